Source: an optimization exercise on an open RTL-to-GDS flow (aim: small area and a short achievable clock period). Production flows keep margins and buffers that such runs may drop. Only simulation tests tie the RTL to the original design; equivalence was not proved. Order is by start time. A run may have started before the one above it ended, and the first run may already hold edits. Some runs may be left out. An edit can pass the tests and still lose a function that they never use. Power and IR drop assume default switching activity.

### flow/config.mk
export PLATFORM = sky130hd
export DESIGN_NAME = limb_link_top
export DESIGN_NICKNAME = limb_link_top
export VERILOG_FILES = /design/flow/design.v
export SDC_FILE = /design/flow/constraint.sdc
export NUM_CORES = 4
export LEC_CHECK = 0
export CAP_MARGIN = 20
export CORE_MARGIN = 2
export CORE_UTILIZATION = 35
export SLEW_MARGIN = 20
export SYNTH_MEMORY_MAX_BITS = 16384
### flow/constraint.sdc
create_clock -name core_clock -period 5.5 [get_ports {ep50trig}]
set_input_delay 1.1000 -clock core_clock [delete_from_list [all_inputs] [get_ports {ep50trig}]]
set_output_delay 1.1000 -clock core_clock [all_outputs]
set_load 0.01 [all_outputs]
### flow/design.v
`default_nettype none
module sim_clock_gen
(
    input  logic       ep50trig,
    input  logic       reset_global,
    input  logic [15:0]  trig,
    input  logic [15:0] rate_word,
    output logic            sim_tick,
    output logic            spindle_tick
);
    localparam int TRIG_RATE = 7;
    localparam logic [17:0] DEFAULT_HALF_CNT = 18'd500;
    logic [17:0] half_cnt;
    logic [18:0] period_cnt;
    logic [18:0] period_last;
    logic                       rate_load;
    assign rate_load = trig[TRIG_RATE];
    always_ff @(posedge ep50trig or posedge reset_global)
    begin
        if (reset_global)
            half_cnt <= DEFAULT_HALF_CNT;
        else if (rate_load)
            half_cnt <= 18'(rate_word);
    end
    assign period_last = {half_cnt, 1'b1};
    always_ff @(posedge ep50trig or posedge reset_global)
    begin
        if (reset_global)
            period_cnt <= '0;
        else if (rate_load)
            period_cnt <= '0;
        else if (sim_tick)
            period_cnt <= '0;
        else
            period_cnt <= period_cnt + 1'b1;
    end
    assign sim_tick = (period_cnt == period_last);
    assign spindle_tick = (period_cnt == {1'b0, half_cnt});
endmodule
`default_nettype wire
`default_nettype none
module length_waveform
(
    input  logic       ep50trig,
    input  logic       reset_global,
    input  logic       reset_sim,
    input  logic       pipe_write,
    input  logic [15:0] pipe_data,
    input  logic       sim_tick,
    output logic [31:0]          muscle_len,
    output logic            lce_valid
);
    localparam int WAVE_DEPTH = 256;
    logic       have_low;
    logic [15:0] low_half;
    logic [31:0]     wave_mem [WAVE_DEPTH];
    logic [8:0]  stored_cnt;
    logic [7:0] wr_addr;
    logic [7:0] rd_addr;
    logic       pair_done;
    logic       room_left;
    logic       replay_step;
    logic       rd_last;
    assign pair_done = pipe_write && have_low;
    assign room_left = (stored_cnt < 9'(WAVE_DEPTH));
    always_ff @(posedge ep50trig)
    begin
        if (pipe_write && !have_low)
            low_half <= pipe_data;
        if (pair_done && room_left && !reset_sim)
            wave_mem[wr_addr] <= {pipe_data, low_half};
    end
    assign replay_step = sim_tick && (stored_cnt != '0);
    assign rd_last = ((9'(rd_addr) + 1'b1) == stored_cnt);
    always_ff @(posedge ep50trig or posedge reset_global)
    begin
        if (reset_global)
        begin
            have_low   <= 1'b0;
            stored_cnt <= '0;
            wr_addr    <= '0;
            rd_addr    <= '0;
            lce_valid  <= 1'b0;
            muscle_len <= '0;
        end
        else if (reset_sim)
        begin
            have_low   <= 1'b0;
            stored_cnt <= '0;
            wr_addr    <= '0;
            rd_addr    <= '0;
            lce_valid  <= 1'b0;
            muscle_len <= '0;
        end
        else
        begin
            if (pipe_write)
                have_low <= !have_low;
            if (pair_done && room_left)
            begin
                stored_cnt <= stored_cnt + 1'b1;
                wr_addr    <= wr_addr + 1'b1;
            end
            if (replay_step)
            begin
                muscle_len <= wave_mem[rd_addr];
                lce_valid  <= 1'b1;
                if (rd_last)
                    rd_addr <= '0;
                else
                    rd_addr <= rd_addr + 1'b1;
            end
        end
    end
endmodule
`default_nettype wire
`default_nettype none
module spi_frame_tx
(
    input  logic   ep50trig,
    input  logic   reset_global,
    input  logic   sim_tick,
    input  logic [31:0] muscle_len,
    output logic        sck,
    output logic        mosi,
    output logic        ssel
);
    localparam int FRAME_BITS = 32;
    localparam int SPI_CLK_DIV = 13;
    typedef enum logic [1:0] {
        TX_IDLE,
        TX_SHIFT,
        TX_GAP
    } tx_state_t;
    tx_state_t state;
    logic [31:0]    shift_reg;
    logic [4:0]  div_cnt;
    logic [5:0]  bit_cnt;
    logic      div_done;
    assign div_done = (div_cnt == 5'(SPI_CLK_DIV - 1));
    always_ff @(posedge ep50trig or posedge reset_global)
    begin
        if (reset_global)
        begin
            state   <= TX_IDLE;
            sck     <= 1'b0;
            mosi    <= 1'b0;
            ssel    <= 1'b1;
            div_cnt <= '0;
            bit_cnt <= '0;
        end
        else
        begin
            case (state)
                TX_IDLE:
                begin
                    if (sim_tick)
                    begin
                        state   <= TX_SHIFT;
                        ssel    <= 1'b0;
                        mosi    <= muscle_len[FRAME_BITS-1];
                        div_cnt <= '0;
                        bit_cnt <= '0;
                    end
                end
                TX_SHIFT:
                begin
                    if (div_done)
                    begin
                        div_cnt <= '0;
                        sck     <= !sck;
                        if (sck)
                        begin
                            if (bit_cnt == 6'(FRAME_BITS - 1))
                            begin
                                state <= TX_GAP;
                                mosi  <= 1'b0;
                            end
                            else
                            begin
                                bit_cnt <= bit_cnt + 1'b1;
                                mosi    <= shift_reg[FRAME_BITS-2];
                            end
                        end
                    end
                    else
                        div_cnt <= div_cnt + 1'b1;
                end
                TX_GAP:
                begin
                    if (div_done)
                    begin
                        state   <= TX_IDLE;
                        ssel    <= 1'b1;
                        div_cnt <= '0;
                    end
                    else
                        div_cnt <= div_cnt + 1'b1;
                end
                default:
                    state <= TX_IDLE;
            endcase
        end
    end
    always_ff @(posedge ep50trig)
    begin
        if (state == TX_IDLE && sim_tick)
            shift_reg <= muscle_len;
        else if (state == TX_SHIFT && div_done && sck)
            shift_reg <= {shift_reg[FRAME_BITS-2:0], 1'b0};
    end
endmodule
`default_nettype wire
`default_nettype none
module rate_receiver
(
    input  logic ep50trig,
    input  logic reset_global,
    input  logic reset_sim,
    input  logic sck,
    input  logic mosi,
    input  logic ssel,
    input  logic spindle_tick,
    input  logic sim_tick,
    output logic [31:0]    rawfr_ia
);
    localparam int FRAME_BITS = 32;
    logic [1:0] sck_sync;
    logic [1:0] ssel_sync;
    logic [1:0] mosi_sync;
    logic       sck_prev;
    logic       sck_rise;
    logic       frame_active;
    logic [31:0]     shift_reg;
    logic [31:0]     shift_next;
    logic [5:0]   bit_cnt;
    logic       last_bit;
    logic [31:0]     rx_word;
    logic [31:0]     rx_safe;
    always_ff @(posedge ep50trig or posedge reset_global)
    begin
        if (reset_global)
        begin
            sck_sync  <= 2'b00;
            sck_prev  <= 1'b0;
            ssel_sync <= 2'b11;
        end
        else
        begin
            sck_sync  <= {sck_sync[0], sck};
            sck_prev  <= sck_sync[1];
            ssel_sync <= {ssel_sync[0], ssel};
        end
    end
    always_ff @(posedge ep50trig)
        mosi_sync <= {mosi_sync[0], mosi};
    assign sck_rise     = sck_sync[1] && !sck_prev;
    assign frame_active = !ssel_sync[1];
    assign shift_next = {shift_reg[FRAME_BITS-2:0], mosi_sync[1]};
    assign last_bit   = (bit_cnt == 6'(FRAME_BITS - 1));
    always_ff @(posedge ep50trig)
    begin
        if (frame_active && sck_rise)
            shift_reg <= shift_next;
    end
    always_ff @(posedge ep50trig or posedge reset_global)
    begin
        if (reset_global)
        begin
            bit_cnt <= '0;
            rx_word <= '0;
        end
        else if (!frame_active)
            bit_cnt <= '0;
        else if (sck_rise)
        begin
            if (last_bit)
            begin
                bit_cnt <= '0;
                rx_word <= shift_next;
            end
            else
                bit_cnt <= bit_cnt + 1'b1;
        end
    end
    always_ff @(posedge ep50trig or posedge reset_global)
    begin
        if (reset_global)
        begin
            rx_safe  <= '0;
            rawfr_ia <= '0;
        end
        else if (reset_sim)
        begin
            rx_safe  <= '0;
            rawfr_ia <= '0;
        end
        else
        begin
            if (spindle_tick)
                rx_safe <= rx_word;
            if (sim_tick)
                rawfr_ia <= rx_safe;
        end
    end
endmodule
`default_nettype wire
`default_nettype none
module limb_link_top
(
    input  logic       ep50trig,
    input  logic       reset_global,
    input  logic       reset_sim,
    input  logic [15:0]  trig,
    input  logic [15:0] rate_word,
    input  logic       pipe_write,
    input  logic [15:0] pipe_data,
    input  logic       spi_in_sck,
    input  logic       spi_in_mosi,
    input  logic       spi_in_ssel,
    output logic            spi_out_sck,
    output logic            spi_out_mosi,
    output logic            spi_out_ssel,
    output logic [31:0]          muscle_len,
    output logic            lce_valid,
    output logic [31:0]          rawfr_ia
);
    logic sim_tick;
    logic spindle_tick;
    sim_clock_gen clock_gen_i (
        .ep50trig     (ep50trig),
        .reset_global (reset_global),
        .trig         (trig),
        .rate_word    (rate_word),
        .sim_tick     (sim_tick),
        .spindle_tick (spindle_tick)
    );
    length_waveform waveform_i (
        .ep50trig     (ep50trig),
        .reset_global (reset_global),
        .reset_sim    (reset_sim),
        .pipe_write   (pipe_write),
        .pipe_data    (pipe_data),
        .sim_tick     (sim_tick),
        .muscle_len   (muscle_len),
        .lce_valid    (lce_valid)
    );
    spi_frame_tx spi_tx_i (
        .ep50trig     (ep50trig),
        .reset_global (reset_global),
        .sim_tick     (sim_tick),
        .muscle_len   (muscle_len),
        .sck          (spi_out_sck),
        .mosi         (spi_out_mosi),
        .ssel         (spi_out_ssel)
    );
    rate_receiver rate_rx_i (
        .ep50trig     (ep50trig),
        .reset_global (reset_global),
        .reset_sim    (reset_sim),
        .sck          (spi_in_sck),
        .mosi         (spi_in_mosi),
        .ssel         (spi_in_ssel),
        .spindle_tick (spindle_tick),
        .sim_tick     (sim_tick),
        .rawfr_ia     (rawfr_ia)
    );
endmodule
`default_nettype wire
### flow/run.sh
#!/bin/bash
# synth_recipe.tcl (not shown) runs the flow's synth.tcl, then flattens the netlist and writes it again
# the make line also repeats each setting of config.mk as NAME=value (left out here)
make -C /OpenROAD-flow-scripts/flow DESIGN_CONFIG=/design/flow/config.mk WORK_HOME=/design/flow/orfs CLKGATE_MAP_FILE= SYNTH_SCRIPT=/design/flow/synth_recipe.tcl finish
==> results of run 1 <==
-- how the worst max path moves through the flow --
stage                                      from                           to  slack (ps)
after floorplan                      pipe_write  waveform_i.wave_mem[204][0]        1290
after detailed placement             pipe_write  waveform_i.wave_mem[203][1]         720
after global routing      waveform_i.rd_addr[1]     waveform_i.muscle_len[0]         810
after CTS                 waveform_i.rd_addr[0]    waveform_i.muscle_len[30]         830
after global placement    waveform_i.rd_addr[0]     waveform_i.muscle_len[6]         540
final                     waveform_i.rd_addr[0]    waveform_i.muscle_len[30]         830
-- cell usage after synthesis (9+ instances only) --
master / number / area [µm²]
o2bb2ai_1: 27 / 236
inv_1: 17 / 63.8
a221oi_1: 117 / 1020
nor3_1: 74 / 370
dfstp_2: 9 / 236
xor2_1: 34 / 298
a221o_1: 45 / 450
or2_2: 31 / 194
o21bai_1: 10 / 75.1
edfxtp_1: 8270 / 248000
buf_1: 95 / 357
mux2_2: 548 / 6170
o22ai_1: 372 / 2330
a21o_1: 12 / 90.1
xnor2_1: 39 / 342
nand4_1: 68 / 425
mux2i_1: 420 / 4200
buf_6: 55 / 619
nand3_1: 132 / 661
nand2b_1: 54 / 338
or3_1: 9 / 56.3
dfrtp_1: 208 / 5200
o311a_1: 11 / 110
o21a_1: 12 / 90.1
nor2_1: 506 / 1900
buf_4: 73 / 548
a31oi_1: 34 / 213
ha_1: 16 / 200
a21oi_1: 170 / 851
o31ai_1: 42 / 315
o21ai_0: 317 / 1590
nand2_1: 437 / 1640
and3_1: 11 / 68.8
o211ai_1: 17 / 128
buf_2: 281 / 1410
mux4_2: 1825 / 41100
a22oi_1: 91 / 683
nor2b_1: 11 / 68.8
clkbuf_1: 392 / 1470
a22o_1: 28 / 245
a211oi_1: 64 / 480
nor4_1: 69 / 432
-- layer usage --
metal  vias up  GRT usage, %  share of wire (%)
met5         -             0             0.0073
met4        10          6.08                3.6
met3      1312          3.91                9.9
met2      8287          30.4                 46
met1     89000          27.6                 40
li1      65300             -                  -
-- metrics by stage --
step	utilization (%)	cell area (µm²)	power [µW]
2_1_floorplan	-	326000	73300
3_3_place_gp	37.8	351000	74500
3_5_place_dp	37.8	351000	74600
4_1_cts	40.6	377000	129000
5_1_grt	40.6	377000	132000
6_report	40.6	377000	128000
-- worst register-to-register path, cell delays in order (launching register included) --
cell and delay, ps:
dfrtp_4 1020, buf_12 350, nand2b_2 740, o21ai_0 230, a221oi_1 700, nor4_1 270
buf_4 230, o21ai_0 160, nand4_1 580, nand3_1 300
-- kinds of logic (layout without fill, tap and decap cells) --
kind of cell / after synthesis / in the layout
fa+ha+maj: 17 / 17
xor+xnor: 75 / 75
compound gates: 1402 / 1402
flops: 8489 / 8489
simple gates: 1432 / 1432
buf+inv: 918 / 2518
other cells: 0 / 17
mux: 2793 / 2793
-- power groups by stage --
stage | Combinational, µW | Clock, µW | Sequential (µW)
2_1_floorplan | 280 | 0 | 73000
3_3_place_gp | 1850 | 0 | 72600
3_5_place_dp | 1950 | 0 | 72600
4_1_cts | 1940 | 55900 | 71200
5_1_grt | 2060 | 58300 | 71200
6_report | 1950 | 55200 | 71300
-- cell type report --
class / count / share of cell area, %
Sequential cell: 8489 / 67.3
Clock buffer: 1028 / 5.72
Antenna cell: 17 / 0.0113
Clock inverter: 499 / 1.21
Tap cell: 12300 / 4.07
Multi-Input combinational cell: 5719 / 18.8
Timing Repair Buffer: 972 / 2.92
Inverter: 19 / 0.0239
==> flow_metrics.py, run 1 <==
metrics = {
    "run_status": {
        "status": "complete, no violations",
    },
    "placed_design": {
        "dp.cells": 27500,
        "globalplace.congestion": 0.857,
        "hpwl_mm": 550,
        "place_ws_ps": 725,
        "port_buffers": 107,
    },
    "power_and_ir_drop": {
        "power_frac_comb_pct": 1.5,
        "pwr_density_cell_mw_per_mm2": 340,
        "p_sw_uw": 26500,
        "power_frac_seq_pct": 55.5,
        "worst_ir_drop_vdd_uv": 409,
        "p_int_uw": 102000,
        "p_clk_share_pct": 43.0,
        "p_sw_share_pct": 20.6,
        "p_leak_uw": 0.113,
    },
    "global_route": {
        "grt_pass1_wl_mm": 1300,
        "grt_pass1_vias": 161000,
        "grt_usage_pct": 19.4,
        "grt_max_degree": 191,
        "antenna_found_initial": 74,
        "grt-ovfl-total": 0,
    },
    "setup_path": {
        "crit_top_cell": "o21ai_0",
        "path_delay_family": "simple AND/OR/NAND/NOR gates",
        "critPathKind": "flip-flop to flip-flop",
        "r2r_cells": 9,
        "max_stage_delay_ps": 1020,
        "r2r-end": "waveform_i.muscle_len[30]",
        "cp-start-kind": "flip-flop",
        "cp_data_arrival_time_ps": 5730,
        "r2r_setup_slack_ps": 830,
        "required_ps": 6560,
        "critPathMaxFanout": 23,
        "crit_buf_inv": 2,
        "critPathSlowestCell": "dfrtp_4",
        "crit_chain": "buf_12 > nand2b_2 > o21ai_0 > a221oi_1 > nor4_1 > buf_4 > o21ai_0 > nand4_1 > nand3_1",
        "worst_r2r_startpoint": "waveform_i.rd_addr[0]",
        "cp_num_cells": 9,
        "critPathCaptureType": "flip-flop",
    },
    "synth": {
        "synth_edf_count": 8270,
        "synth_compound_area_share_pct": 2.82,
        "yosys.area_share.simple_pct": 1.97,
        "synth_cells": 15100,
        "synth_warnings": 4,
        "synth_flop_cell": "edfxtp_1",
        "synth_fp_nets": 15200,
        "synth_comb_area_leader": "multiplexers",
        "yosysUniqueCellTypes": 74,
        "ys_seq_area_share_pct": 77.8,
        "synth-adder-area-share_pct": 0.0644,
        "synthMuxAreaShare_pct": 15.8,
        "async_reset_ff_share_pct": 2.56,
        "synth_area_per_cell_um2": 21.6,
        "syn_area_mm2": 0.326,
        "synthXorXnorAreaFrac_pct": 0.208,
        "synth_seq_cells": 8489,
    },
    "worst_hold_path": {
        "hold_end": "waveform_i.wave_mem[108][19]",
        "hold_depth": 1,
        "min_from": "pipe_data[3]",
        "hp-class": "input pin to flip-flop",
    },
    "sta": {
        "setup_slack_ps": 830,
        "timing.hold.ws_ps": 186,
        "period_share_pct": 84.9,
        "relSlewSlack_pct": 7.17,
        "hold_viol": 0,
        "worst_pin_slew_ps": 1390,
        "setup_viol": 0,
        "maxSlewViolCount": 0,
        "period_needed_ps": 4670,
        "max_freq_ghz": 0.214,
        "skew_ps": 76.3,
        "rsz0062_at_grt": "false",
        "timing.setup.tns_ps": 0,
    },
    "floorplan": {
        "dieArea_mm2": 0.940,
        "fp.dieH_um": 970,
        "core_area_mm2": 0.929,
        "rows": 354,
        "io_pins": 123,
        "die_w_um": 970,
        "start_util_pct": 35.1,
    },
    "clock_tree": {
        "cts_hold_buf": 0,
        "clk_pin_slew_worst_paths_ps": 60,
        "cts_tree": "built",
        "cts-resized-gates": 0,
        "root_buffer": "clkbuf_16",
        "clkSinkCount": 8489,
        "ctsHtreeMaxLevel": 6,
        "cts_buffers": 825,
        "post_cts_buffers": 0,
        "clkLatencyLatePin_ps": 1190,
        "cts_buffer_depth": 4,
    },
    "cells_and_area": {
        "multi_input_area_mm2": 0.0707,
        "drive_gt1_share_pct": 28.8,
        "layout_commonest_cell": "edfxtp_1",
        "regMostFlops": "waveform_i.wave_mem",
        "largest_reg_flops": 8192,
        "layout_common_cells": "edfxtp_1 (8270), mux4_2 (1825), clkbuf_16 (831)",
        "post_layout_nonfiller_instances": 29000,
        "fillerInstances": 80900,
        "fin_nets": 16100,
        "syn2layout_area_growth_pct": 15.6,
        "register_area_mm2": 0.254,
    },
    "route": {
        "drc": 0,
        "num_vias": 164000,
        "drtAntennaViolNets": 0,
        "vias_per_cell": 5.65,
        "firstDrtPassIters": 5,
        "wl_per_cell_um": 32.6,
        "drtIter0Drc": 24400,
        "drt-total-wl_mm": 945,
    },
    "run": {
        "timing.max_cap.violations": 0,
    },
}
==> run 2: changes to the inputs <==
--- a/flow/design.v
+++ b/flow/design.v
@@ -42,35 +42,123 @@
 module length_waveform
 (
-    input  logic       ep50trig,
-    input  logic       reset_global,
-    input  logic       reset_sim,
-    input  logic       pipe_write,
+    input  logic        ep50trig,
+    input  logic        reset_global,
+    input  logic        reset_sim,
+    input  logic        pipe_write,
     input  logic [15:0] pipe_data,
-    input  logic       sim_tick,
-    output logic [31:0]          muscle_len,
-    output logic            lce_valid
+    input  logic        sim_tick,
+    output logic [31:0] muscle_len,
+    output logic        lce_valid
 );
-    localparam int WAVE_DEPTH = 256;
-    logic       have_low;
+    localparam int DEPTH = 256;
+    localparam int E     = 8;            
+    localparam int NI    = DEPTH / E;    
+    localparam int HK    = 4;            
+    localparam int RK    = 8;            
+    localparam int PK    = 4;            
+    logic        have_low;
     logic [15:0] low_half;
-    logic [31:0]     wave_mem [WAVE_DEPTH];
     logic [8:0]  stored_cnt;
-    logic [7:0] wr_addr;
-    logic [7:0] rd_addr;
-    logic       pair_done;
-    logic       room_left;
-    logic       replay_step;
-    logic       rd_last;
-    assign pair_done = pipe_write && have_low;
-    assign room_left = (stored_cnt < 9'(WAVE_DEPTH));
+    logic [7:0]  rd_addr;
+    logic [7:0]  ph;
+    logic [31:0] wdata;
+    logic        pair_done;
+    logic        wr;
+    logic [7:0]  wa;
+    logic        replay_step;
+    logic        rd_last;
+    logic [8:0]  win_b;
+    assign wdata       = {pipe_data, low_half};
+    assign pair_done   = pipe_write && have_low;
+    assign wr          = pair_done && (stored_cnt < 9'(DEPTH)) && !reset_sim;
+    assign wa          = stored_cnt[7:0];
+    assign replay_step = sim_tick && (stored_cnt != '0);
+    assign rd_last     = ((9'(rd_addr) + 1'b1) == stored_cnt);
+    assign win_b       = (rd_addr < 8'(HK)) ? 9'(HK) : {1'b0, rd_addr};
+    logic [31:0]  ring [DEPTH];
+    logic [NI-1:0] ins_en;
+    logic [31:0]  ins_data;
+    logic [31:0]  dins [NI];
+    always_comb
+        for (int j = 0; j < NI; j++)
+            dins[j] = ins_en[j] ? ins_data : ring[E*j + 1];
+    always_ff @(posedge ep50trig)
+        for (int p = 0; p < DEPTH; p++)
+            if (p % E == 0)
+                ring[p] <= dins[p / E];
+            else
+                ring[p] <= ring[(p + 1) % DEPTH];
+    logic [PK-1:0] pb_v;
+    logic          pb_a2 [PK];
+    logic [4:0]    pb_j  [PK];
+    logic [31:0]   pb_d  [PK];
+    logic [7:0]  ph1;
+    logic [1:0]  ins_i;
+    logic        ins_go;
+    logic [7:0]  wx;
+    assign ph1      = ph + 8'd1;
+    assign ins_i    = ph1[1:0];
+    assign ins_go   = pb_v[ins_i] && (pb_a2[ins_i] == ph1[2]);
+    assign ins_data = pb_d[ins_i];
+    assign wx       = wa - ph - 8'd2;
+    always_comb
+    begin
+        ins_en = '0;
+        if (ins_go)
+            ins_en[pb_j[ins_i]] = 1'b1;
+    end
+    always_ff @(posedge ep50trig)
+        if (wr && wa >= 8'(HK))
+        begin
+            pb_d[wa[1:0]]  <= wdata;
+            pb_a2[wa[1:0]] <= wa[2];
+            pb_j[wa[1:0]]  <= wx[7:3];
+        end
+    always_ff @(posedge ep50trig or posedge reset_global)
+        if (reset_global)
+            pb_v <= '0;
+        else if (reset_sim)
+            pb_v <= '0;
+        else
+            for (int i = 0; i < PK; i++)
+                if (wr && wa >= 8'(HK) && wa[1:0] == 2'(i))
+                    pb_v[i] <= 1'b1;
+                else if (ins_go && ins_i == 2'(i))
+                    pb_v[i] <= 1'b0;
+    logic [31:0] head [HK];
+    logic [31:0] rq   [RK];
+    logic [8:0]  cap_a;
+    logic [4:0]  cap_j;
+    logic [8:0]  nxt_a;
+    logic [7:0]  nxt_x;
+    assign nxt_a = win_b + 9'((ph + 8'd2 - win_b[7:0]) & 8'd7);
+    assign nxt_x = nxt_a[7:0] - ph - 8'd2;
     always_ff @(posedge ep50trig)
     begin
+        cap_a <= nxt_a;
+        cap_j <= nxt_x[7:3];
+    end
+    logic byp;
+    logic cap_ok;
+    assign byp    = wr && wa >= 8'(HK) && (9'(wa) < win_b + 9'(RK));
+    assign cap_ok = (cap_a >= win_b) && (cap_a < stored_cnt);
+    always_ff @(posedge ep50trig)
+    begin
+        if (wr && wa < 8'(HK))
+            head[wa[1:0]] <= wdata;
+        for (int k = 0; k < RK; k++)
+            if (byp && wa[2:0] == 3'(k))
+                rq[k] <= wdata;
+            else if (cap_ok && cap_a[2:0] == 3'(k))
+                rq[k] <= dins[cap_j];
+    end
+    always_ff @(posedge ep50trig)
         if (pipe_write && !have_low)
             low_half <= pipe_data;
-        if (pair_done && room_left && !reset_sim)
-            wave_mem[wr_addr] <= {pipe_data, low_half};
-    end
-    assign replay_step = sim_tick && (stored_cnt != '0);
-    assign rd_last = ((9'(rd_addr) + 1'b1) == stored_cnt);
+    always_ff @(posedge ep50trig or posedge reset_global)
+        if (reset_global)
+            ph <= '0;
+        else
+            ph <= ph + 8'd1;
     always_ff @(posedge ep50trig or posedge reset_global)
     begin
@@ -79,5 +167,4 @@
             have_low   <= 1'b0;
             stored_cnt <= '0;
-            wr_addr    <= '0;
             rd_addr    <= '0;
             lce_valid  <= 1'b0;
@@ -88,5 +175,4 @@
             have_low   <= 1'b0;
             stored_cnt <= '0;
-            wr_addr    <= '0;
             rd_addr    <= '0;
             lce_valid  <= 1'b0;
@@ -97,12 +183,9 @@
             if (pipe_write)
                 have_low <= !have_low;
-            if (pair_done && room_left)
-            begin
+            if (wr)
                 stored_cnt <= stored_cnt + 1'b1;
-                wr_addr    <= wr_addr + 1'b1;
-            end
             if (replay_step)
             begin
-                muscle_len <= wave_mem[rd_addr];
+                muscle_len <= (rd_addr < 8'(HK)) ? head[rd_addr[1:0]] : rq[rd_addr[2:0]];
                 lce_valid  <= 1'b1;
                 if (rd_last)
==> run 2 against run 1 <==
Now fails the layout checks on setup timing; worst hold slack better by 74 ps; first-iteration DRC count down 41%; register-to-register slack worse by 920 ps; routed wire length down 31%.
==> flow_metrics.py, run 2 <==
metrics = {
    "run_status": {
        "status": "failed layout checks",
        "violations": "setup timing",
    },
    "setup_path": {
        "cp_data_arrival_time_ps": 6420,
        "required_ps": 6330,
        "cp-start-kind": "flip-flop",
        "critPathCaptureType": "flip-flop",
        "startpoint": "waveform_i.ph[0]",
        "critPathKind": "flip-flop to flip-flop",
        "worst_r2r_startpoint": "waveform_i.ph[0]",
        "critPathMaxFanout": 32,
    },
    "route": {
        "drt-total-wl_mm": 655,
        "vias_per_cell": 4.72,
        "wl_per_cell_um": 25.3,
        "dr.max_layer_used": "met5",
        "met2_length_mm": 275,
        "drt-met1-wl_mm": 285,
        "drtIter0Drc": 14300,
        "wl_met3_mm": 60.2,
        "firstDrtPassIters": 9,
        "num_vias": 122000,
        "drc": 0,
        "drtAntennaViolNets": 0,
    },
    "sta": {
        "timing.setup.tns_ps": -607,
        "period_share_pct": 102,
        "rsz0062_at_grt": "true",
        "setup_slack_ps": -88.5,
        "skew_ps": 86.6,
        "period_needed_ps": 5590,
        "max_freq_ghz": 0.179,
        "setup_viol": 8,
        "worst_pin_slew_ps": 1310,
        "relSlewSlack_pct": 12.5,
        "maxSlewViolCount": 0,
        "hold_viol": 0,
    },
    "floorplan": {
        "fp.dieH_um": 807,
        "die_w_um": 807,
        "start_util_pct": 35.2,
        "core_area_mm2": 0.642,
        "dieArea_mm2": 0.651,
        "io_pins": 123,
        "rows": 294,
    },
    "cells_and_area": {
        "layout_commonest_cell": "dfxtp_1",
        "fin_area_mm2": 0.275,
        "top_regs": "waveform_i.ring (8192), waveform_i.rq (256)",
        "largest_reg_flops": 8192,
        "drive_gt1_share_pct": 18.3,
        "fin_nets": 16800,
        "post_layout_nonfiller_instances": 26000,
        "syn2layout_area_growth_pct": 21.9,
        "layout_common_cells": "dfxtp_1 (8208), nand2_1 (1205), buf_4 (970)",
        "regMostFlops": "waveform_i.ring",
    },
    "synth": {
        "synth_area_per_cell_um2": 14.8,
        "synth_warnings": 7,
        "syn_area_mm2": 0.226,
        "synthTopCellsByArea": "dfxtp_1 (73%), edfxtp_1 (8.2%), dfrtp_1 (2.4%), nand2_1 (2.1%), o21ai_0 (1.9%)",
        "yosysUniqueCellTypes": 112,
        "synth_edf_count": 614,
        "synth_top_area_share_pct": 72.8,
        "yosysTopAreaCell": "dfxtp_1",
        "synth_fp_nets": 15400,
        "yosys-top-cells-count": "dfxtp_1 (8208), nand2_1 (1247), o21ai_0 (869)",
        "synth_most_common_cell": "dfxtp_1",
        "synth_flop_cell": "dfxtp_1",
        "async_reset_ff_share_pct": 2.44,
        "ys_seq_area_share_pct": 83.4,
        "synth_cells": 15300,
        "synth_seq_cells": 9043,
    },
    "worst_hold_path": {
        "hp-class": "flip-flop to flip-flop",
        "min_from": "waveform_i.ring[148][16]",
    },
    "clock_tree": {
        "clk_pin_slew_worst_paths_ps": 60,
        "root_buffer": "clkbuf_16",
        "clkSinkCount": 9043,
        "clkLatencyLatePin_ps": 1140,
        "cts_buffers": 794,
        "cts_buffer_depth": 4,
        "cts_tree": "built",
        "ctsHtreeMaxLevel": 6,
    },
    "run": {
        "timing.max_cap.violations": 0,
    },
    "placed_design": {
        "dp.cells": 24400,
        "globalplace.congestion": 0.929,
        "port_buffers": 107,
        "post_dp_cell_area_mm2": 0.247,
        "hpwl_mm": 439,
    },
    "global_route": {
        "grt-ovfl-total": 0,
        "grt_pass1_vias": 115000,
        "grt_pass1_wl_mm": 891,
        "antenna_found_initial": 84,
        "grt_max_degree": 138,
        "grt_usage_pct": 19.4,
    },
}
run 2: changes by cell type after synthesis, sizes merged, moves of 284 or more:
cell,previous run,this run
dfxtp,2,8208
inv,17,329
o22ai,372,43
o21ai,322,953
edfxtp,8270,614
buf,507,190
nand2,437,1251
nor2,506,222
mux4,1825,37
run 2: cell families after synthesis:
| family | after synthesis | share of synthesized area (%) |
|---|---|---|
| adders and majority gates | 82 | 0.461 |
| xor gates and xnor gates | 110 | 0.430 |
| and+or+nand+nor | 2187 | 4.37 |
| DFF | 9043 | 83.4 |
| AOI/OAI and AO/OA | 2182 | 6.22 |
| buffers and inverters | 1020 | 1.80 |
| muxes | 654 | 3.29 |
run 2: cell type report:
type                            count  area [µm²]
Fill cell                       57100      367000
Inverter                          329        1240
Timing Repair Buffer             1271       12200
Sequential cell                  9043      188000
Multi-Input combinational cell   5215       34600
Clock inverter                    355        5020
Antenna cell                       38        95.1
Tap cell                         8584       10700
Clock buffer                     1116       23000
run 2: metrics by stage:
stage	utilization [%]	hold WS, ps	setup WS [ps]
6_report	42.9	260	-88.5
3_5_place_dp	38.4	312	-255
2_1_floorplan	-	310	101
3_3_place_gp	38.4	310	-281
4_1_cts	42.8	261	2.52
5_1_grt	42.9	269	-71.8
run 2: final timing paths:
kind                                                   to  cells past startpoint  slack [ps]
worst max-delay path                 waveform_i.rq[7][14]                     15         -90
worst min-delay path             waveform_i.ring[147][16]                      0         260
worst max register to register       waveform_i.rq[7][14]                     15         -90
worst min register to register   waveform_i.ring[147][16]                      0         260
max in group asynchronous       waveform_i.muscle_len[15]                      3        4270
min in group asynchronous           rate_rx_i.rx_safe[17]                      3         600
run 2: what timing repair did:
action	in CTS	in global routing
resized for setup	10	37
pin swaps	5	7
setup endpoints to repair	117	214
setup buffers	11	12
hold buffers	0	0
run 2: worst max-delay path, stage by stage (launching register included):
cell and delay (ps):
dfrtp_4 400, inv_1 70, ha_4 310, buf_12 240, mux4_2 510, or4_1 690, and3_1 410, nand3_1 210
nand4b_1 360, o21ai_0 380, buf_4 270, a211o_1 340, nor4_2 320, a31oi_2 250, buf_12 220, mux2_2 270
run 2: metal layers:
layer  vias to the layer above  track usage [%]
li1                      54400                -
met1                     60600             26.9
met2                      5909             28.8
met3                      1555             4.51
met4                        16             9.07
met5                         -                0
Power of run 2 is not shown: the default activity estimate is doubtful for this run.
==> run 3: changes to the inputs <==
--- a/flow/design.v
+++ b/flow/design.v
@@ -2,10 +2,10 @@
 module sim_clock_gen
 (
-    input  logic       ep50trig,
-    input  logic       reset_global,
-    input  logic [15:0]  trig,
+    input  logic        ep50trig,
+    input  logic        reset_global,
+    input  logic [15:0] trig,
     input  logic [15:0] rate_word,
-    output logic            sim_tick,
-    output logic            spindle_tick
+    output logic        sim_tick,
+    output logic        spindle_tick
 );
     localparam int TRIG_RATE = 7;
@@ -13,7 +13,8 @@
     logic [17:0] half_cnt;
     logic [18:0] period_cnt;
-    logic [18:0] period_last;
-    logic                       rate_load;
+    logic [18:0] cnt_inc;
+    logic        rate_load;
     assign rate_load = trig[TRIG_RATE];
+    assign cnt_inc   = period_cnt + 1'b1;
     always_ff @(posedge ep50trig or posedge reset_global)
     begin
@@ -23,18 +24,36 @@
             half_cnt <= 18'(rate_word);
     end
-    assign period_last = {half_cnt, 1'b1};
     always_ff @(posedge ep50trig or posedge reset_global)
     begin
         if (reset_global)
             period_cnt <= '0;
-        else if (rate_load)
+        else if (rate_load || sim_tick)
             period_cnt <= '0;
+        else
+            period_cnt <= cnt_inc;
+    end
+    always_ff @(posedge ep50trig or posedge reset_global)
+    begin
+        if (reset_global)
+        begin
+            sim_tick     <= 1'b0;
+            spindle_tick <= 1'b0;
+        end
+        else if (rate_load)
+        begin
+            sim_tick     <= 1'b0;
+            spindle_tick <= (rate_word == '0);
+        end
         else if (sim_tick)
-            period_cnt <= '0;
+        begin
+            sim_tick     <= 1'b0;
+            spindle_tick <= (half_cnt == '0);
+        end
         else
-            period_cnt <= period_cnt + 1'b1;
+        begin
+            sim_tick     <= (period_cnt == {half_cnt, 1'b0});
+            spindle_tick <= (cnt_inc == {1'b0, half_cnt});
+        end
     end
-    assign sim_tick = (period_cnt == period_last);
-    assign spindle_tick = (period_cnt == {1'b0, half_cnt});
 endmodule
 `default_nettype wire
@@ -62,22 +81,19 @@
     logic [7:0]  rd_addr;
     logic [7:0]  ph;
+    logic        not_empty;      
+    logic        rd_last;        
+    logic [8:0]  win_b;          
     logic [31:0] wdata;
-    logic        pair_done;
     logic        wr;
     logic [7:0]  wa;
     logic        replay_step;
-    logic        rd_last;
-    logic [8:0]  win_b;
     assign wdata       = {pipe_data, low_half};
-    assign pair_done   = pipe_write && have_low;
-    assign wr          = pair_done && (stored_cnt < 9'(DEPTH)) && !reset_sim;
+    assign wr          = pipe_write && have_low && !stored_cnt[8] && !reset_sim;
     assign wa          = stored_cnt[7:0];
-    assign replay_step = sim_tick && (stored_cnt != '0);
-    assign rd_last     = ((9'(rd_addr) + 1'b1) == stored_cnt);
-    assign win_b       = (rd_addr < 8'(HK)) ? 9'(HK) : {1'b0, rd_addr};
-    logic [31:0]  ring [DEPTH];
+    assign replay_step = sim_tick && not_empty;
+    logic [31:0]   ring [DEPTH];
     logic [NI-1:0] ins_en;
-    logic [31:0]  ins_data;
-    logic [31:0]  dins [NI];
+    logic [31:0]   ins_data;
+    logic [31:0]   dins [NI];
     always_comb
         for (int j = 0; j < NI; j++)
@@ -93,21 +109,19 @@
     logic [4:0]    pb_j  [PK];
     logic [31:0]   pb_d  [PK];
-    logic [7:0]  ph1;
-    logic [1:0]  ins_i;
-    logic        ins_go;
+    logic [7:0]  ph2;
+    logic [1:0]  i2;
+    logic        w_now;
+    logic        pb_now;
+    logic        wpb;
     logic [7:0]  wx;
-    assign ph1      = ph + 8'd1;
-    assign ins_i    = ph1[1:0];
-    assign ins_go   = pb_v[ins_i] && (pb_a2[ins_i] == ph1[2]);
-    assign ins_data = pb_d[ins_i];
-    assign wx       = wa - ph - 8'd2;
-    always_comb
-    begin
-        ins_en = '0;
-        if (ins_go)
-            ins_en[pb_j[ins_i]] = 1'b1;
-    end
+    assign ph2    = ph + 8'd2;
+    assign i2     = ph2[1:0];
+    assign wx     = wa - ph2;
+    assign w_now  = wr && wa >= 8'(HK) && wa[2:0] == ph2[2:0];
+    assign pb_now = pb_v[i2] && (pb_a2[i2] == ph2[2]);
+    assign wpb    = wr && wa >= 8'(HK) && !w_now;
     always_ff @(posedge ep50trig)
-        if (wr && wa >= 8'(HK))
+    begin
+        if (wpb)
         begin
             pb_d[wa[1:0]]  <= wdata;
@@ -115,32 +129,60 @@
             pb_j[wa[1:0]]  <= wx[7:3];
         end
+        ins_data <= w_now ? wdata : pb_d[i2];
+    end
     always_ff @(posedge ep50trig or posedge reset_global)
         if (reset_global)
-            pb_v <= '0;
+        begin
+            pb_v   <= '0;
+            ins_en <= '0;
+        end
         else if (reset_sim)
-            pb_v <= '0;
+        begin
+            pb_v   <= '0;
+            ins_en <= '0;
+        end
         else
+        begin
             for (int i = 0; i < PK; i++)
-                if (wr && wa >= 8'(HK) && wa[1:0] == 2'(i))
+                if (wpb && wa[1:0] == 2'(i))
                     pb_v[i] <= 1'b1;
-                else if (ins_go && ins_i == 2'(i))
+                else if (pb_now && i2 == 2'(i))
                     pb_v[i] <= 1'b0;
+            for (int j = 0; j < NI; j++)
+                ins_en[j] <= (w_now && wx[7:3] == 5'(j)) || (pb_now && pb_j[i2] == 5'(j));
+        end
     logic [31:0] head [HK];
     logic [31:0] rq   [RK];
+    logic        wrap_now;
+    logic [7:0]  u_b;
+    logic [7:0]  u_h;
+    logic [8:0]  a_b;
+    logic [8:0]  a_h;
     logic [8:0]  cap_a;
     logic [4:0]  cap_j;
-    logic [8:0]  nxt_a;
-    logic [7:0]  nxt_x;
-    assign nxt_a = win_b + 9'((ph + 8'd2 - win_b[7:0]) & 8'd7);
-    assign nxt_x = nxt_a[7:0] - ph - 8'd2;
+    logic [8:0]  xb_a;
+    logic        xb_v;
+    logic [31:0] xb;
+    assign wrap_now = replay_step && rd_last;
+    assign u_b      = win_b[7:0] - ph + 8'd5;
+    assign u_h      = 8'(HK + 5) - ph;
+    assign a_b      = win_b + 9'((ph + 8'd2 - win_b[7:0]) & 8'd7);
+    assign a_h      = 9'(HK) + 9'((ph + 8'd2 - 8'(HK)) & 8'd7);
     always_ff @(posedge ep50trig)
     begin
-        cap_a <= nxt_a;
-        cap_j <= nxt_x[7:3];
+        cap_a <= wrap_now ? a_h : a_b;
+        cap_j <= wrap_now ? u_h[7:3] : u_b[7:3];
+        xb_a  <= cap_a;
+        xb    <= dins[cap_j];
     end
+    always_ff @(posedge ep50trig or posedge reset_global)
+        if (reset_global)
+            xb_v <= 1'b0;
+        else
+            xb_v <= !reset_sim && (cap_a < stored_cnt);
     logic byp;
     logic cap_ok;
     assign byp    = wr && wa >= 8'(HK) && (9'(wa) < win_b + 9'(RK));
-    assign cap_ok = (cap_a >= win_b) && (cap_a < stored_cnt);
+    assign cap_ok = xb_v && (xb_a >= win_b) && (xb_a < win_b + 9'(RK));
     always_ff @(posedge ep50trig)
     begin
@@ -150,6 +192,6 @@
             if (byp && wa[2:0] == 3'(k))
                 rq[k] <= wdata;
-            else if (cap_ok && cap_a[2:0] == 3'(k))
-                rq[k] <= dins[cap_j];
+            else if (cap_ok && xb_a[2:0] == 3'(k))
+                rq[k] <= xb;
     end
     always_ff @(posedge ep50trig)
@@ -161,4 +203,24 @@
         else
             ph <= ph + 8'd1;
+    logic [7:0] rd_inc;
+    logic       rd2_is_n;
+    logic       n_is_1;
+    logic       last_nxt;
+    logic [7:0] rd_nxt;
+    assign rd_inc   = rd_addr + 8'd1;
+    assign rd2_is_n = (9'(rd_addr) + 9'd2 == stored_cnt);
+    assign n_is_1   = (stored_cnt == 9'd1);
+    always_comb
+    begin
+        rd_nxt   = rd_addr;
+        last_nxt = rd_last;
+        if (replay_step)
+        begin
+            rd_nxt   = rd_last ? 8'd0 : rd_inc;
+            last_nxt = rd_last ? (n_is_1 && !wr) : (rd2_is_n && !wr);
+        end
+        else if (wr)
+            last_nxt = !not_empty;
+    end
     always_ff @(posedge ep50trig or posedge reset_global)
     begin
@@ -167,5 +229,8 @@
             have_low   <= 1'b0;
             stored_cnt <= '0;
+            not_empty  <= 1'b0;
             rd_addr    <= '0;
+            rd_last    <= 1'b0;
+            win_b      <= 9'(HK);
             lce_valid  <= 1'b0;
             muscle_len <= '0;
@@ -175,5 +240,8 @@
             have_low   <= 1'b0;
             stored_cnt <= '0;
+            not_empty  <= 1'b0;
             rd_addr    <= '0;
+            rd_last    <= 1'b0;
+            win_b      <= 9'(HK);
             lce_valid  <= 1'b0;
             muscle_len <= '0;
@@ -184,13 +252,15 @@
                 have_low <= !have_low;
             if (wr)
+            begin
                 stored_cnt <= stored_cnt + 1'b1;
+                not_empty  <= 1'b1;
+            end
+            rd_addr <= rd_nxt;
+            rd_last <= last_nxt;
+            win_b   <= (rd_nxt < 8'(HK)) ? 9'(HK) : {1'b0, rd_nxt};
             if (replay_step)
             begin
                 muscle_len <= (rd_addr < 8'(HK)) ? head[rd_addr[1:0]] : rq[rd_addr[2:0]];
                 lce_valid  <= 1'b1;
-                if (rd_last)
-                    rd_addr <= '0;
-                else
-                    rd_addr <= rd_addr + 1'b1;
             end
         end
--- a/flow/config.mk
+++ b/flow/config.mk
@@ -6,7 +6,11 @@
 export NUM_CORES = 4
 export LEC_CHECK = 0
+export ABC_AREA = 1
 export CAP_MARGIN = 20
 export CORE_MARGIN = 2
-export CORE_UTILIZATION = 35
+export CORE_UTILIZATION = 55
+export CTS_CLUSTER_DIAMETER = 80
+export CTS_CLUSTER_SIZE = 25
+export SETUP_SLACK_MARGIN = 2.0
 export SLEW_MARGIN = 20
 export SYNTH_MEMORY_MAX_BITS = 16384
==> run 3 against run 2 <==
Now clean on timing, DRC and antenna; first-iteration DRC count decreased by 38%; critical path depth decreased by 5; die area decreased by 37%; cell area decreased by 12%; utilization increased by 17 points; sequential share of layout area increased by 10 points; worst hold slack improved by 44 ps; worst setup slack improved by 2100 ps.
==> flow_metrics.py, run 3 <==
metrics = {
    "run_status": {
        "status": "complete, no violations",
    },
    "power_and_ir_drop": {
        "worst_ir_drop_vdd_uv": 340,
        "p_leak_uw": 0.0958,
        "pwr_density_cell_mw_per_mm2": 415,
    },
    "cells_and_area": {
        "register_area_mm2": 0.191,
        "layout_common_cells": "dfxtp_1 (8281), nand2_1 (2737), o21ai_0 (904)",
        "fillerInstances": 31800,
        "regMostFlops": "waveform_i.ring",
        "drive_gt1_share_pct": 5.66,
        "largest_reg_flops": 8192,
        "layout_commonest_cell": "dfxtp_1",
        "fin_nets": 16600,
        "top_regs": "waveform_i.ring (8192), waveform_i.rq (256)",
        "syn2layout_area_growth_pct": 8.46,
        "multi_input_area_mm2": 0.0294,
        "final_core_util_pct": 59.9,
    },
    "synth": {
        "synth_flop_cell": "dfxtp_1",
        "synth_warnings": 7,
        "synth_fp_nets": 16400,
        "synth_top_area_share_pct": 73.9,
        "yosys-top-cells-count": "dfxtp_1 (8281), nand2_1 (2740), o21ai_0 (916)",
        "ys_seq_area_share_pct": 85.1,
        "synth_area_per_cell_um2": 13.8,
        "synth_most_common_cell": "dfxtp_1",
        "syn_area_mm2": 0.224,
        "yosysUniqueCellTypes": 68,
        "synthTopCellsByArea": "dfxtp_1 (74%), edfxtp_1 (8.2%), nand2_1 (4.6%), dfrtp_1 (2.8%), o21ai_0 (2.0%)",
        "synth_seq_cells": 9159,
        "yosysTopAreaCell": "dfxtp_1",
        "synth_cells": 16300,
        "async_reset_ff_share_pct": 2.88,
        "synth_edf_count": 614,
    },
    "sta": {
        "hold_viol": 0,
        "skew_ps": 41.4,
        "setup_viol": 0,
        "maxSlewViolCount": 0,
        "timing.setup.tns_ps": 0,
        "rsz0062_at_grt": "true",
        "period_needed_ps": 3480,
        "period_share_pct": 63.3,
        "worst_pin_slew_ps": 1140,
        "max_freq_ghz": 0.287,
        "relSlewSlack_pct": 24.1,
    },
    "clock_tree": {
        "cts_tree": "built",
        "cts_buffers": 408,
        "clkLatencyLatePin_ps": 1010,
        "clk_pin_slew_worst_paths_ps": 90,
        "ctsHtreeMaxLevel": 5,
        "clkSinkCount": 9159,
        "cts_buffer_depth": 4,
        "cts_hold_buf": 0,
        "root_buffer": "clkbuf_16",
    },
    "floorplan": {
        "die_w_um": 642,
        "start_util_pct": 55.2,
        "io_pins": 123,
        "core_area_mm2": 0.406,
        "fp.dieH_um": 642,
        "dieArea_mm2": 0.413,
        "rows": 234,
    },
    "route": {
        "met2_length_mm": 211,
        "drt-met1-wl_mm": 223,
        "drc": 0,
        "firstDrtPassIters": 6,
        "vias_per_cell": 4.95,
        "num_vias": 109000,
        "drtIter0Drc": 8928,
        "wl_met3_mm": 22.0,
        "dr.max_layer_used": "met5",
        "drt-total-wl_mm": 473,
        "drtAntennaViolNets": 0,
        "wl_per_cell_um": 21.5,
    },
    "setup_path": {
        "cp_data_arrival_time_ps": 4340,
        "cp-start-kind": "flip-flop",
        "crit_chain": "inv_1 > nand2_1 > inv_1 > nand3_1 > buf_4 > a21oi_1 > nor4_1 > nand4_1 > nor2_2 > nand3_1",
        "max_stage_delay_ps": 720,
        "critPathCaptureType": "flip-flop",
        "critPathKind": "flip-flop to flip-flop",
        "critPathMaxFanout": 7,
        "critPathSlowestCell": "nor4_1",
        "required_ps": 6360,
    },
    "placed_design": {
        "globalplace.congestion": 0.830,
        "hpwl_mm": 308,
        "port_buffers": 107,
    },
    "global_route": {
        "grt_pass1_wl_mm": 686,
        "grt-ovfl-total": 0,
        "antenna_found_initial": 20,
        "grt_max_degree": 126,
        "grt_usage_pct": 22.5,
        "grt_pass1_vias": 104000,
    },
    "run": {
        "timing.max_cap.violations": 0,
    },
    "worst_hold_path": {
        "hp-class": "flip-flop to flip-flop",
    },
}
-- run 3: cell count changes after synthesis, moves of 107 or more --
cell,delta
mux2_2,-304
nor2_1,+334
a21oi_1,+193
a22oi_1,+116
a31oi_1,-107
nand2_1,+1493
mux2i_1,-295
-- run 3: through the flow --
stage                     hold slack (ps)  total power, µW  instances  setup slack (ps)  area [µm²]
after floorplan                       310            69100      16300               925      224000
after global placement                309            69400      21500              1190      232000
after detailed placement              312            69400      21500              1190      232000
after CTS                             286           102000      22000              1910      243000
after global routing                  292           104000      22000              1980      243000
final                                 304           101000      22000              2020      243000
-- run 3: kinds of logic after synthesis --
| group | share of synthesized area [%] |
|---|---|
| DFF | 85.1 |
| xor gates and xnor gates | 0.190 |
| muxes | 0.0703 |
| AOI/OAI and AO/OA | 5.12 |
| adders and majority gates | 0.459 |
| and+or+nand+nor | 7.09 |
| buffers and inverters | 1.94 |
-- run 3: timing repair --
| item | in CTS | in global routing |
|---|---|---|
| endpoints found under the setup margin | 314 | 540 |
| gates cloned | 1 | 1 |
| resized for setup | 19 | 44 |
| pin swaps | 7 | 2 |
| setup buffers | 16 | 6 |
-- run 3: area by class of cell --
cell class / instances / area share [%]
clock inverter: 34 / 0.209
timing repair buffer: 387 / 1.44
tap: 5428 / 2.79
sequential: 9159 / 78.5
multi-input combinational: 6106 / 12.1
antenna: 9 / 0.00926
clock buffer: 457 / 4.35
inverter: 406 / 0.634
-- run 3: path summary, 6_finish.rpt --
check	startpoint	to	slack (ps)	depth (start not counted)
worst max-delay path	waveform_i.cap_j[0]	waveform_i.xb[19]	2020	10
worst min-delay path	waveform_i.ring[117][8]	waveform_i.ring[116][8]	300	0
worst max register to register	waveform_i.cap_j[0]	waveform_i.xb[19]	2020	10
worst min register to register	waveform_i.ring[117][8]	waveform_i.ring[116][8]	300	0
max in group asynchronous	reset_global	clock_gen_i.period_cnt[11]	3770	3
min in group asynchronous	reset_global	rate_rx_i.rx_safe[16]	620	2
-- run 3: worst max-delay path: cells and delay by family (launching register included) --
family                 cells  cell delay (ps)
AND/OR/NAND/NOR            6             2370
buffers and inverters      3              510
flip-flops                 1              390
AO/OA/AOI/OAI              1               60
-- run 3: power by group --
group | switching (µW) | internal [µW]
sequential | 167 | 67100
combinational | 392 | 190
clock | 19200 | 13900
-- run 3: metal layers --
metal / vias up / track usage, %
met1: 53000 / 32.6
li1: 52700 / -
met4: 2 / 7.63
met5: - / 0
met3: 682 / 2.36
met2: 2556 / 35.5
==> run 4: changes to the inputs <==
--- a/flow/design.v
+++ b/flow/design.v
@@ -78,29 +78,33 @@
     logic        have_low;
     logic [15:0] low_half;
-    logic [8:0]  stored_cnt;
+    logic [8:0]  stored_cnt;     
     logic [7:0]  rd_addr;
-    logic [7:0]  ph;
     logic        not_empty;      
     logic        rd_last;        
-    logic [8:0]  win_b;          
+    logic [7:0]  q;              
+    logic [7:0]  wxr;            
+    logic [7:0]  r7;             
+    logic [7:0]  h7;             
+    logic [8:0]  dnb;            
+    logic [8:0]  dnh;            
     logic [31:0] wdata;
     logic        wr;
     logic [7:0]  wa;
     logic        replay_step;
+    logic        wrap;           
+    logic        adv;            
     assign wdata       = {pipe_data, low_half};
     assign wr          = pipe_write && have_low && !stored_cnt[8] && !reset_sim;
     assign wa          = stored_cnt[7:0];
     assign replay_step = sim_tick && not_empty;
+    assign wrap        = replay_step && rd_last;
+    assign adv         = replay_step && !rd_last && (rd_addr[7:2] != '0);
     logic [31:0]   ring [DEPTH];
     logic [NI-1:0] ins_en;
     logic [31:0]   ins_data;
-    logic [31:0]   dins [NI];
-    always_comb
-        for (int j = 0; j < NI; j++)
-            dins[j] = ins_en[j] ? ins_data : ring[E*j + 1];
     always_ff @(posedge ep50trig)
         for (int p = 0; p < DEPTH; p++)
             if (p % E == 0)
-                ring[p] <= dins[p / E];
+                ring[p] <= ins_en[p / E] ? ins_data : ring[p + 1];
             else
                 ring[p] <= ring[(p + 1) % DEPTH];
@@ -109,16 +113,16 @@
     logic [4:0]    pb_j  [PK];
     logic [31:0]   pb_d  [PK];
-    logic [7:0]  ph2;
     logic [1:0]  i2;
     logic        w_now;
     logic        pb_now;
     logic        wpb;
-    logic [7:0]  wx;
-    assign ph2    = ph + 8'd2;
-    assign i2     = ph2[1:0];
-    assign wx     = wa - ph2;
-    assign w_now  = wr && wa >= 8'(HK) && wa[2:0] == ph2[2:0];
-    assign pb_now = pb_v[i2] && (pb_a2[i2] == ph2[2]);
-    assign wpb    = wr && wa >= 8'(HK) && !w_now;
+    logic        ins_go_nxt;
+    logic [4:0]  ins_j_nxt;
+    assign i2         = q[1:0];
+    assign w_now      = wr && wa >= 8'(HK) && wa[2:0] == q[2:0];
+    assign pb_now     = pb_v[i2] && (pb_a2[i2] == q[2]);
+    assign wpb        = wr && wa >= 8'(HK) && !w_now;
+    assign ins_go_nxt = w_now || pb_now;
+    assign ins_j_nxt  = w_now ? wxr[7:3] : pb_j[i2];
     always_ff @(posedge ep50trig)
     begin
@@ -127,5 +131,5 @@
             pb_d[wa[1:0]]  <= wdata;
             pb_a2[wa[1:0]] <= wa[2];
-            pb_j[wa[1:0]]  <= wx[7:3];
+            pb_j[wa[1:0]]  <= wxr[7:3];
         end
         ins_data <= w_now ? wdata : pb_d[i2];
@@ -150,39 +154,44 @@
                     pb_v[i] <= 1'b0;
             for (int j = 0; j < NI; j++)
-                ins_en[j] <= (w_now && wx[7:3] == 5'(j)) || (pb_now && pb_j[i2] == 5'(j));
+                ins_en[j] <= ins_go_nxt && ins_j_nxt == 5'(j);
         end
     logic [31:0] head [HK];
     logic [31:0] rq   [RK];
-    logic        wrap_now;
-    logic [7:0]  u_b;
-    logic [7:0]  u_h;
-    logic [8:0]  a_b;
-    logic [8:0]  a_h;
-    logic [8:0]  cap_a;
+    logic [2:0]  o1;
+    logic [8:0]  dsel;
+    logic        lt1;
     logic [4:0]  cap_j;
-    logic [8:0]  xb_a;
-    logic        xb_v;
+    logic [2:0]  xo2;
+    logic [2:0]  idx2;
+    logic        hit2;
+    logic        v2;
     logic [31:0] xb;
-    assign wrap_now = replay_step && rd_last;
-    assign u_b      = win_b[7:0] - ph + 8'd5;
-    assign u_h      = 8'(HK + 5) - ph;
-    assign a_b      = win_b + 9'((ph + 8'd2 - win_b[7:0]) & 8'd7);
-    assign a_h      = 9'(HK) + 9'((ph + 8'd2 - 8'(HK)) & 8'd7);
+    logic [2:0]  idx3;
+    logic        v3;
+    assign o1   = wrap ? ~h7[2:0] : ~r7[2:0];
+    assign dsel = wrap ? dnh : dnb;
+    assign lt1  = !dsel[8] && ((dsel[7:3] != '0) || (o1 < dsel[2:0]));
     always_ff @(posedge ep50trig)
     begin
-        cap_a <= wrap_now ? a_h : a_b;
-        cap_j <= wrap_now ? u_h[7:3] : u_b[7:3];
-        xb_a  <= cap_a;
-        xb    <= dins[cap_j];
+        cap_j <= wrap ? h7[7:3] : r7[7:3];
+        xo2   <= o1 - 3'(adv);
+        idx2  <= q[2:0];
+        hit2  <= ins_go_nxt && ins_j_nxt == (wrap ? h7[7:3] : r7[7:3]);
+        xb    <= hit2 ? ins_data : ring[E*cap_j + 1];
+        idx3  <= idx2;
     end
     always_ff @(posedge ep50trig or posedge reset_global)
         if (reset_global)
-            xb_v <= 1'b0;
+        begin
+            v2 <= 1'b0;
+            v3 <= 1'b0;
+        end
         else
-            xb_v <= !reset_sim && (cap_a < stored_cnt);
+        begin
+            v2 <= lt1 && !reset_sim && !(adv && o1 == '0);
+            v3 <= v2 && !reset_sim && !wrap && !(adv && xo2 == '0);
+        end
     logic byp;
-    logic cap_ok;
-    assign byp    = wr && wa >= 8'(HK) && (9'(wa) < win_b + 9'(RK));
-    assign cap_ok = xb_v && (xb_a >= win_b) && (xb_a < win_b + 9'(RK));
+    assign byp = wr && (dnb[8:3] == '0);
     always_ff @(posedge ep50trig)
     begin
@@ -192,5 +201,5 @@
             if (byp && wa[2:0] == 3'(k))
                 rq[k] <= wdata;
-            else if (cap_ok && xb_a[2:0] == 3'(k))
+            else if (v3 && idx3 == 3'(k))
                 rq[k] <= xb;
     end
@@ -198,9 +207,4 @@
         if (pipe_write && !have_low)
             low_half <= pipe_data;
-    always_ff @(posedge ep50trig or posedge reset_global)
-        if (reset_global)
-            ph <= '0;
-        else
-            ph <= ph + 8'd1;
     logic [7:0] rd_inc;
     logic       rd2_is_n;
@@ -223,4 +227,18 @@
             last_nxt = !not_empty;
     end
+    localparam logic [8:0] MINUS_HK = 9'(-HK);
+    always_ff @(posedge ep50trig or posedge reset_global)
+    begin
+        if (reset_global)
+        begin
+            q   <= 8'd2;
+            h7  <= 8'(HK + 5);
+        end
+        else
+        begin
+            q   <= q + 8'd1;
+            h7  <= h7 - 8'd1;
+        end
+    end
     always_ff @(posedge ep50trig or posedge reset_global)
     begin
@@ -232,5 +250,8 @@
             rd_addr    <= '0;
             rd_last    <= 1'b0;
-            win_b      <= 9'(HK);
+            wxr        <= 8'd254;
+            r7         <= 8'(HK + 5);
+            dnb        <= MINUS_HK;
+            dnh        <= MINUS_HK;
             lce_valid  <= 1'b0;
             muscle_len <= '0;
@@ -243,5 +264,8 @@
             rd_addr    <= '0;
             rd_last    <= 1'b0;
-            win_b      <= 9'(HK);
+            wxr        <= ~q;
+            r7         <= h7 - 8'd1;
+            dnb        <= MINUS_HK;
+            dnh        <= MINUS_HK;
             lce_valid  <= 1'b0;
             muscle_len <= '0;
@@ -255,8 +279,24 @@
                 stored_cnt <= stored_cnt + 1'b1;
                 not_empty  <= 1'b1;
+                dnh        <= dnh + 1'b1;
             end
+            else
+                wxr <= wxr - 8'd1;
             rd_addr <= rd_nxt;
             rd_last <= last_nxt;
-            win_b   <= (rd_nxt < 8'(HK)) ? 9'(HK) : {1'b0, rd_nxt};
+            if (wrap)
+            begin
+                r7  <= h7 - 8'd1;
+                dnb <= wr ? dnh + 1'b1 : dnh;
+            end
+            else
+            begin
+                if (!adv)
+                    r7 <= r7 - 8'd1;
+                if (wr && !adv)
+                    dnb <= dnb + 1'b1;
+                else if (!wr && adv)
+                    dnb <= dnb - 1'b1;
+            end
             if (replay_step)
             begin
--- a/flow/config.mk
+++ b/flow/config.mk
@@ -9,8 +9,8 @@
 export CAP_MARGIN = 20
 export CORE_MARGIN = 2
-export CORE_UTILIZATION = 55
+export CORE_UTILIZATION = 65
 export CTS_CLUSTER_DIAMETER = 80
 export CTS_CLUSTER_SIZE = 25
-export SETUP_SLACK_MARGIN = 2.0
+export SETUP_SLACK_MARGIN = 3.0
 export SLEW_MARGIN = 20
 export SYNTH_MEMORY_MAX_BITS = 16384
==> run 4 against run 3 <==
Clock-buffer cell count down 2; first-iteration DRC count up 7.8%; sequential power up 0.7%; non-clock buffer count up 184; worst hold slack better by 6.3 ps; clock skew up 13 ps; sequential share of layout area down 1.2 points; area after synthesis up 0.78%; critical endpoint is now waveform_i.xb[17]; largest cell class unchanged; highest routed layer unchanged.
==> flow_metrics.py, run 4 <==
metrics = {
    "run_status": {
        "status": "complete, no violations",
    },
    "sta": {
        "worst_pin_slew_ps": 1160,
        "timing.hold.ws_ps": 310,
        "timing.setup.tns_ps": 0,
        "rsz0062_at_grt": "true",
        "maxSlewViolCount": 0,
        "period_needed_ps": 2760,
        "relSlewSlack_pct": 22.9,
        "skew_ps": 54.0,
        "setup_slack_ps": 2740,
        "period_share_pct": 50.2,
        "setup_viol": 0,
        "hold_viol": 0,
        "max_freq_ghz": 0.362,
    },
    "cells_and_area": {
        "syn2layout_area_growth_pct": 9.79,
        "post_layout_nonfiller_instances": 21500,
        "regMostFlops": "waveform_i.ring",
        "fin_nets": 17000,
        "layout_common_cells": "dfxtp_1 (8236), nand2_1 (1829), o21ai_0 (1467)",
        "drive_gt1_share_pct": 9.52,
        "top_regs": "waveform_i.ring (8192), waveform_i.rq (256)",
        "largest_reg_flops": 8192,
        "layout_commonest_cell": "dfxtp_1",
        "fillerInstances": 23400,
    },
    "synth": {
        "yosys-top-cells-count": "dfxtp_1 (8273), nand2_1 (1894), o21ai_0 (1523)",
        "yosysTopAreaCell": "dfxtp_1",
        "synth_top_area_share_pct": 73.3,
        "ys_seq_area_share_pct": 84.8,
        "synth_flop_cell": "dfxtp_1",
        "synth_seq_cells": 9188,
        "synth_area_per_cell_um2": 13.7,
        "async_reset_ff_share_pct": 3.28,
        "synth_edf_count": 614,
        "synth_cells": 16500,
        "synth_warnings": 6,
        "synth_fp_nets": 16600,
        "synthTopCellsByArea": "dfxtp_1 (73%), edfxtp_1 (8.2%), o21ai_0 (3.4%), nand2_1 (3.1%), dfrtp_1 (2.9%)",
        "syn_area_mm2": 0.226,
        "yosysUniqueCellTypes": 62,
        "synth_most_common_cell": "dfxtp_1",
    },
    "placed_design": {
        "port_buffers": 107,
        "globalplace.congestion": 0.840,
        "place_ws_ps": 1090,
        "dp.cells": 20800,
        "hpwl_mm": 296,
    },
    "floorplan": {
        "io_pins": 123,
        "dieArea_mm2": 0.352,
        "rows": 216,
        "start_util_pct": 65.3,
        "fp.dieH_um": 594,
        "die_w_um": 594,
        "core_area_mm2": 0.346,
    },
    "setup_path": {
        "critPathSlowestCell": "nand3b_1",
        "r2r_setup_slack_ps": 2740,
        "crit_buf_inv": 5,
        "crit_chain": "inv_4 > nand2_4 > inv_4 > nand3_4 > clkinvlp_4 > buf_12 > buf_8 > nand2_2 > o21ai_2 > nor2_2 > nand4_1 > nand3b_1 > nand2_1 > nand2_1",
        "critPathCaptureType": "flip-flop",
        "cp_data_arrival_time_ps": 3630,
        "r2r-end": "waveform_i.xb[17]",
        "critPathMaxFanout": 5,
        "required_ps": 6360,
        "worst_r2r_startpoint": "waveform_i.cap_j[0]",
        "path_delay_family": "simple AND/OR/NAND/NOR gates",
        "r2r_cells": 14,
        "max_stage_delay_ps": 480,
        "cp-start-kind": "flip-flop",
        "critPathKind": "flip-flop to flip-flop",
    },
    "power_and_ir_drop": {
        "p_sw_share_pct": 20.1,
        "power_frac_seq_pct": 66.2,
        "p_clk_share_pct": 32.1,
        "worst_ir_drop_vdd_uv": 321,
        "power_frac_comb_pct": 1.7,
        "p_leak_uw": 0.103,
        "p_int_uw": 81900,
        "pwr_density_cell_mw_per_mm2": 413,
        "p_sw_uw": 20600,
        "p_total_uw": 102000,
    },
    "clock_tree": {
        "ctsHtreeMaxLevel": 5,
        "cts_buffers": 409,
        "clk_pin_slew_worst_paths_ps": 90,
        "cts_tree": "built",
        "cts_buffer_depth": 4,
        "clkLatencyLatePin_ps": 1000,
        "clkSinkCount": 9188,
        "root_buffer": "clkbuf_16",
    },
    "global_route": {
        "grt_pass1_wl_mm": 692,
        "grt_max_degree": 108,
        "grt_usage_pct": 26.8,
        "grt-ovfl-total": 0,
        "grt_pass1_vias": 105000,
        "antenna_found_initial": 21,
    },
    "route": {
        "num_vias": 110000,
        "drtAntennaViolNets": 0,
        "wl_per_cell_um": 22.4,
        "firstDrtPassIters": 5,
        "drt-total-wl_mm": 483,
        "vias_per_cell": 5.11,
        "drtIter0Drc": 9621,
        "drc": 0,
    },
    "worst_hold_path": {
        "hold_end": "waveform_i.ring[221][29]",
        "hp-class": "flip-flop to flip-flop",
        "hold_depth": 0,
        "min_from": "waveform_i.ring[222][29]",
    },
    "run": {
        "timing.max_cap.violations": 0,
    },
}
## run 4: changes by cell type after synthesis, moves of 117 or more
cell	delta
mux2_2	+117
o21ai_0	+607
o21ai_1	-183
o22ai_1	+340
nand2_1	-846
a22oi_1	-162
inv_1	+833
a21oi_1	-308
## run 4: layout make-up
| class | count | area (µm²) | share of cell area, % |
|---|---|---|---|
| repair inverters | 1 | 7.51 | 0.00303 |
| repair buffers | 571 | 5640 | 2.28 |
| clock inverters | 28 | 364 | 0.147 |
| clock buffers | 455 | 10500 | 4.25 |
| multi-input cells | 5476 | 29200 | 11.8 |
| inverters | 1225 | 4720 | 1.90 |
| well taps | 4578 | 5730 | 2.31 |
| diodes | 20 | 50.0 | 0.0202 |
| flip-flops and latches | 9188 | 192000 | 77.3 |
## run 4: routing by layer
layer  vias to the layer above  global-route usage (%)  routed length, µm
li1                      53200                       -                  -
met1                     53500                    39.5             226000
met2                      2676                    42.0             216000
met3                       721                    2.86              23800
met4                        12                    8.54              16300
met5                         -                       0                 82
## run 4: repair_timing
action / CTS / global route
gates cloned: 13 / 7
endpoints found under the setup margin: 1026 / 559
setup buffers: 149 / 73
hold buffers: 0 / 0
gates resized for setup: 708 / 211
pin swaps: 74 / 79
## run 4: cells by family after synthesis
logic type | after synthesis | share of synthesized area [%]
compound gates | 2391 | 5.86
xor+xnor | 49 | 0.196
fa+ha+maj | 44 | 0.247
buf+inv | 1865 | 3.17
flops | 9188 | 84.8
mux | 131 | 0.653
simple gates | 2851 | 5.06
## run 4: worst max-delay path by stage
stage	start	end	slack (ps)	cells past startpoint
3_3_place_gp	reset_sim	waveform_i.ins_en[5]	1130	10
5_1_grt	waveform_i.cap_j[0]	waveform_i.xb[11]	2690	12
3_5_place_dp	reset_sim	waveform_i.ins_en[4]	1090	10
6_report	waveform_i.cap_j[0]	waveform_i.xb[17]	2740	14
2_1_floorplan	reset_global	clock_gen_i.half_cnt[0]	430	1
4_1_cts	waveform_i.muscle_len[31]	muscle_len[31]	2690	1
## run 4: stage by stage
stage          instance area (µm²)  utilization (%)
3_3_place_gp                233000             67.2
6_report                    248000             71.7
3_5_place_dp                233000             67.2
5_1_grt                     248000             71.7
2_1_floorplan               226000                -
4_1_cts                     246000             71.2
## run 4: power groups by stage
| stage | combinational [µW] | sequential [µW] | clock (µW) |
|---|---|---|---|
| floorplan | 1060 | 69100 | 0 |
| global placement | 1520 | 69400 | 0 |
| detailed placement | 1550 | 69400 | 0 |
| CTS | 1670 | 67800 | 33500 |
| global route | 1920 | 67900 | 35700 |
| finish | 1730 | 67800 | 32900 |
==> run 5: changes to the inputs <==
--- a/flow/design.v
+++ b/flow/design.v
@@ -161,5 +161,7 @@
     logic [8:0]  dsel;
     logic        lt1;
-    logic [4:0]  cap_j;
+    logic [4:0]  cj1;
+    logic [NI-1:0] cap_sel;      
+    logic [31:0] tap;
     logic [2:0]  xo2;
     logic [2:0]  idx2;
@@ -172,11 +174,20 @@
     assign dsel = wrap ? dnh : dnb;
     assign lt1  = !dsel[8] && ((dsel[7:3] != '0) || (o1 < dsel[2:0]));
+    assign cj1  = wrap ? h7[7:3] : r7[7:3];
+    always_comb
+    begin
+        tap = '0;
+        for (int j = 0; j < NI; j++)
+            if (cap_sel[j])
+                tap = tap | ring[E*j + 1];
+    end
     always_ff @(posedge ep50trig)
     begin
-        cap_j <= wrap ? h7[7:3] : r7[7:3];
+        for (int j = 0; j < NI; j++)
+            cap_sel[j] <= (cj1 == 5'(j));
         xo2   <= o1 - 3'(adv);
         idx2  <= q[2:0];
-        hit2  <= ins_go_nxt && ins_j_nxt == (wrap ? h7[7:3] : r7[7:3]);
-        xb    <= hit2 ? ins_data : ring[E*cap_j + 1];
+        hit2  <= ins_go_nxt && ins_j_nxt == cj1;
+        xb    <= hit2 ? ins_data : tap;
         idx3  <= idx2;
     end
--- a/flow/config.mk
+++ b/flow/config.mk
@@ -9,5 +9,5 @@
 export CAP_MARGIN = 20
 export CORE_MARGIN = 2
-export CORE_UTILIZATION = 65
+export CORE_UTILIZATION = 58
 export CTS_CLUSTER_DIAMETER = 80
 export CTS_CLUSTER_SIZE = 25
==> run 5 against run 4 <==
Combinational power decreased by 15%; sequential share of layout area rose by 0.79 points; clock skew rose by 9.6 ps; largest cell class unchanged.
==> flow_metrics.py, run 5 <==
metrics = {
    "synth": {
        "synth_most_common_cell": "dfxtp_1",
        "synthTopCellsByArea": "dfxtp_1 (74%), edfxtp_1 (8.2%), o21ai_0 (3.1%), nand2_1 (3.0%), dfrtp_1 (2.9%)",
        "synth_seq_cells": 9215,
        "yosysTopAreaCell": "dfxtp_1",
        "synth_flop_cell": "dfxtp_1",
        "synth_area_per_cell_um2": 14.0,
        "synth_fp_nets": 16300,
        "yosysUniqueCellTypes": 55,
        "async_reset_ff_share_pct": 3.27,
        "ys_seq_area_share_pct": 85.1,
        "synth_cells": 16200,
        "syn_area_mm2": 0.226,
        "yosys-top-cells-count": "dfxtp_1 (8300), nand2_1 (1786), o21ai_0 (1409)",
        "synth_edf_count": 614,
        "synth_top_area_share_pct": 73.6,
        "synth_warnings": 6,
    },
    "setup_path": {
        "worst_r2r_startpoint": "waveform_i.ins_en[1]",
        "critPathKind": "flip-flop to output port",
        "critPathMaxFanout": 2,
        "critPathSlowestCell": "dfstp_2",
        "path_delay_family": "flip-flops",
        "cp_data_arrival_time_ps": 1740,
        "r2r-end": "waveform_i.ring[8][31]",
        "max_stage_delay_ps": 580,
        "r2r_cells": 2,
        "r2r_setup_slack_ps": 2980,
        "cp-start-kind": "flip-flop",
        "crit_buf_inv": 1,
        "required_ps": 4400,
        "critPathCaptureType": "output port",
        "crit_chain": "buf_6",
    },
    "floorplan": {
        "core_area_mm2": 0.388,
        "start_util_pct": 58.2,
        "fp.dieH_um": 628,
        "die_w_um": 628,
        "rows": 229,
        "io_pins": 123,
        "dieArea_mm2": 0.394,
    },
    "power_and_ir_drop": {
        "worst_ir_drop_vdd_uv": 363,
        "p_total_uw": 103000,
        "pwr_density_cell_mw_per_mm2": 419,
        "p_leak_uw": 0.101,
    },
    "placed_design": {
        "place_ws_ps": 623,
        "dp.cells": 21100,
        "globalplace.congestion": 0.815,
        "port_buffers": 107,
        "post_dp_cell_area_mm2": 0.233,
        "hpwl_mm": 324,
    },
    "clock_tree": {
        "root_buffer": "clkbuf_16",
        "clkSinkCount": 9215,
        "clkLatencyLatePin_ps": 1040,
        "clk_pin_slew_worst_paths_ps": 100,
        "cts_hold_buf": 0,
        "cts_buffer_depth": 4,
        "ctsHtreeMaxLevel": 5,
        "cts_tree": "built",
        "cts_buffers": 412,
    },
    "run": {
        "timing.max_cap.violations": 0,
    },
    "sta": {
        "period_needed_ps": 2840,
        "period_share_pct": 51.6,
        "rsz0062_at_grt": "true",
        "skew_ps": 63.6,
        "hold_viol": 0,
        "relSlewSlack_pct": 27.5,
        "maxSlewViolCount": 0,
        "setup_viol": 0,
        "worst_pin_slew_ps": 1090,
        "max_freq_ghz": 0.352,
        "timing.setup.tns_ps": 0,
        "setup_slack_ps": 2660,
    },
    "global_route": {
        "antenna_found_initial": 74,
        "grt-ovfl-total": 0,
        "grt_usage_pct": 27.0,
        "grt_pass1_vias": 102000,
        "grt_pass1_wl_mm": 755,
        "grt_max_degree": 164,
    },
    "route": {
        "num_vias": 110000,
        "drtIter0Drc": 11200,
        "vias_per_cell": 5.08,
        "firstDrtPassIters": 6,
        "drtAntennaViolNets": 0,
        "drc": 0,
        "drt-total-wl_mm": 545,
        "wl_per_cell_um": 25.1,
    },
    "worst_hold_path": {
        "hold_end": "waveform_i.ring[76][20]",
        "hold_depth": 0,
        "hp-class": "flip-flop to flip-flop",
        "min_from": "waveform_i.ring[77][20]",
    },
    "cells_and_area": {
        "post_layout_nonfiller_instances": 21700,
        "top_regs": "waveform_i.ring (8192), waveform_i.rq (256)",
        "fin_nets": 16500,
        "layout_common_cells": "dfxtp_1 (8271), nand2_1 (1769), o21ai_0 (1386)",
        "regMostFlops": "waveform_i.ring",
        "syn2layout_area_growth_pct": 9.05,
        "fin_area_mm2": 0.246,
        "drive_gt1_share_pct": 8.51,
        "largest_reg_flops": 8192,
        "layout_commonest_cell": "dfxtp_1",
    },
    "run_status": {
        "status": "complete, no violations",
    },
}
-- run 5: cell types whose count changed after synthesis, sizes merged, moves of 27 or more --
| cell | previous run | this run |
|---|---|---|
| nor2 | 574 | 381 |
| mux2i | 0 | 31 |
| dfxtp | 8273 | 8300 |
| o211ai | 93 | 11 |
| nand2 | 1903 | 1790 |
| o22ai | 413 | 447 |
| mux2 | 131 | 250 |
| inv | 1221 | 1162 |
| nand4 | 42 | 73 |
| o21ai | 1531 | 1417 |
| buf | 137 | 95 |
| nor4 | 26 | 71 |
| a2111oi | 1 | 32 |
-- run 5: layout make-up --
class                   instances  area, µm²
diodes                         22       55.1
clock buffers                 462      10700
flip-flops and latches       9215     192000
multi-input cells            5199      27700
fillers                     29200     142000
clock inverters                37        505
repair buffers                428       3940
well taps                    5197       6500
inverters                    1176       4590
-- run 5: cell families (layout without fill, tap and decap cells) --
| family | after synthesis | after routing | share of synthesized area (%) |
|---|---|---|---|
| other | 0 | 22 | 0 |
| XOR/XNOR | 50 | 50 | 0.194 |
| flip-flops | 9215 | 9215 | 85.1 |
| AO/OA/AOI/OAI | 2223 | 2224 | 5.43 |
| buffers and inverters | 1777 | 2103 | 3.00 |
| multiplexers | 281 | 281 | 1.38 |
| AND/OR/NAND/NOR | 2603 | 2603 | 4.68 |
| adder cells (fa/ha/maj) | 41 | 41 | 0.230 |
-- run 5: worst max path at each step --
stage | startpoint | to | slack, ps | depth (start not counted)
2_1_floorplan | reset_global | clock_gen_i.half_cnt[0] | 430 | 1
3_3_place_gp | pipe_write | waveform_i.dnb[8] | 590 | 18
3_5_place_dp | pipe_write | waveform_i.dnb[8] | 620 | 18
4_1_cts | spi_tx_i.ssel | spi_out_ssel | 2580 | 1
5_1_grt | spi_tx_i.ssel | spi_out_ssel | 2570 | 1
6_report | spi_tx_i.ssel | spi_out_ssel | 2660 | 1
-- run 5: metal layers --
metal / GRT usage, % / part of all wire [%]
met1: 40.0 / 46
met2: 42.0 / 45
met3: 3.62 / 6.2
met4: 7.50 / 3.0
met5: 0 / 0.0068
-- run 5: report_power, final --
part           switching, µW  total [µW]  leakage, µW  internal [µW]
Clock                  19600       33500      0.00547          14000
Sequential               422       68100       0.0769          67700
Combinational            963        1470       0.0182            503
Total                  21000      103000        0.101          82200
-- run 5: stage by stage --
stage                     util, %  hold WS [ps]
final                        63.4           302
after global routing         63.4           313
after CTS                    63.2           303
after detailed placement     60.1           312
after global placement       60.1           310
after floorplan                 -           310
-- run 5: timing repair --
item                       in CTS  in global routing
resized for setup             464                103
pin swaps                      11                 21
gates cloned                    3                  3
setup endpoints to repair    1002                579
setup buffers                  38                 47
==> run 6: changes to the inputs <==
--- a/flow/config.mk
+++ b/flow/config.mk
@@ -15,2 +15,3 @@
 export SLEW_MARGIN = 20
 export SYNTH_MEMORY_MAX_BITS = 16384
+export TNS_END_PERCENT = 5
==> run 6 against run 5 <==
Die area unchanged; critical path depth up 6; clock power hardly changed; maximum frequency is 0.84% higher; global-route usage decreased by 0.22 points; area after synthesis stayed put; critical endpoint is now waveform_i.xb[9].
==> flow_metrics.py, run 6 <==
metrics = {
    "route": {
        "vias_per_cell": 5.06,
        "wl_met3_mm": 31.3,
        "drc": 0,
        "dr.max_layer_used": "met5",
        "drt-total-wl_mm": 539,
        "drtAntennaViolNets": 0,
        "met2_length_mm": 241,
        "drt-met1-wl_mm": 250,
        "firstDrtPassIters": 6,
        "drtIter0Drc": 11200,
        "wl_per_cell_um": 24.8,
        "num_vias": 110000,
    },
    "global_route": {
        "grt-ovfl-total": 0,
        "grt_usage_pct": 26.8,
        "antenna_found_initial": 65,
        "grt_max_degree": 136,
        "grt_pass1_wl_mm": 750,
        "grt_pass1_vias": 102000,
    },
    "run": {
        "timing.max_cap.violations": 0,
    },
    "worst_hold_path": {
        "min_from": "waveform_i.ring[122][19]",
        "hold_end": "waveform_i.ring[121][19]",
        "hp-class": "flip-flop to flip-flop",
        "hold_depth": 0,
    },
    "sta": {
        "setup_viol": 0,
        "skew_ps": 50.0,
        "worst_pin_slew_ps": 1180,
        "max_freq_ghz": 0.355,
        "maxSlewViolCount": 0,
        "period_share_pct": 51.2,
        "timing.setup.tns_ps": 0,
        "hold_viol": 0,
        "setup_slack_ps": 2690,
        "relSlewSlack_pct": 21.1,
        "period_needed_ps": 2810,
        "rsz0062_at_grt": "true",
    },
    "power_and_ir_drop": {
        "p_leak_uw": 0.100,
        "worst_ir_drop_vdd_uv": 374,
        "pwr_density_cell_mw_per_mm2": 420,
    },
    "clock_tree": {
        "ctsHtreeMaxLevel": 5,
        "cts_tree": "built",
        "cts_buffers": 411,
        "clkLatencyLatePin_ps": 1030,
        "root_buffer": "clkbuf_16",
        "clk_pin_slew_worst_paths_ps": 90,
        "cts_buffer_depth": 4,
        "clkSinkCount": 9215,
    },
    "synth": {
        "synth_cells": 16200,
        "synthTopCellsByArea": "dfxtp_1 (74%), edfxtp_1 (8.2%), o21ai_0 (3.1%), nand2_1 (3.0%), dfrtp_1 (2.9%)",
        "synth_flop_cell": "dfxtp_1",
        "synth_top_area_share_pct": 73.6,
        "yosysTopAreaCell": "dfxtp_1",
        "async_reset_ff_share_pct": 3.27,
        "yosysUniqueCellTypes": 55,
        "synth_edf_count": 614,
        "synth_fp_nets": 16300,
        "ys_seq_area_share_pct": 85.1,
        "synth_area_per_cell_um2": 14.0,
        "synth_most_common_cell": "dfxtp_1",
        "syn_area_mm2": 0.226,
        "yosys-top-cells-count": "dfxtp_1 (8300), nand2_1 (1786), o21ai_0 (1409)",
        "synth_warnings": 6,
        "synth_seq_cells": 9215,
    },
    "cells_and_area": {
        "drive_gt1_share_pct": 7.62,
        "syn2layout_area_growth_pct": 8.88,
        "fin_nets": 16500,
        "top_regs": "waveform_i.ring (8192), waveform_i.rq (256)",
        "regMostFlops": "waveform_i.ring",
        "fillerInstances": 29200,
        "layout_common_cells": "dfxtp_1 (8276), nand2_1 (1775), o21ai_0 (1396)",
        "largest_reg_flops": 8192,
        "layout_commonest_cell": "dfxtp_1",
    },
    "setup_path": {
        "r2r_setup_slack_ps": 2690,
        "critPathMaxFanout": 15,
        "critPathSlowestCell": "inv_2",
        "r2r_cells": 7,
        "required_ps": 6390,
        "cp_data_arrival_time_ps": 3710,
        "r2r-end": "waveform_i.xb[9]",
        "max_stage_delay_ps": 780,
        "critPathCaptureType": "flip-flop",
        "crit_chain": "inv_2 > buf_4 > o22ai_1 > a2111oi_0 > nand4_1 > o21ai_0 > inv_1",
        "cp-start-kind": "flip-flop",
        "critPathKind": "flip-flop to flip-flop",
        "worst_r2r_startpoint": "waveform_i.cap_sel[11]",
    },
    "floorplan": {
        "start_util_pct": 58.2,
        "io_pins": 123,
        "die_w_um": 628,
        "rows": 229,
        "fp.dieH_um": 628,
        "core_area_mm2": 0.388,
        "dieArea_mm2": 0.394,
    },
    "run_status": {
        "status": "complete, no violations",
    },
    "placed_design": {
        "port_buffers": 107,
        "hpwl_mm": 323,
        "place_ws_ps": 1050,
        "globalplace.congestion": 0.810,
    },
}
run 6: cell counts after synthesis:
No cell type changed its count.
run 6: routing by layer:
layer / vias to the layer above / global-route usage, %
li1: 52100 / -
met1: 53700 / 39.8
met4: 4 / 8.05
met3: 764 / 3.05
met2: 3110 / 41.7
met5: - / 0
run 6: how the worst max path moves through the flow:
stage / to / cells after the start / slack (ps) / start
6_report: waveform_i.xb[9] / 7 / 2690 / waveform_i.cap_sel[11]
5_1_grt: waveform_i.v2 / 11 / 2620 / clock_gen_i.sim_tick
4_1_cts: spi_out_ssel / 1 / 2630 / spi_tx_i.ssel
3_5_place_dp: waveform_i.dnb[8] / 19 / 1050 / pipe_write
3_3_place_gp: waveform_i.dnb[8] / 19 / 1030 / pipe_write
2_1_floorplan: clock_gen_i.half_cnt[0] / 1 / 430 / reset_global
run 6: final cells by class:
| type | instances | area, µm² | share of cell area (%) |
|---|---|---|---|
| antenna | 16 | 40.0 | 0.0163 |
| tap | 5197 | 6500 | 2.64 |
| clock buffer | 464 | 10800 | 4.38 |
| inverter | 1176 | 4590 | 1.87 |
| clock inverter | 33 | 460 | 0.187 |
| timing repair buffer | 395 | 3810 | 1.55 |
| multi-input combinational | 5199 | 27400 | 11.1 |
| sequential | 9215 | 192000 | 78.2 |
run 6: through the flow:
stage | util, % | hold slack [ps] | instances | cell area, µm² | total power, µW
floorplan | - | 310 | 16200 | 226000 | 70200
global placement | 60.1 | 310 | 21100 | 233000 | 71000
detailed placement | 60.1 | 312 | 21100 | 233000 | 71000
CTS | 63.2 | 297 | 21700 | 246000 | 104000
global route | 63.3 | 313 | 21700 | 246000 | 106000
finish | 63.3 | 299 | 21700 | 246000 | 103000
run 6: power by group:
group	internal (µW)	total, µW	switching (µW)
sequential	67700	68100	409
combinational	483	1440	956
clock	14200	33700	19500
total	82300	103000	20900
run 6: what timing repair did:
item,4_1_cts,5_1_grt
setup endpoints to repair,1076,980
gates resized for setup,281,35
pin swaps,12,1
hold buffers,0,0
gates cloned,8,2
setup buffers,27,20
run 6: worst max-delay path: cells and delay by family, from the launching register on:
family | cells | cell delay, ps
buf+inv | 3 | 1350
flops | 1 | 330
simple gates | 1 | 150
compound gates | 3 | 840
run 6: kinds of logic after synthesis:
group,synth area share [%]
flops,85.1
simple gates,4.68
compound gates,5.43
buf+inv,3.00
mux,1.38
xor+xnor,0.194
fa+ha+maj,0.230
==> run 7: changes to the inputs <==
--- a/flow/config.mk
+++ b/flow/config.mk
@@ -9,5 +9,5 @@
 export CAP_MARGIN = 20
 export CORE_MARGIN = 2
-export CORE_UTILIZATION = 58
+export CORE_UTILIZATION = 65
 export CTS_CLUSTER_DIAMETER = 80
 export CTS_CLUSTER_SIZE = 25
==> run 7 against run 6 <==
Global-route usage grew 3.3 points; sequential power is essentially flat; synthesized cell count is the same; combinational power grew 11%; area after synthesis is the same; clock-buffer cell count grew 2; total power shrank 0.19%; worst hold slack gained 11 ps; critical endpoint is now waveform_i.xb[17]; largest power group unchanged.
==> flow_metrics.py, run 7 <==
metrics = {
    "route": {
        "vias_per_cell": 5.34,
        "drtIter0Drc": 11100,
        "drtAntennaViolNets": 0,
        "drt-total-wl_mm": 538,
        "wl_per_cell_um": 25.5,
        "num_vias": 113000,
        "drc": 0,
        "firstDrtPassIters": 6,
    },
    "synth": {
        "synth_seq_cells": 9215,
        "yosysTopAreaCell": "dfxtp_1",
        "yosys-top-cells-count": "dfxtp_1 (8300), nand2_1 (1786), o21ai_0 (1409)",
        "syn_area_mm2": 0.226,
        "synthTopCellsByArea": "dfxtp_1 (74%), edfxtp_1 (8.2%), o21ai_0 (3.1%), nand2_1 (3.0%), dfrtp_1 (2.9%)",
        "synth_warnings": 6,
        "synth_flop_cell": "dfxtp_1",
        "ys_seq_area_share_pct": 85.1,
        "synth_cells": 16200,
        "synth_area_per_cell_um2": 14.0,
        "synth_top_area_share_pct": 73.6,
        "yosysUniqueCellTypes": 55,
        "async_reset_ff_share_pct": 3.27,
        "synth_edf_count": 614,
        "synth_most_common_cell": "dfxtp_1",
        "synth_fp_nets": 16300,
    },
    "power_and_ir_drop": {
        "p_total_uw": 103000,
        "pwr_density_cell_mw_per_mm2": 420,
        "p_leak_uw": 0.100,
        "worst_ir_drop_vdd_uv": 386,
    },
    "sta": {
        "worst_pin_slew_ps": 1210,
        "relSlewSlack_pct": 19.3,
        "rsz0062_at_grt": "true",
        "period_needed_ps": 2930,
        "max_freq_ghz": 0.342,
        "timing.setup.tns_ps": 0,
        "setup_viol": 0,
        "hold_viol": 0,
        "maxSlewViolCount": 0,
        "period_share_pct": 53.2,
        "skew_ps": 41.0,
    },
    "clock_tree": {
        "clk_pin_slew_worst_paths_ps": 90,
        "cts_buffer_depth": 4,
        "clkSinkCount": 9215,
        "cts_tree": "built",
        "cts_buffers": 411,
        "clkLatencyLatePin_ps": 990,
        "ctsHtreeMaxLevel": 5,
        "root_buffer": "clkbuf_16",
    },
    "cells_and_area": {
        "layout_common_cells": "dfxtp_1 (8287), nand2_1 (1774), o21ai_0 (1394)",
        "drive_gt1_share_pct": 7.57,
        "regMostFlops": "waveform_i.ring",
        "largest_reg_flops": 8192,
        "top_regs": "waveform_i.ring (8192), waveform_i.rq (256)",
        "post_layout_nonfiller_instances": 21100,
        "syn2layout_area_growth_pct": 8.49,
        "layout_commonest_cell": "dfxtp_1",
        "fin_nets": 16500,
    },
    "floorplan": {
        "fp.dieH_um": 593,
        "dieArea_mm2": 0.352,
        "core_area_mm2": 0.346,
        "io_pins": 123,
        "rows": 216,
        "die_w_um": 593,
        "start_util_pct": 65.3,
    },
    "worst_hold_path": {
        "hold_end": "waveform_i.ring[101][30]",
        "hp-class": "flip-flop to flip-flop",
        "hold_depth": 0,
        "min_from": "waveform_i.ring[102][30]",
    },
    "placed_design": {
        "port_buffers": 107,
        "hpwl_mm": 327,
        "dp.cells": 20500,
        "globalplace.congestion": 0.847,
    },
    "global_route": {
        "grt_pass1_wl_mm": 761,
        "grt_usage_pct": 30.1,
        "grt-ovfl-total": 0,
        "antenna_found_initial": 53,
        "grt_max_degree": 128,
        "grt_pass1_vias": 110000,
    },
    "run": {
        "timing.max_cap.violations": 0,
    },
    "setup_path": {
        "worst_r2r_startpoint": "waveform_i.cap_sel[22]",
        "critPathMaxFanout": 13,
        "r2r_cells": 8,
        "required_ps": 6440,
        "r2r_setup_slack_ps": 2570,
        "cp_data_arrival_time_ps": 3870,
        "max_stage_delay_ps": 810,
        "critPathCaptureType": "flip-flop",
        "critPathSlowestCell": "clkinv_1",
        "r2r-end": "waveform_i.xb[17]",
        "crit_chain": "clkinv_1 > buf_12 > o22ai_1 > nor4_1 > nand4_1 > o21ai_1 > buf_4 > inv_1",
        "critPathKind": "flip-flop to flip-flop",
        "cp-start-kind": "flip-flop",
    },
    "run_status": {
        "status": "complete, no violations",
    },
}
[run 7: how the worst max path moves through the flow]
stage / startpoint / endpoint / slack [ps] / cells after the start
detailed placement: reset_sim / waveform_i.dnb[6] / 840 / 9
finish: waveform_i.cap_sel[22] / waveform_i.xb[17] / 2570 / 8
global route: spi_tx_i.ssel / spi_out_ssel / 2640 / 1
floorplan: reset_global / clock_gen_i.half_cnt[0] / 430 / 1
global placement: pipe_write / waveform_i.dnb[8] / 710 / 19
CTS: spi_tx_i.ssel / spi_out_ssel / 2640 / 1
[run 7: what timing repair did]
item | 4_1_cts | 5_1_grt
cloned | 7 | 0
pin swaps | 23 | 2
hold buffers | 0 | 0
setup buffers | 43 | 6
endpoints found under the setup margin | 1033 | 839
gates resized for setup | 234 | 26
[run 7: routing by layer]
metal	track usage [%]	up-vias	part of all wire, %
met5	0	-	0.015
met4	9.46	12	3.4
met3	3.77	868	6.4
met2	46.9	3814	45
met1	44.3	55900	45
li1	-	52200	-
[run 7: power by group]
group / switching [µW] / total, µW / internal, µW
sequential: 342 / 68000 / 67700
combinational: 1110 / 1600 / 494
clock: 19400 / 33400 / 13900
[run 7: through the flow]
step / utilization, % / hold slack (ps) / area (µm²) / setup WS [ps]
6_report: 70.8 / 310 / 245000 / 2570
5_1_grt: 70.8 / 314 / 245000 / 2640
4_1_cts: 70.8 / 307 / 245000 / 2640
3_5_place_dp: 67.3 / 312 / 233000 / 844
3_3_place_gp: 67.2 / 310 / 233000 / 706
2_1_floorplan: - / 310 / 226000 / 428
[run 7: area by class of cell]
| cell class | count | area (µm²) |
|---|---|---|
| antenna | 28 | 70.1 |
| clock buffer | 466 | 10600 |
| clock inverter | 35 | 505 |
| fill | 23100 | 101000 |
| inverter | 1176 | 4570 |
| multi-input combinational | 5203 | 27400 |
| sequential | 9215 | 192000 |
| tap | 4578 | 5730 |
| timing repair buffer | 407 | 3780 |
[run 7: cell families (layout without fill, tap and decap cells)]
group | count (synthesis) | after routing | synth area share (%)
buffers and inverters | 1777 | 2084 | 3.00
other | 0 | 28 | 0
multiplexers | 281 | 281 | 1.38
AND/OR/NAND/NOR | 2603 | 2608 | 4.68
adder cells (fa/ha/maj) | 41 | 41 | 0.230
XOR/XNOR | 50 | 50 | 0.194
flip-flops | 9215 | 9215 | 85.1
AO/OA/AOI/OAI | 2223 | 2223 | 5.43
[run 7: worst max-delay path: cells and delay by family, from the launching register on]
kind,cells,cell delay (ps)
buffers and inverters,4,1610
AOI/OAI and AO/OA,2,460
and+or+nand+nor,2,390
DFF,1,360
==> run 8: changes to the inputs <==
--- a/flow/config.mk
+++ b/flow/config.mk
@@ -9,8 +9,8 @@
 export CAP_MARGIN = 20
 export CORE_MARGIN = 2
-export CORE_UTILIZATION = 65
+export CORE_UTILIZATION = 60
 export CTS_CLUSTER_DIAMETER = 80
 export CTS_CLUSTER_SIZE = 25
-export SETUP_SLACK_MARGIN = 3.0
+export SETUP_SLACK_MARGIN = 2.75
 export SLEW_MARGIN = 20
 export SYNTH_MEMORY_MAX_BITS = 16384
==> run 8 against run 7 <==
Still clean; total power up 0.16%; flip-flop and latch count stayed put; sequential share of layout area is 0.13 points lower; critical path depth up 1; register-to-register slack worse by 100 ps; clock power barely moved; die area up 8.3%; sequential power hardly changed; worst setup slack got worse by 100 ps; synthesized cell count unchanged; combinational power is essentially flat; clock-buffer cell count is 3 lower; critical endpoint is now waveform_i.xb[14].
==> flow_metrics.py, run 8 <==
metrics = {
    "run_status": {
        "status": "complete, no violations",
    },
    "sta": {
        "rsz0062_at_grt": "true",
        "hold_viol": 0,
        "worst_pin_slew_ps": 1160,
        "relSlewSlack_pct": 22.8,
        "timing.setup.tns_ps": 0,
        "period_share_pct": 55.1,
        "maxSlewViolCount": 0,
        "max_freq_ghz": 0.330,
        "skew_ps": 36.0,
        "period_needed_ps": 3030,
        "setup_viol": 0,
    },
    "cells_and_area": {
        "top_regs": "waveform_i.ring (8192), waveform_i.rq (256)",
        "regMostFlops": "waveform_i.ring",
        "final_core_util_pct": 65.4,
        "layout_common_cells": "dfxtp_1 (8282), nand2_1 (1774), o21ai_0 (1395)",
        "drive_gt1_share_pct": 7.43,
        "fillerInstances": 27300,
        "fin_nets": 16500,
        "syn2layout_area_growth_pct": 8.67,
        "largest_reg_flops": 8192,
        "layout_commonest_cell": "dfxtp_1",
    },
    "route": {
        "firstDrtPassIters": 5,
        "drtIter0Drc": 10100,
        "num_vias": 111000,
        "drtAntennaViolNets": 0,
        "drt-total-wl_mm": 547,
        "drc": 0,
        "wl_per_cell_um": 25.4,
        "vias_per_cell": 5.18,
    },
    "global_route": {
        "grt_usage_pct": 28.2,
        "grt_pass1_wl_mm": 766,
        "antenna_found_initial": 62,
        "grt_pass1_vias": 108000,
        "grt_max_degree": 99,
        "grt-ovfl-total": 0,
    },
    "power_and_ir_drop": {
        "pwr_density_cell_mw_per_mm2": 420,
        "p_clk_share_pct": 32.5,
        "p_leak_uw": 0.100,
        "p_sw_share_pct": 20.3,
        "power_frac_seq_pct": 66.0,
        "power_frac_comb_pct": 1.5,
        "p_int_uw": 82300,
        "worst_ir_drop_vdd_uv": 313,
        "p_sw_uw": 20900,
    },
    "synth": {
        "synthTopCellsByArea": "dfxtp_1 (74%), edfxtp_1 (8.2%), o21ai_0 (3.1%), nand2_1 (3.0%), dfrtp_1 (2.9%)",
        "synth_fp_nets": 16300,
        "async_reset_ff_share_pct": 3.27,
        "yosysTopAreaCell": "dfxtp_1",
        "synth_cells": 16200,
        "synth_area_per_cell_um2": 14.0,
        "synth_flop_cell": "dfxtp_1",
        "synth_most_common_cell": "dfxtp_1",
        "synth_edf_count": 614,
        "synth_warnings": 6,
        "yosysUniqueCellTypes": 55,
        "synth_top_area_share_pct": 73.6,
        "synth_seq_cells": 9215,
        "yosys-top-cells-count": "dfxtp_1 (8300), nand2_1 (1786), o21ai_0 (1409)",
        "syn_area_mm2": 0.226,
        "ys_seq_area_share_pct": 85.1,
    },
    "clock_tree": {
        "cts_tree": "built",
        "cts_hold_buf": 0,
        "clkLatencyLatePin_ps": 980,
        "ctsHtreeMaxLevel": 5,
        "root_buffer": "clkbuf_16",
        "clk_pin_slew_worst_paths_ps": 100,
        "cts_buffers": 412,
        "cts_buffer_depth": 4,
        "clkSinkCount": 9215,
    },
    "setup_path": {
        "cp_data_arrival_time_ps": 3910,
        "path_delay_family": "buffers and inverters",
        "crit_chain": "buf_4 > inv_4 > buf_6 > o22ai_1 > a2111oi_1 > nand4_1 > o21ai_0 > buf_4 > inv_1",
        "max_stage_delay_ps": 500,
        "critPathMaxFanout": 12,
        "critPathCaptureType": "flip-flop",
        "cp-start-kind": "flip-flop",
        "crit_top_cell": "buf_4",
        "critPathSlowestCell": "a2111oi_1",
        "critPathKind": "flip-flop to flip-flop",
        "required_ps": 6380,
        "crit_buf_inv": 5,
    },
    "placed_design": {
        "port_buffers": 107,
        "hpwl_mm": 333,
        "globalplace.congestion": 0.839,
    },
    "floorplan": {
        "dieArea_mm2": 0.381,
        "start_util_pct": 60.2,
        "die_w_um": 618,
        "rows": 225,
        "fp.dieH_um": 618,
        "core_area_mm2": 0.375,
        "io_pins": 123,
    },
    "worst_hold_path": {
        "hp-class": "flip-flop to flip-flop",
    },
    "run": {
        "timing.max_cap.violations": 0,
    },
}
run 8: area by class of cell:
cell class | instances | area, µm² | area share [%]
repair buffers | 400 | 3720 | 1.52
clock inverters | 32 | 464 | 0.189
well taps | 4994 | 6250 | 2.55
clock buffers | 463 | 10700 | 4.37
flip-flops and latches | 9215 | 192000 | 78.4
diodes | 29 | 72.6 | 0.0296
multi-input cells | 5205 | 27300 | 11.1
inverters | 1176 | 4520 | 1.84
run 8: final timing paths:
path | from | end | slack, ps | cells after the start
max reg2reg | waveform_i.cap_sel[11] | waveform_i.xb[14] | 2470 | 9
min in group asynchronous | reset_global | rate_rx_i.rx_safe[16] | 560 | 2
min | waveform_i.ring[157][12] | waveform_i.ring[156][12] | 300 | 0
min reg2reg | waveform_i.ring[157][12] | waveform_i.ring[156][12] | 300 | 0
max | waveform_i.cap_sel[11] | waveform_i.xb[14] | 2470 | 9
max in group asynchronous | reset_global | clock_gen_i.period_cnt[6] | 3980 | 3
run 8: cells by family after synthesis:
kind of cell | synth area share [%]
flops | 85.1
simple gates | 4.68
compound gates | 5.43
buf+inv | 3.00
mux | 1.38
xor+xnor | 0.194
fa+ha+maj | 0.230
run 8: per-stage QoR:
| stage | total power (µW) | cells | hold slack, ps | cell area (µm²) | worst slack (ps) |
|---|---|---|---|---|---|
| after floorplan | 70200 | 16200 | 310 | 226000 | 428 |
| after global placement | 71100 | 20900 | 309 | 233000 | 737 |
| final | 103000 | 21500 | 303 | 245000 | 2470 |
| after CTS | 104000 | 21500 | 306 | 245000 | 2380 |
| after global routing | 106000 | 21500 | 317 | 245000 | 2400 |
| after detailed placement | 71100 | 20900 | 312 | 233000 | 932 |
run 8: what timing repair did:
item,in CTS,in global routing
gates resized for setup,93,28
endpoints found under the setup margin,635,899
gates cloned,5,5
setup buffers,29,11
hold endpoints to repair,0,0
pin swaps,13,3
run 8: power groups by stage:
stage / clock (µW) / sequential (µW) / combinational [µW]
final: 33500 / 68000 / 1580
after global routing: 36300 / 68100 / 1750
after CTS: 34000 / 68000 / 1580
after detailed placement: 0 / 69600 / 1550
after global placement: 0 / 69600 / 1500
after floorplan: 0 / 69400 / 858
run 8: layer usage:
layer | routed length (µm) | vias to the layer above | GRT usage, %
met5 | 35 | - | 0
met4 | 13600 | 6 | 7.30
met3 | 32400 | 702 | 3.29
met2 | 248000 | 3332 | 44.6
met1 | 252000 | 55300 | 41.7
li1 | - | 52100 | -

-- what the ideal ports hide --
No port has a modelled driver above. Below, the same layouts with a new extraction and two added sets of constraints. Step 1, drivers: a clkbuf_16 drives ep50trig and a buf_2 each remaining input, both assumed. Step 2 times the ports against the registers' clock, not the clock port: input delays grow and output delays shrink by t, the midpoint of the rising clock arrivals with the driver on. Slacks: ideal ports / drivers / drivers and shift; pairs: ideal ports / drivers.
| run | t, ns | setup slack, ns | worst hold slack (ns) | worst setup path at the end | slew at the worst register clock pin (ns) |
|---|---|---|---|---|---|
| run 1 | 1.283 | 0.830 / 0.830 / 0.718 | 0.186 / 0.167 / 0.346 | input to register | 0.07 / 0.07 |
| run 2 | 1.215 | -0.088 / -0.088 / -0.088 | 0.260 / 0.260 / 0.260 | register to register | 0.07 / 0.07 |
| run 3 | 1.096 | 2.021 / 2.021 / 1.117 | 0.304 / 0.304 / 0.304 | input to register | 0.10 / 0.10 |
| run 4 | 1.085 | 2.737 / 2.639 / 2.102 | 0.310 / 0.310 / 0.310 | input to register | 0.11 / 0.11 |
| run 5 | 1.119 | 2.663 / 2.555 / 2.282 | 0.302 / 0.287 / 0.302 | input to register | 0.11 / 0.11 |
| run 6 | 1.107 | 2.686 / 2.604 / 1.766 | 0.299 / 0.283 / 0.299 | input to register | 0.11 / 0.11 |
| run 7 | 1.079 | 2.572 / 2.572 / 1.938 | 0.310 / 0.310 / 0.310 | input to register | 0.10 / 0.10 |
| run 8 | 1.071 | 2.469 / 2.363 / 1.537 | 0.303 / 0.303 / 0.303 | input to register | 0.11 / 0.11 |
The setup slack of run 8, which loses most, moves by -0.106 ns with the drivers and by -0.932 ns with both steps.
